Source: an optimization exercise on an open RTL-to-GDS flow (aim: small area, a short achievable clock period and few clock cycles per item). Production flows keep margins and buffers that such runs may drop.
In this exercise RTL edits were held to simulation tests only and were not proved equivalent to the original.
Order is by start time. A run may have started before the one above it ended, and the first run may already hold edits.
The series may have gaps, and a smaller design here may also do less where the tests do not look.
Power is estimated from default activity; no workload was simulated.

--- flow/run.sh ---
#!/bin/bash
# synth_recipe.tcl (not shown) runs the flow's synth.tcl, then flattens the netlist and writes it again
# the make line also repeats each setting of config.mk as NAME=value (left out here)
make -C /OpenROAD-flow-scripts/flow DESIGN_CONFIG=/design/flow/config.mk WORK_HOME=/design/flow/orfs CLKGATE_MAP_FILE= SYNTH_SCRIPT=/design/flow/synth_recipe.tcl finish
--- flow/config.mk ---
export PLATFORM = sky130hd
export DESIGN_NAME = keyed_entry_table_with_aging_unit
export DESIGN_NICKNAME = keyed_entry_table_with_aging_unit
export VERILOG_FILES = /design/flow/design.v
export SDC_FILE = /design/flow/constraint.sdc
export NUM_CORES = 4
export LEC_CHECK = 0
export CAP_MARGIN = 20
export CORE_MARGIN = 2
export CORE_UTILIZATION = 40
export SLEW_MARGIN = 20
--- flow/constraint.sdc ---
create_clock -name core_clock -period 8.0 [get_ports {i_clk}]
set_input_delay 1.6000 -clock core_clock [delete_from_list [all_inputs] [get_ports {i_clk}]]
set_output_delay 1.6000 -clock core_clock [all_outputs]
set_load 0.01 [all_outputs]
--- flow/design.v ---
`timescale 1ns / 1ps
package keta_pkg;
    localparam int KEY_W    = 16;
    localparam int SLOT_W   = 4;
    localparam int COUNT_W  = 5;
    localparam int CFG_W    = 32;
    localparam logic [CFG_W-1:0] TIMEOUT_RESET = 32'd3;
    typedef enum logic [1:0] {
        REQ_UPDATE = 2'd0,
        REQ_JOINT  = 2'd1,
        REQ_LOOKUP = 2'd2,
        REQ_TICK   = 2'd3
    } t_req;
    typedef enum logic [2:0] {
        STS_UPDATED   = 3'd0,
        STS_ALLOCATED = 3'd1,
        STS_DROPPED   = 3'd2,
        STS_HIT       = 3'd3,
        STS_MISS      = 3'd4,
        STS_TICK_DONE = 3'd5
    } t_status;
    typedef enum logic [2:0] {
        S_IDLE   = 3'd0,
        S_MATCH  = 3'd1,
        S_FIND   = 3'd2,
        S_ACCESS = 3'd3,
        S_SWEEP  = 3'd4,
        S_REPLY  = 3'd5
    } t_state;
    typedef struct packed {
        logic search;
        logic alloc;
        logic expire;
    } t_cam_ctl;
    typedef struct packed {
        logic hit;
        logic free_any;
    } t_cam_res;
endpackage
`timescale 1ns / 1ps
module keta_ram #(
    parameter int DEPTH = 16,
    parameter int WIDTH = 8
) (
    input  logic              i_clk,
    input  logic [DEPTH-1:0]  i_we,
    input  logic [WIDTH-1:0]  i_wdata,
    input  logic [DEPTH-1:0]  i_rsel,
    output logic [WIDTH-1:0]  o_rdata
);
    logic [WIDTH-1:0] r_mem [DEPTH];
    always_ff @(posedge i_clk) begin
        for (int i = 0; i < DEPTH; i++) begin
            if (i_we[i]) begin
                r_mem[i] <= i_wdata;
            end
        end
    end
    always_comb begin
        o_rdata = '0;
        for (int i = 0; i < DEPTH; i++) begin
            o_rdata = o_rdata | (r_mem[i] & {WIDTH{i_rsel[i]}});
        end
    end
endmodule
`timescale 1ns / 1ps
module keta_key_cam #(
    parameter int ENTRIES = 16
) (
    input  logic                        i_clk,
    input  logic [ENTRIES-1:0]          i_we,
    input  logic [keta_pkg::KEY_W-1:0]  i_key,
    input  logic [ENTRIES-1:0]          i_valid,
    output logic [ENTRIES-1:0]          o_hit,
    output logic [ENTRIES-1:0]          o_free
);
    logic [keta_pkg::KEY_W-1:0] r_key [ENTRIES];
    always_ff @(posedge i_clk) begin
        for (int i = 0; i < ENTRIES; i++) begin
            if (i_we[i]) begin
                r_key[i] <= i_key;
            end
        end
    end
    always_comb begin
        for (int i = 0; i < ENTRIES; i++) begin
            o_hit[i] = i_valid[i] && (r_key[i] == i_key);
        end
    end
    always_comb begin
        logic seen;
        seen = 1'b0;
        for (int i = 0; i < ENTRIES; i++) begin
            o_free[i] = !i_valid[i] && !seen;
            seen      = seen || !i_valid[i];
        end
    end
endmodule
`timescale 1ns / 1ps
module keyed_entry_table_with_aging_unit #(
    parameter int ENTRIES       = 16,
    parameter int PAYLOAD_WIDTH = 64,
    parameter int JOINT_WIDTH   = 64,
    parameter int TIME_WIDTH    = 12
) (
    input  logic                     i_clk,
    input  logic                     i_rst_n,
    input  logic                     i_in_valid,
    output logic                     o_in_stall,
    input  logic [1:0]               i_req_type,
    input  logic [keta_pkg::KEY_W-1:0]         i_net_id,
    input  logic                     i_has_payload,
    input  logic                     i_in_game,
    input  logic [PAYLOAD_WIDTH-1:0] i_payload,
    input  logic [JOINT_WIDTH-1:0]   i_joint_data,
    output logic                     o_out_valid,
    input  logic                     i_out_stall,
    output logic [2:0]               o_status,
    output logic [keta_pkg::SLOT_W-1:0]        o_slot,
    output logic                     o_out_in_game,
    output logic [PAYLOAD_WIDTH-1:0] o_out_payload,
    output logic [JOINT_WIDTH-1:0]   o_out_joint,
    output logic [keta_pkg::COUNT_W-1:0]       o_expired_count,
    input  logic                     i_cfg_valid,
    output logic                     o_cfg_ready,
    input  logic [keta_pkg::CFG_W-1:0]         i_cfg_data
);
    localparam int IDX_W = $clog2(ENTRIES);
    logic [ENTRIES-1:0]    r_valid;
    logic [TIME_WIDTH-1:0] r_time;
    logic [TIME_WIDTH-1:0] r_timeout_lo;    
    logic                  r_timeout_big;   
    logic [TIME_WIDTH-1:0] r_stamp [ENTRIES];
    logic [ENTRIES-1:0]    r_flag;
    logic                          r_out_valid;
    logic [2:0]                    r_o_status;
    logic [keta_pkg::SLOT_W-1:0]   r_o_slot;
    logic                          r_o_in_game;
    logic [keta_pkg::COUNT_W-1:0]  r_o_expired;
    logic [ENTRIES-1:0]            r_o_rsel;    
    logic w_accept;
    logic w_upd, w_jnt, w_lkp, w_tick;
    logic [ENTRIES-1:0] w_hit, w_free, w_usel, w_pl_we, w_jt_we, w_expire;
    logic               w_any_hit, w_any_free;
    logic [ENTRIES-1:0] w_rsel;
    logic [IDX_W-1:0]   w_slot;
    logic [TIME_WIDTH-1:0] w_time_next;
    logic [keta_pkg::COUNT_W-1:0] w_count;
    assign o_in_stall  = r_out_valid && i_out_stall;
    assign w_accept    = i_in_valid && !o_in_stall;
    assign o_cfg_ready = 1'b1;
    assign w_upd  = w_accept && (i_req_type == keta_pkg::REQ_UPDATE);
    assign w_jnt  = w_accept && (i_req_type == keta_pkg::REQ_JOINT);
    assign w_lkp  = w_accept && (i_req_type == keta_pkg::REQ_LOOKUP);
    assign w_tick = w_accept && (i_req_type == keta_pkg::REQ_TICK);
    keta_key_cam #(
        .ENTRIES (ENTRIES)
    ) u_cam (
        .i_clk   (i_clk),
        .i_we    (w_usel),
        .i_key   (i_net_id),
        .i_valid (r_valid),
        .o_hit   (w_hit),
        .o_free  (w_free)
    );
    assign w_any_hit  = |w_hit;
    assign w_any_free = !(&r_valid);
    assign w_usel  = {ENTRIES{w_upd}} & (w_any_hit ? w_hit : w_free);
    assign w_pl_we = w_usel & {ENTRIES{i_has_payload}};
    assign w_jt_we = {ENTRIES{w_jnt}} & w_hit;
    assign w_rsel  = w_any_hit ? w_hit : w_free;
    always_comb begin
        w_slot = '0;
        for (int i = 0; i < ENTRIES; i++) begin
            if (w_rsel[i]) w_slot = w_slot | IDX_W'(i);
        end
    end
    assign w_time_next = r_time + 1'b1;
    always_comb begin
        for (int i = 0; i < ENTRIES; i++) begin
            logic [TIME_WIDTH-1:0] age;
            age = w_time_next - r_stamp[i];
            w_expire[i] = r_valid[i] && !r_timeout_big && (age > r_timeout_lo);
        end
    end
    always_comb begin
        w_count = '0;
        for (int i = 0; i < ENTRIES; i++) begin
            w_count = w_count + keta_pkg::COUNT_W'(w_expire[i]);
        end
    end
    always_ff @(posedge i_clk) begin
        if (!i_rst_n) begin
            r_valid       <= '0;
            r_time        <= '0;
            r_timeout_lo  <= TIME_WIDTH'(keta_pkg::TIMEOUT_RESET);
            r_timeout_big <= 1'b0;
        end else begin
            if (w_tick) begin
                r_valid <= r_valid & ~w_expire;
                r_time  <= w_time_next;
            end else begin
                r_valid <= r_valid | w_usel;
            end
            if (i_cfg_valid) begin
                r_timeout_lo  <= i_cfg_data[TIME_WIDTH-1:0];
                r_timeout_big <= |i_cfg_data[keta_pkg::CFG_W-1:TIME_WIDTH];
            end
        end
    end
    always_ff @(posedge i_clk) begin
        for (int i = 0; i < ENTRIES; i++) begin
            if (w_usel[i]) begin
                r_stamp[i] <= r_time;
                r_flag[i]  <= i_in_game;
            end
        end
    end
    keta_ram #(
        .DEPTH (ENTRIES),
        .WIDTH (PAYLOAD_WIDTH)
    ) u_payload_ram (
        .i_clk   (i_clk),
        .i_we    (w_pl_we),
        .i_wdata (i_payload),
        .i_rsel  (r_o_rsel),
        .o_rdata (o_out_payload)
    );
    keta_ram #(
        .DEPTH (ENTRIES),
        .WIDTH (JOINT_WIDTH)
    ) u_joint_ram (
        .i_clk   (i_clk),
        .i_we    (w_jt_we),
        .i_wdata (i_joint_data),
        .i_rsel  (r_o_rsel),
        .o_rdata (o_out_joint)
    );
    always_ff @(posedge i_clk) begin
        if (!i_rst_n) begin
            r_out_valid <= 1'b0;
        end else if (w_accept) begin
            r_out_valid <= 1'b1;
        end else if (!i_out_stall) begin
            r_out_valid <= 1'b0;
        end
    end
    always_ff @(posedge i_clk) begin
        if (w_accept) begin
            unique case (i_req_type)
                keta_pkg::REQ_UPDATE: begin
                    r_o_status  <= w_any_hit ? keta_pkg::STS_UPDATED
                                 : w_any_free ? keta_pkg::STS_ALLOCATED : keta_pkg::STS_DROPPED;
                    r_o_slot    <= w_slot;
                    r_o_in_game <= i_in_game && (w_any_hit || w_any_free);
                    r_o_rsel    <= '0;
                end
                keta_pkg::REQ_JOINT: begin
                    r_o_status  <= w_any_hit ? keta_pkg::STS_UPDATED : keta_pkg::STS_MISS;
                    r_o_slot    <= w_any_hit ? w_slot : '0;
                    r_o_in_game <= |(w_hit & r_flag);
                    r_o_rsel    <= '0;
                end
                keta_pkg::REQ_LOOKUP: begin
                    r_o_status  <= w_any_hit ? keta_pkg::STS_HIT : keta_pkg::STS_MISS;
                    r_o_slot    <= w_any_hit ? w_slot : '0;
                    r_o_in_game <= |(w_hit & r_flag);
                    r_o_rsel    <= w_hit;
                end
                default: begin
                    r_o_status  <= keta_pkg::STS_TICK_DONE;
                    r_o_slot    <= '0;
                    r_o_in_game <= 1'b0;
                    r_o_rsel    <= '0;
                end
            endcase
            r_o_expired <= (i_req_type == keta_pkg::REQ_TICK) ? w_count : '0;
        end
    end
    assign o_out_valid     = r_out_valid;
    assign o_status        = r_o_status;
    assign o_slot          = r_o_slot;
    assign o_out_in_game   = r_o_in_game;
    assign o_expired_count = r_o_expired;
endmodule
==> results.txt, run 1 <==
Post-Synthesis Cells=6268; Critical Path Start Type=register; grt met1 use=30.9%; Slew Limit Fails=0; status=no timing/DRC/antenna violations; initial core utilization=40.2%; Syn Area/Cell=16.8 µm²; Seq cells post-synth=2583; CTS tree=done; Slew headroom=21.9%; largest net degree at the start of global routing=129; 1st-iter DRT viols=6492; fmax=129 MHz; Post-synth EDFFs=2541; htree depth=5; share of layout cells above drive strength 1=9.60%; most frequent cells in the layout=2541 x edfxtp_1, 519 x a221oi_1, 514 x a22o_1, 378 x ha_1, 311 x clkdlybuf4s50_1; WL final=315 mm; post-place setup slack=0.0337 ns; leakage power=0.0413 µW; Ports=329; commonest non-fill, non-tap cell in the layout=edfxtp_1; DRC=0; vias in the first global route=61.2k; Final Hold Vio Count=0; initial antenna violation count=47; worst setup path class=register to register; Setup-failing EPs final=0; worst vdd ir=0.000193 V; port bufs=327; CP Capture Type=register; GRT overflow=0; CTS sink count=2583; Final ANT Viol Nets=0; area grow syn2layout=16.1%; TritonRoute pass-1 iters=5; core area=262000 µm²; via count=62.1k; hold_ws=0.502 ns; Die X=517 µm; # hold bufs at CTS=0; Top FF cell, synth=edfxtp_1; period utilization=96.6%; die area=267000 µm²; Clock Latency Late Sink=0.89 ns; Final Skew=0.115 ns; root buffer cell=clkbuf_16; Power, Total=28400 µW; Worst Tran Pin Value=1.17 ns; CP top delay family=adder cells; final core occ=46.6%; CTS clk-pin slew, worst paths=0.06 ns; Max Buffers Root-to-Sink=4; Die H=517 µm; Std-Cell Rows=188; slack of the critical path=0.269 ns; NumNets Final=7390; busiest grt layer=met2; worst endpoint required time=8.58 ns; Post-Synthesis Cell Area=105000 µm²; routed vias/inst=5.90; final critical-path required period=7.73 ns; GR Util met3=5.37%; total power density per cell area=233 nW/µm²; CP arrival=8.31 ns; CTS Buf Count=275; HP Class=register to register; GR Layer Usage met2=37.5%; sequential-to-total area share from yosys stat=73.4%; max-cap violations=0; Design Area, Final=122000 µm²; GPL Wtd Cong=0.860; Synth Warn #=6; Avg WL per Cell=29.9 µm; GRT Overall Usage=23.0%; CP bufs+invs=5; FFs w/ async S/R, synth=0%; Critical-path top delay cell=fa_1; global-route wire length before repair=443 mm; hpwl dp=171 mm; Yosys cell types=82; placed cell area=113000 µm²; Worst path max stage delay=0.67 ns; Post-Syn Nets=6857; critical-path maximum fanout=18
## through the flow
| stage | instances | setup TNS [ns] |
|---|---|---|
| floorplan | 6268 | 0 |
| global placement | 10000 | 0 |
| detailed placement | 10000 | 0 |
| CTS | 10500 | 0 |
| global route | 10500 | -0.0259 |
| finish | 10500 | 0 |
## report_power, final
| part | switching [µW] | total, µW | internal, µW |
|---|---|---|---|
| logic | 846 | 1300 | 457 |
| clock network | 5220 | 12300 | 7040 |
| registers | 16.9 | 14900 | 14900 |
## timing repair
action / in CTS / in global routing
setup buffers: 0 / 4
gates resized for setup: 1 / 19
pin swaps: 0 / 2
setup endpoints to repair: 1 / 5
## cells in the mapped netlist, types with 8 or more instances
cell / count / area share (%)
inv_1: 287 / 1.0
nand2_1: 109 / 0.39
nor2_1: 170 / 0.61
a21o_1: 105 / 0.75
a22o_1: 514 / 4.3
and3_1: 19 / 0.11
o211ai_1: 11 / 0.079
xor2_1: 167 / 1.4
edfxtp_1: 2541 / 73
mux2i_1: 12 / 0.11
o21ai_0: 72 / 0.34
nor2b_1: 34 / 0.20
a41o_1: 15 / 0.14
and2_1: 46 / 0.27
nand3_1: 42 / 0.20
clkbuf_1: 214 / 0.76
nand2b_1: 25 / 0.15
fa_1: 26 / 0.50
nand4_1: 207 / 1.2
buf_6: 8 / 0.086
buf_8: 10 / 0.14
o21a_1: 12 / 0.086
o21bai_1: 34 / 0.24
xnor2_1: 256 / 2.1
nor3_1: 44 / 0.21
buf_4: 11 / 0.079
dfxtp_1: 42 / 0.80
ha_1: 378 / 4.5
a21oi_1: 111 / 0.53
a21boi_0: 25 / 0.18
buf_1: 30 / 0.11
a31oi_1: 10 / 0.060
nor4_1: 42 / 0.25
a221oi_1: 519 / 4.3
o41a_1: 11 / 0.12
## per-layer routing
metal  up-vias  share of wire [%]
li1      26500                  -
met1     32200                 41
met2      2830                 47
met3       507                9.2
met4        36                2.8
met5         -              0.065
## registers in the layout, indices dropped and copies added, names as in the netlist
name	cells
u_joint_ram.r_mem	1024
r_timeout_lo	12
r_stamp	192
r_time	12
u_cam.r_key	256
r_timeout_big	1
r_out_valid	1
r_o_rsel	16
r_valid	16
r_o_status	3
r_flag	16
r_o_expired	5
u_payload_ram.r_mem	1024
r_o_slot	4
r_o_in_game	1
## kinds of logic after synthesis
logic type	after synthesis	share of synthesized area (%)
other cells	1	0.00357
simple gates	770	3.93
xor+xnor	424	3.54
compound gates	1504	11.7
mux	12	0.114
flops	2583	73.4
buf+inv	570	2.33
fa+ha+maj	404	4.99
## final cells by class
class | instances | area, µm²
flip-flops and latches | 2583 | 77100
inverters | 289 | 1080
well taps | 3515 | 4400
clock buffers | 327 | 7210
diodes | 13 | 32.5
multi-input cells | 3115 | 25900
clock inverters | 150 | 1320
repair buffers | 537 | 4980
fillers | 22200 | 140000
## final timing paths
kind              startpoint         endpoint  slack (ns)  cells after the start
max                r_time[1]   r_o_expired[3]        0.27                     30
min          r_timeout_lo[7]  r_timeout_lo[7]        0.50                      2
max reg2reg        r_time[1]   r_o_expired[3]        0.27                     30
min reg2reg  r_timeout_lo[7]  r_timeout_lo[7]        0.50                      2
## worst register-to-register path: cells and delay by family, from the launching register on
kind,cells,cell delay (ns)
adders and majority gates,7,3.03
and+or+nand+nor,10,2.09
buffers and inverters,5,0.73
AOI/OAI and AO/OA,5,0.67
xor gates and xnor gates,3,0.62
DFF,1,0.34
Testbench counts, summed over its fixed seeds: cycles 4,808, items 4,800.
==> inputs of run 2 (changes only) <==
==> flow/design.v (replaced) <==
`timescale 1ns / 1ps
package keta_pkg;
    localparam int KEY_W    = 16;
    localparam int SLOT_W   = 4;
    localparam int COUNT_W  = 5;
    localparam int CFG_W    = 32;
    localparam logic [CFG_W-1:0] TIMEOUT_RESET = 32'd3;
    typedef enum logic [1:0] {
        REQ_UPDATE = 2'd0,
        REQ_JOINT  = 2'd1,
        REQ_LOOKUP = 2'd2,
        REQ_TICK   = 2'd3
    } t_req;
    typedef enum logic [2:0] {
        STS_UPDATED   = 3'd0,
        STS_ALLOCATED = 3'd1,
        STS_DROPPED   = 3'd2,
        STS_HIT       = 3'd3,
        STS_MISS      = 3'd4,
        STS_TICK_DONE = 3'd5
    } t_status;
    typedef enum logic [2:0] {
        S_IDLE   = 3'd0,
        S_MATCH  = 3'd1,
        S_FIND   = 3'd2,
        S_ACCESS = 3'd3,
        S_SWEEP  = 3'd4,
        S_REPLY  = 3'd5
    } t_state;
    typedef struct packed {
        logic search;
        logic alloc;
        logic expire;
    } t_cam_ctl;
    typedef struct packed {
        logic hit;
        logic free_any;
    } t_cam_res;
endpackage
`timescale 1ns / 1ps
module keta_ram #(
    parameter int DEPTH = 16,
    parameter int WIDTH = 8
) (
    input  logic              i_clk,
    input  logic [DEPTH-1:0]  i_we,
    input  logic [WIDTH-1:0]  i_wdata,
    input  logic [DEPTH-1:0]  i_rsel,
    output logic [WIDTH-1:0]  o_rdata
);
    logic [WIDTH-1:0] r_mem [DEPTH];
    always_ff @(posedge i_clk) begin
        for (int i = 0; i < DEPTH; i++) begin
            if (i_we[i]) begin
                r_mem[i] <= i_wdata;
            end
        end
    end
    always_comb begin
        o_rdata = '0;
        for (int i = 0; i < DEPTH; i++) begin
            o_rdata = o_rdata | (r_mem[i] & {WIDTH{i_rsel[i]}});
        end
    end
endmodule
`timescale 1ns / 1ps
module keta_key_cam #(
    parameter int ENTRIES = 16
) (
    input  logic                        i_clk,
    input  logic [ENTRIES-1:0]          i_we,
    input  logic [keta_pkg::KEY_W-1:0]  i_key,
    input  logic [ENTRIES-1:0]          i_valid,
    output logic [ENTRIES-1:0]          o_hit,
    output logic [ENTRIES-1:0]          o_free
);
    logic [keta_pkg::KEY_W-1:0] r_key [ENTRIES];
    always_ff @(posedge i_clk) begin
        for (int i = 0; i < ENTRIES; i++) begin
            if (i_we[i]) begin
                r_key[i] <= i_key;
            end
        end
    end
    always_comb begin
        for (int i = 0; i < ENTRIES; i++) begin
            o_hit[i] = i_valid[i] && (r_key[i] == i_key);
        end
    end
    always_comb begin
        logic seen;
        seen = 1'b0;
        for (int i = 0; i < ENTRIES; i++) begin
            o_free[i] = !i_valid[i] && !seen;
            seen      = seen || !i_valid[i];
        end
    end
endmodule
`timescale 1ns / 1ps
module keyed_entry_table_with_aging_unit #(
    parameter int ENTRIES       = 16,
    parameter int PAYLOAD_WIDTH = 64,
    parameter int JOINT_WIDTH   = 64,
    parameter int TIME_WIDTH    = 12
) (
    input  logic                     i_clk,
    input  logic                     i_rst_n,
    input  logic                     i_in_valid,
    output logic                     o_in_stall,
    input  logic [1:0]               i_req_type,
    input  logic [keta_pkg::KEY_W-1:0]         i_net_id,
    input  logic                     i_has_payload,
    input  logic                     i_in_game,
    input  logic [PAYLOAD_WIDTH-1:0] i_payload,
    input  logic [JOINT_WIDTH-1:0]   i_joint_data,
    output logic                     o_out_valid,
    input  logic                     i_out_stall,
    output logic [2:0]               o_status,
    output logic [keta_pkg::SLOT_W-1:0]        o_slot,
    output logic                     o_out_in_game,
    output logic [PAYLOAD_WIDTH-1:0] o_out_payload,
    output logic [JOINT_WIDTH-1:0]   o_out_joint,
    output logic [keta_pkg::COUNT_W-1:0]       o_expired_count,
    input  logic                     i_cfg_valid,
    output logic                     o_cfg_ready,
    input  logic [keta_pkg::CFG_W-1:0]         i_cfg_data
);
    localparam int IDX_W = $clog2(ENTRIES);
    localparam int TW    = TIME_WIDTH;
    localparam int CW    = keta_pkg::COUNT_W;
    logic [ENTRIES-1:0] r_valid;
    logic [TW-1:0]      r_age [ENTRIES];    
    logic [ENTRIES-1:0] r_old;              
    logic [ENTRIES-1:0] r_flag;
    logic [TW-1:0]      r_to;
    logic               r_to_big;           
    logic [TW-1:0]      r_to1;
    logic               r_to1_big;          
    logic               r_to_zero;          
    logic               r_refresh;          
    typedef struct packed {
        logic [2:0]         status;
        logic [IDX_W-1:0]   slot;
        logic               in_game;
        logic [CW-1:0]      count;
    } t_res;
    logic                     r_out_valid;   
    t_res                     r_o;
    logic [PAYLOAD_WIDTH-1:0] r_o_payload;
    logic [JOINT_WIDTH-1:0]   r_o_joint;
    logic                     r_q_valid;     
    t_res                     r_q;
    logic [ENTRIES-1:0]       r_q_rsel;      
    logic                     r_in_stall;
    logic w_accept, w_upd, w_jnt, w_lkp, w_tick, w_take, w_load_o, w_load_q;
    logic [ENTRIES-1:0] w_hit, w_free, w_key_we, w_ent_we, w_pl_we, w_jt_we;
    logic [ENTRIES-1:0] w_ge, w_rsel, w_sel;
    logic               w_any_hit, w_any_free;
    logic [IDX_W-1:0]   w_hit_idx, w_free_idx, w_slot;
    logic [TW-1:0]      w_thr;
    logic               w_thr_big;
    t_res               w_res;
    logic [PAYLOAD_WIDTH-1:0] w_pl_rdata;
    logic [JOINT_WIDTH-1:0]   w_jt_rdata;
    function automatic logic ge(input logic [TW-1:0] a, input logic [TW-1:0] b);
        ge = 1'b1;
        for (int i = 0; i < TW; i++) begin
            ge = (a[i] & ~b[i]) | (~(a[i] ^ b[i]) & ge);
        end
    endfunction
    function automatic logic [CW-1:0] count16(input logic [15:0] v);
        logic [1:0] c2 [8];
        logic [2:0] c4 [4];
        logic [3:0] c8 [2];
        for (int i = 0; i < 8; i++) c2[i] = {1'b0, v[2*i]} + {1'b0, v[2*i+1]};
        for (int i = 0; i < 4; i++) c4[i] = {1'b0, c2[2*i]} + {1'b0, c2[2*i+1]};
        for (int i = 0; i < 2; i++) c8[i] = {1'b0, c4[2*i]} + {1'b0, c4[2*i+1]};
        count16 = {1'b0, c8[0]} + {1'b0, c8[1]};
    endfunction
    assign o_in_stall  = r_in_stall;
    assign w_accept    = i_in_valid && !r_in_stall;
    assign o_cfg_ready = 1'b1;
    assign w_upd  = w_accept && (i_req_type == keta_pkg::REQ_UPDATE);
    assign w_jnt  = w_accept && (i_req_type == keta_pkg::REQ_JOINT);
    assign w_lkp  = w_accept && (i_req_type == keta_pkg::REQ_LOOKUP);
    assign w_tick = w_accept && (i_req_type == keta_pkg::REQ_TICK);
    assign w_key_we = {ENTRIES{w_upd}} & w_free;
    keta_key_cam #(
        .ENTRIES (ENTRIES)
    ) u_cam (
        .i_clk   (i_clk),
        .i_we    (w_key_we),
        .i_key   (i_net_id),
        .i_valid (r_valid),
        .o_hit   (w_hit),
        .o_free  (w_free)
    );
    assign w_any_hit  = |w_hit;
    assign w_any_free = !(&r_valid);
    assign w_ent_we = {ENTRIES{w_upd}} & (w_hit | w_free);
    assign w_pl_we  = {ENTRIES{w_upd && i_has_payload}} & (w_hit | (w_free & {ENTRIES{!w_any_hit}}));
    assign w_jt_we  = {ENTRIES{w_jnt}} & w_hit;
    assign w_rsel   = {ENTRIES{w_lkp}} & w_hit;
    always_comb begin
        w_hit_idx  = '0;
        w_free_idx = '0;
        for (int i = 0; i < ENTRIES; i++) begin
            if (w_hit[i])  w_hit_idx  = w_hit_idx  | IDX_W'(i);
            if (w_free[i]) w_free_idx = w_free_idx | IDX_W'(i);
        end
    end
    assign w_slot = w_any_hit ? w_hit_idx : w_free_idx;
    assign w_thr     = r_refresh ? r_to1 : r_to;
    assign w_thr_big = r_refresh ? r_to1_big : r_to_big;
    always_comb begin
        for (int i = 0; i < ENTRIES; i++) begin
            w_ge[i] = !w_thr_big && ge(r_age[i], w_thr);
        end
    end
    always_ff @(posedge i_clk) begin
        if (!i_rst_n) begin
            r_valid   <= '0;
            r_to      <= TW'(keta_pkg::TIMEOUT_RESET);
            r_to_big  <= 1'b0;
            r_to1     <= TW'(keta_pkg::TIMEOUT_RESET + 1);
            r_to1_big <= 1'b0;
            r_to_zero <= 1'b0;
            r_refresh <= 1'b0;
        end else begin
            if (w_tick) begin
                r_valid <= r_valid & ~r_old;
            end else if (w_upd && !w_any_hit) begin
                r_valid <= r_valid | w_free;
            end
            r_refresh <= i_cfg_valid;
            if (i_cfg_valid) begin
                r_to      <= i_cfg_data[TW-1:0];
                r_to_big  <= |i_cfg_data[keta_pkg::CFG_W-1:TW];
                r_to1     <= i_cfg_data[TW-1:0] + 1'b1;
                r_to1_big <= (|i_cfg_data[keta_pkg::CFG_W-1:TW]) || (&i_cfg_data[TW-1:0]);
                r_to_zero <= (i_cfg_data == '0);
            end
        end
    end
    always_ff @(posedge i_clk) begin
        for (int i = 0; i < ENTRIES; i++) begin
            if (w_ent_we[i]) begin
                r_age[i]  <= TW'(1);
                r_old[i]  <= r_to_zero;
                r_flag[i] <= i_in_game;
            end else if (w_tick) begin
                r_age[i]  <= r_age[i] + 1'b1;
                r_old[i]  <= w_ge[i] && !(&r_age[i]);
            end else if (r_refresh) begin
                r_old[i]  <= w_ge[i];
            end
        end
    end
    assign w_sel = w_rsel | (r_q_rsel & {ENTRIES{r_q_valid}});
    keta_ram #(
        .DEPTH (ENTRIES),
        .WIDTH (PAYLOAD_WIDTH)
    ) u_payload_ram (
        .i_clk   (i_clk),
        .i_we    (w_pl_we),
        .i_wdata (i_payload),
        .i_rsel  (w_sel),
        .o_rdata (w_pl_rdata)
    );
    keta_ram #(
        .DEPTH (ENTRIES),
        .WIDTH (JOINT_WIDTH)
    ) u_joint_ram (
        .i_clk   (i_clk),
        .i_we    (w_jt_we),
        .i_wdata (i_joint_data),
        .i_rsel  (w_sel),
        .o_rdata (w_jt_rdata)
    );
    always_comb begin
        w_res = '0;
        unique case (i_req_type)
            keta_pkg::REQ_UPDATE: begin
                w_res.status  = w_any_hit ? keta_pkg::STS_UPDATED
                              : w_any_free ? keta_pkg::STS_ALLOCATED : keta_pkg::STS_DROPPED;
                w_res.slot    = w_slot;
                w_res.in_game = i_in_game && (w_any_hit || w_any_free);
            end
            keta_pkg::REQ_JOINT: begin
                w_res.status  = w_any_hit ? keta_pkg::STS_UPDATED : keta_pkg::STS_MISS;
                w_res.slot    = w_hit_idx;
                w_res.in_game = |(w_hit & r_flag);
            end
            keta_pkg::REQ_LOOKUP: begin
                w_res.status  = w_any_hit ? keta_pkg::STS_HIT : keta_pkg::STS_MISS;
                w_res.slot    = w_hit_idx;
                w_res.in_game = |(w_hit & r_flag);
            end
            default: begin
                w_res.status  = keta_pkg::STS_TICK_DONE;
                w_res.count   = count16(r_valid & r_old);
            end
        endcase
    end
    assign w_take   = r_out_valid && !i_out_stall;
    assign w_load_o = r_q_valid ? w_take : (w_accept && (!r_out_valid || !i_out_stall));
    assign w_load_q = !r_q_valid && w_accept && r_out_valid && i_out_stall;
    always_ff @(posedge i_clk) begin
        if (!i_rst_n) begin
            r_out_valid <= 1'b0;
            r_q_valid   <= 1'b0;
            r_in_stall  <= 1'b0;
        end else begin
            if (w_load_o) begin
                r_out_valid <= 1'b1;
            end else if (w_take) begin
                r_out_valid <= 1'b0;
            end
            if (w_load_q) begin
                r_q_valid <= 1'b1;
            end else if (w_take) begin
                r_q_valid <= 1'b0;
            end
            r_in_stall <= w_load_q || (r_q_valid && !w_take) || i_cfg_valid;
        end
    end
    always_ff @(posedge i_clk) begin
        if (w_load_o) begin
            r_o         <= r_q_valid ? r_q : w_res;
            r_o_payload <= w_pl_rdata;
            r_o_joint   <= w_jt_rdata;
        end
        if (w_load_q) begin
            r_q      <= w_res;
            r_q_rsel <= w_rsel;
        end
    end
    assign o_out_valid     = r_out_valid;
    assign o_status        = r_o.status;
    assign o_slot          = r_o.slot;
    assign o_out_in_game   = r_o.in_game;
    assign o_expired_count = r_o.count;
    assign o_out_payload   = r_o_payload;
    assign o_out_joint     = r_o_joint;
endmodule
--- a/flow/config.mk
+++ b/flow/config.mk
@@ -7,5 +7,7 @@
 export LEC_CHECK = 0
 export CAP_MARGIN = 20
 export CORE_MARGIN = 2
-export CORE_UTILIZATION = 40
+export CORE_UTILIZATION = 55
+export CTS_BUF_LIST = sky130_fd_sc_hd__clkbuf_4 sky130_fd_sc_hd__clkbuf_8
+export SETUP_SLACK_MARGIN = 5.0
 export SLEW_MARGIN = 20
==> run 2 against run 1 <==
Still clean. Worst hold slack got worse by 0.026 ns. Wire length rose by 29%. Core utilization rose by 26 points. Worst setup slack improved by 3.6 ns. Global-route usage rose by 16 points. Combinational power rose by 34%. Critical endpoint is now r_o[2]. Largest cell class unchanged.
==> results.txt, run 2 <==
status=no timing/DRC/antenna violations; 1st-iter DRT viols=10.6k (+64%); Slew headroom=33.5% (+12 points); Final ANT Viol Nets=0 (unchanged); core area=193000 µm² (-26%); biggest regs=u_joint_ram.r_mem x1024, u_payload_ram.r_mem x1024, u_cam.r_key x256; sequential power share=54.9% (+2.6 points); NumNets Final=8159 (+10%); period utilization=52.2% (-44 points); Internal=22600 µW (+1.2%); hpwl dp=160 mm (-6.6%); vias in the first global route=67.9k (+11%); initial antenna violation count=39 (-17%); # hold bufs at CTS=0 (unchanged); htree depth=5 (unchanged); TritonRoute pass-1 iters=6 (+1); area leader, netlist=edfxtp_1; Synth Warn #=9 (+3); Syn Area/Cell=16.8 µm² (+0.11%); final critical-path required period=4.18 ns (-3.55 ns); Top FF cell, synth=edfxtp_1; Clock Latency Late Sink=1.19 ns (+0.30 ns); worst endpoint required time=8.84 ns (+0.26 ns); reported net switching power=6880 µW (+13%); max-cap violations=0 (unchanged); CTS sink count=2745 (+6.3%); via count=72.0k (+16%); reg2reg path depth=12 (-60%); routed vias/inst=6.77 (+15%); Area contributors post-synth=edfxtp_1 71%, dfxtp_1 4.5%, a22o_1 4.2%, a221oi_1 4.2%, ha_1 2.4%; share of total power in the clock network=39.2% (-3.9 points); RSZ-0062 raised after global routing=true; die area=197000 µm² (-26%); HP Class=register to register; Setup-failing EPs final=0 (unchanged); Final Hold Vio Count=0 (unchanged); Die X=444 µm (-14%); Commonest cells post-synth=2506 x edfxtp_1, 516 x a22o_1, 506 x a221oi_1; Post-Synthesis Cell Area=107000 µm² (+1.4%); area grow syn2layout=30.8%; CTS Buf Count=445 (+62%); Worst Tran Pin Value=0.978 ns (-0.194 ns); CTS tree=done; setup TNS=0 ns (unchanged); initial core utilization=55.4% (+15 points); largest net degree at the start of global routing=51 (-60%); GRT overflow=0 (unchanged); commonest non-fill, non-tap cell in the layout=edfxtp_1; CP Capture Type=register; global-route wire length before repair=531 mm (+20%); Logic pwr share=5.9% (+1.3 points); FFs w/ async S/R, synth=0% (unchanged); sequential-to-total area share from yosys stat=75.1% (+1.7 points); total power density per cell area=211 nW/µm² (-9.3%); hold path depth=2 (unchanged); Die H=444 µm (-14%); Seq cells post-synth=2745 (+6.3%); DRC=0 (unchanged); Final Skew=0.122 ns (+0.00653 ns); CP arrival=5.02 ns (-3.29 ns); Avg WL per Cell=38.2 µm (+28%); post-place setup slack=1.99 ns (+1.95 ns); worst setup path class=register to register; post-synth top area share=70.6% (-2.0 points); Post-Synthesis Cells=6351 (+1.3%); WL final=406 mm (+29%); Post-synth EDFFs=2506 (-1.4%); Post-Syn Nets=6750 (-1.6%); CTS clk-pin slew, worst paths=0.06 ns (about the same); fmax=239 MHz (+85%); Sw Share=23.3% (+1.9 points); Slew Limit Fails=0 (unchanged); Std-Cell Rows=161 (-14%); count leader, synth=edfxtp_1; share of layout cells above drive strength 1=27.7% (+18 points); GRT Overall Usage=38.8% (+16 points); most frequent cells in the layout=2506 x edfxtp_1, 513 x a22o_1, 460 x clkbuf_8, 302 x a221oi_1, 270 x nor2_1; worst vdd ir=0.000194 V (+0.55%); Max Buffers Root-to-Sink=4 (unchanged); slack of the critical path=3.82 ns (+3.55 ns); GPL Wtd Cong=0.877 (+2.0%); leakage power=0.0483 µW (+17%); port bufs=327 (unchanged); Ports=329 (unchanged); critical-path maximum fanout=2 (-16); root buffer cell=clkbuf_8; Critical Path Start Type=register; Yosys cell types=84 (+2.4%)
==> run 2: cell types whose count changed after synthesis, moves of 137 or more <==
cell,delta
buf_2,+172
clkbuf_1,-140
dfxtp_1,+197
ha_1,-174
inv_1,-254
nor2_1,+137
==> run 2: cell families after synthesis <==
family | synth area share (%)
flip-flops | 75.1
other | 0.00352
multiplexers | 0.367
buffers and inverters | 1.88
AND/OR/NAND/NOR | 5.79
AO/OA/AOI/OAI | 10.7
adder cells (fa/ha/maj) | 2.58
XOR/XNOR | 3.66
==> run 2: stage by stage <==
step	total power [µW]	cells	utilization [%]	hold WS, ns	area [µm²]
after floorplan	17200	6351	-	0.427	107000
after global placement	17900	9054	58.9	0.452	114000
after detailed placement	18000	9057	59.0	0.468	114000
after CTS	29300	10400	70.1	0.480	135000
after global routing	30300	10600	72.4	0.510	139000
final	29500	10600	72.4	0.476	140000
==> run 2: metal layers <==
layer / vias to the layer above / wire, µm / global-route usage (%)
met5: - / 132 / 0
met4: 20 / 34300 / 24.3
met3: 1476 / 49300 / 8.11
met2: 5682 / 186000 / 61.5
met1: 35900 / 137000 / 49.1
li1: 28900 / - / -
==> run 2: area by class of cell <==
cell class	instances	area [µm²]
sequential	2745	80100
tap	2526	3160
multi-input combinational	3248	27800
clock buffer	584	7260
fill	11700	53100
inverter	33	124
timing repair buffer	1287	20200
antenna	29	72.6
clock inverter	182	860
==> run 2: power by group through the flow <==
stage	sequential (µW)	clock [µW]	combinational [µW]
6_report	16200	11600	1740
4_1_cts	16200	11500	1680
3_3_place_gp	16500	0	1470
5_1_grt	16200	12200	1900
2_1_floorplan	16400	0	834
3_5_place_dp	16500	0	1510
==> run 2: timing repair <==
action,in CTS,in global routing
gates cloned,227,50
pin swaps,233,232
hold endpoints to repair,0,0
setup buffers,390,115
setup endpoints to repair,2709,2153
resized for setup,1552,423
==> run 2: worst paths after layout <==
path | slack, ns | from | end
worst max-delay path | 3.82 | r_old[5] | r_o[2]
worst max register to register | 3.82 | r_old[5] | r_o[2]
worst min-delay path | 0.48 | r_to[0] | r_to[0]
worst min register to register | 0.48 | r_to[0] | r_to[0]
==> run 2: worst max-delay path, stage by stage, from the launching register on <==
cell	delay, ns
edfxtp_1	0.51
and2_4	0.20
fa_1	0.49
inv_2	0.04
fa_2	0.57
fa_2	0.47
fa_1	0.51
inv_2	0.04
ha_4	0.15
fa_2	0.34
xor2_1	0.18
and2_4	0.17
mux2_4	0.27
Testbench counts for the RTL of run 2, summed over its fixed seeds: cycles 4,816, items 4,800.
==> inputs of run 3 (changes only) <==
--- a/flow/design.v
+++ b/flow/design.v
@@ -154,7 +154,7 @@
     logic                     r_in_stall;
     logic w_accept, w_upd, w_jnt, w_lkp, w_tick, w_take, w_load_o, w_load_q;
     logic [ENTRIES-1:0] w_hit, w_free, w_key_we, w_ent_we, w_pl_we, w_jt_we;
-    logic [ENTRIES-1:0] w_ge, w_rsel, w_sel;
+    logic [ENTRIES-1:0] w_ge, w_rsel, w_sel, w_old_tick, w_old_keep;
     logic               w_any_hit, w_any_free;
     logic [IDX_W-1:0]   w_hit_idx, w_free_idx, w_slot;
     logic [TW-1:0]      w_thr;
@@ -163,19 +163,67 @@
     logic [PAYLOAD_WIDTH-1:0] w_pl_rdata;
     logic [JOINT_WIDTH-1:0]   w_jt_rdata;
     function automatic logic ge(input logic [TW-1:0] a, input logic [TW-1:0] b);
-        ge = 1'b1;
+        logic [15:0] g, e;
+        logic [7:0]  g1, e1;
+        logic [3:0]  g2, e2;
+        logic [1:0]  g3, e3;
+        g = '0;
+        e = '1;
         for (int i = 0; i < TW; i++) begin
-            ge = (a[i] & ~b[i]) | (~(a[i] ^ b[i]) & ge);
+            g[i] = a[i] & ~b[i];
+            e[i] = ~(a[i] ^ b[i]);
+        end
+        for (int i = 0; i < 8; i++) begin
+            g1[i] = g[2*i+1] | (e[2*i+1] & g[2*i]);
+            e1[i] = e[2*i+1] & e[2*i];
+        end
+        for (int i = 0; i < 4; i++) begin
+            g2[i] = g1[2*i+1] | (e1[2*i+1] & g1[2*i]);
+            e2[i] = e1[2*i+1] & e1[2*i];
+        end
+        for (int i = 0; i < 2; i++) begin
+            g3[i] = g2[2*i+1] | (e2[2*i+1] & g2[2*i]);
+            e3[i] = e2[2*i+1] & e2[2*i];
+        end
+        ge = g3[1] | (e3[1] & (g3[0] | e3[0]));
+    endfunction
+    function automatic logic [TW-1:0] inc(input logic [TW-1:0] a);
+        logic c;
+        for (int i = 0; i < TW; i++) begin
+            c = 1'b1;
+            for (int j = i - 1; j >= 0; j--) c = c & a[j];
+            inc[i] = a[i] ^ c;
         end
     endfunction
     function automatic logic [CW-1:0] count16(input logic [15:0] v);
-        logic [1:0] c2 [8];
-        logic [2:0] c4 [4];
-        logic [3:0] c8 [2];
-        for (int i = 0; i < 8; i++) c2[i] = {1'b0, v[2*i]} + {1'b0, v[2*i+1]};
-        for (int i = 0; i < 4; i++) c4[i] = {1'b0, c2[2*i]} + {1'b0, c2[2*i+1]};
-        for (int i = 0; i < 2; i++) c8[i] = {1'b0, c4[2*i]} + {1'b0, c4[2*i+1]};
-        count16 = {1'b0, c8[0]} + {1'b0, c8[1]};
+        logic [2:0]  c2 [8];
+        logic [4:0]  c4 [4];
+        logic [8:0]  c8 [2];
+        logic [16:0] c16;
+        for (int i = 0; i < 8; i++) begin
+            c2[i][0] = !v[2*i] && !v[2*i+1];
+            c2[i][1] = v[2*i] ^ v[2*i+1];
+            c2[i][2] = v[2*i] && v[2*i+1];
+        end
+        for (int i = 0; i < 4; i++) begin
+            c4[i] = '0;
+            for (int a = 0; a < 3; a++)
+                for (int b = 0; b < 3; b++)
+                    c4[i][a+b] = c4[i][a+b] | (c2[2*i][a] & c2[2*i+1][b]);
+        end
+        for (int i = 0; i < 2; i++) begin
+            c8[i] = '0;
+            for (int a = 0; a < 5; a++)
+                for (int b = 0; b < 5; b++)
+                    c8[i][a+b] = c8[i][a+b] | (c4[2*i][a] & c4[2*i+1][b]);
+        end
+        c16 = '0;
+        for (int a = 0; a < 9; a++)
+            for (int b = 0; b < 9; b++)
+                c16[a+b] = c16[a+b] | (c8[0][a] & c8[1][b]);
+        count16 = '0;
+        for (int k = 0; k < 17; k++)
+            if (c16[k]) count16 = count16 | CW'(k);
     endfunction
     assign o_in_stall  = r_in_stall;
     assign w_accept    = i_in_valid && !r_in_stall;
@@ -242,18 +290,21 @@
             end
         end
     end
+    always_comb begin
+        for (int i = 0; i < ENTRIES; i++) begin
+            w_old_tick[i] = w_ge[i] && !(&r_age[i]);
+            w_old_keep[i] = r_refresh ? w_ge[i] : r_old[i];
+        end
+    end
     always_ff @(posedge i_clk) begin
         for (int i = 0; i < ENTRIES; i++) begin
             if (w_ent_we[i]) begin
                 r_age[i]  <= TW'(1);
-                r_old[i]  <= r_to_zero;
                 r_flag[i] <= i_in_game;
             end else if (w_tick) begin
-                r_age[i]  <= r_age[i] + 1'b1;
-                r_old[i]  <= w_ge[i] && !(&r_age[i]);
-            end else if (r_refresh) begin
-                r_old[i]  <= w_ge[i];
+                r_age[i]  <= inc(r_age[i]);
             end
+            r_old[i] <= w_ent_we[i] ? r_to_zero : (w_tick ? w_old_tick[i] : w_old_keep[i]);
         end
     end
     assign w_sel = w_rsel | (r_q_rsel & {ENTRIES{r_q_valid}});
==> flow/flow/run.sh (new file) <==
#!/bin/bash
# The standard layout (standard.sh: standard synthesis through final), with one change:
# the port buffers that global placement inserts are plain buffers (buf_4) instead of the
# delay buffers buffer_ports picks by default. Every port still gets its buffer.
set -euo pipefail
bash standard.sh "BUFFER_PORTS_ARGS=-buffer_cell sky130_fd_sc_hd__buf_4" finish > standard_flow.log 2>&1
==> flow/standard.sh (new file) <==
#!/bin/bash
# synth_recipe.tcl (not shown) runs the flow's synth.tcl, then flattens the netlist and writes it again
# the make line also repeats each setting of config.mk as NAME=value (left out here)
make -C /OpenROAD-flow-scripts/flow DESIGN_CONFIG=/design/flow/config.mk WORK_HOME=/design/flow/orfs CLKGATE_MAP_FILE= SYNTH_SCRIPT=/design/flow/synth_recipe.tcl "${@:-finish}"
--- a/flow/config.mk
+++ b/flow/config.mk
@@ -5,9 +5,13 @@
 export SDC_FILE = /design/flow/constraint.sdc
 export NUM_CORES = 4
 export LEC_CHECK = 0
+export ABC_AREA = 1
+export ABC_CLOCK_PERIOD_IN_PS = 2500
 export CAP_MARGIN = 20
 export CORE_MARGIN = 2
 export CORE_UTILIZATION = 55
-export CTS_BUF_LIST = sky130_fd_sc_hd__clkbuf_4 sky130_fd_sc_hd__clkbuf_8
+export CTS_CLUSTER_DIAMETER = 80
+export CTS_CLUSTER_SIZE = 20
 export SETUP_SLACK_MARGIN = 5.0
 export SLEW_MARGIN = 20
+export TNS_END_PERCENT = 0
removed: flow/run.sh
==> run 3 against run 2 <==
Still clean. Sequential cell count unchanged. Highest routed layer unchanged. Register-to-register slack better by 0.84 ns. Sequential share of layout area rose by 6.4 points. Clock-buffer cell count fell by 396. Critical path depth increased by 4. Core utilization is 9.6 points lower. Critical endpoint is now u_payload_ram.r_mem[14][45]. Clock skew shrank 0.081 ns. Final cell count rose by 14%. Largest power group unchanged.
==> results.txt, run 3 <==
worst vdd ir=0.000243 V (+25%); Max Buffers Root-to-Sink=3 (-1); final critical-path required period=3.49 ns (-0.691 ns); Seq cells post-synth=2745 (unchanged); WL final=342 mm (-16%); die area=204000 µm² (+3.5%); hpwl dp=181 mm (+13%); Top FF cell, synth=edfxtp_1; Clock Latency Late Sink=0.86 ns (-0.33 ns); Post-Synthesis Cells=8865 (+40%); area leader, netlist=edfxtp_1; Final ANT Viol Nets=0 (unchanged); most frequent cells in the layout=2740 x nand2_1, 2506 x edfxtp_1, 510 x nor2_1, 476 x buf_4, 414 x inv_1; Std-Cell Rows=164 (+1.9%); worst endpoint required time=8.56 ns (-0.28 ns); via count=73.6k (+2.1%); max-cap violations=0 (unchanged); commonest non-fill, non-tap cell in the layout=nand2_1; Post-synth EDFFs=2506 (unchanged); FFs w/ async S/R, synth=0% (unchanged); routed vias/inst=6.06 (-10%); root buffer cell=clkbuf_16; CTS clk-pin slew, worst paths=0.08 ns (+0.02 ns); area grow syn2layout=13.7%; post-place setup slack=2.14 ns (+0.157 ns); CP arrival=4.04 ns (-0.98 ns); HP Class=register to register; R2R Setup Slk=4.66 ns (+0.84 ns); Post-Syn Nets=9280 (+37%); global-route wire length before repair=486 mm (-8.6%); Design Area, Final=126000 µm² (-10%); Yosys cell types=61 (-27%); Area contributors post-synth=edfxtp_1 68%, nand2_1 9.4%, dfxtp_1 4.3%, ha_1 2.6%, nand4_1 2.3%; Final Hold Vio Count=0 (unchanged); Slew Limit Fails=0 (unchanged); fmax=287 MHz (+20%); sequential-to-total area share from yosys stat=72.5% (-2.6 points); CP Capture Type=register; CP Cell Sequence=buf_16 > clkinvlp_4 > buf_8 > buf_4 > o211ai_1 > nor2_1 > nand3_4 > nand2_2 > nor2_4 > nand2_4 > nor2_8 > inv_16 > a211oi_4 > buf_6 > buf_12 > buf_12; Slew headroom=28.1% (-5.4 points); Worst path max stage delay=0.31 ns (-0.26 ns); Die X=452 µm (+1.8%); NumNets Final=9818 (+20%); # hold bufs at CTS=0 (unchanged); slack of the critical path=4.51 ns (+0.691 ns); DRC=0 (unchanged); CTS Buf Count=166 (-63%); fin cells=12.1k (+14%); core area=200000 µm² (+3.7%); CP most frequent cell=buf_12; count leader, synth=nand2_1; largest net degree at the start of global routing=82 (+61%); Avg WL per Cell=28.2 µm (-26%); reg2reg path depth=10 (-2); share of layout cells above drive strength 1=11.6% (-16 points); Final Skew=0.0403 ns (-0.0815 ns); biggest regs=u_joint_ram.r_mem x1024, u_payload_ram.r_mem x1024, u_cam.r_key x256; period utilization=43.6% (-8.6 points); 1st-iter DRT viols=8675 (-18%); Synth Warn #=9 (unchanged); status=no timing/DRC/antenna violations; Critical-path top delay cell=a211oi_4; CTS tree=done; setup TNS=0 ns (unchanged); Critical Path Start Type=input pin; post-synth top area share=68.1% (-2.4 points); vias in the first global route=69.1k (+1.7%); RSZ-0062 raised after global routing=true; Setup-failing EPs final=0 (unchanged); worst setup path class=input pin to register; Ports=329 (unchanged); GRT Overall Usage=33.0% (-5.8 points); Syn Area/Cell=12.5 µm² (-26%); CTS sink count=2745 (unchanged); leakage power=0.0453 µW (-6.1%); Placed Cells=11.7k (+29%); port bufs=327 (unchanged); placed cell area=117000 µm² (+2.8%); TritonRoute pass-1 iters=8 (+2); GRT overflow=0 (unchanged); GPL Wtd Cong=0.925 (+5.5%); initial antenna violation count=34 (-13%); Commonest cells post-synth=2754 x nand2_1, 2506 x edfxtp_1, 543 x nor2_1; final core occ=62.9% (-9.6 points); Worst Tran Pin Value=1.07 ns (+0.0965 ns); critical-path maximum fanout=15 (+13); hold path depth=2 (unchanged); Die H=452 µm (+1.8%); htree depth=4 (-1); Post-Synthesis Cell Area=110000 µm² (+3.6%); total power density per cell area=215 nW/µm² (+1.6%); initial core utilization=55.3% (about the same)
-- run 3: cell types whose count changed in the layout (fill, tap and decap cells not counted), sizes merged, moves of 266 or more --
| cell | before | now |
|---|---|---|
| a22o | 516 | 171 |
| buf | 1055 | 647 |
| nand2 | 233 | 2763 |
| nor2 | 307 | 573 |
| a221oi | 513 | 101 |
| clkbuf | 631 | 195 |
| inv | 34 | 447 |
-- run 3: layout make-up --
cell class	instances	area, µm²
repair inverters	3	26.3
clock buffers	188	4370
well taps	2656	3320
repair buffers	666	7430
flip-flops and latches	2745	80000
clock inverters	37	425
diodes	16	40.0
inverters	449	1820
multi-input cells	5372	28100
fillers	15300	74100
-- run 3: final timing paths --
kind,start,endpoint
setup / recovery,i_net_id[1],u_payload_ram.r_mem[14][45]
hold / removal,r_to[2],r_to[2]
setup reg to reg,r_refresh,r_old[8]
hold reg to reg,r_to[2],r_to[2]
-- run 3: cells by family after synthesis --
| logic type | after synthesis | synth area share (%) |
|---|---|---|
| adder cells (fa/ha/maj) | 230 | 2.61 |
| other | 1 | 0.00340 |
| XOR/XNOR | 104 | 0.825 |
| buffers and inverters | 753 | 2.99 |
| AO/OA/AOI/OAI | 923 | 5.36 |
| AND/OR/NAND/NOR | 4103 | 15.7 |
| multiplexers | 6 | 0.0544 |
| flip-flops | 2745 | 72.5 |
-- run 3: through the flow --
step	hold slack (ns)	total power (µW)
2_1_floorplan	0.425	17600
3_3_place_gp	0.446	18400
3_5_place_dp	0.461	18500
4_1_cts	0.471	27100
5_1_grt	0.495	27900
6_report	0.470	27000
-- run 3: timing repair --
item,in CTS,in global routing
setup buffers,145,11
setup endpoints to repair,2687,2832
pin swaps,49,9
gates cloned,37,6
resized for setup,252,53
-- run 3: routing by layer --
| metal | track usage [%] | wire [µm] |
|---|---|---|
| met3 | 5.33 | 32700 |
| met4 | 10.8 | 11300 |
| met1 | 48.3 | 143000 |
| met2 | 50.9 | 155000 |
| met5 | 0 | 122 |
-- run 3: worst max-delay path: cells and delay by family --
kind                   cells  cell delay (ns)
AND/OR/NAND/NOR            6             0.76
buffers and inverters      8             1.16
AO/OA/AOI/OAI              2             0.48
-- run 3: power by group --
| part | switching (µW) | internal [µW] |
|---|---|---|
| sequential | 320 | 15900 |
| combinational | 1240 | 762 |
| clock | 4690 | 4010 |
| total | 6250 | 20700 |
Testbench counts for the RTL of run 3, summed over its fixed seeds: cycles 4,816, items 4,800.
==> inputs of run 4 (changes only) <==
--- a/flow/design.v
+++ b/flow/design.v
@@ -153,6 +153,7 @@
     logic [ENTRIES-1:0]       r_q_rsel;      
     logic                     r_in_stall;
     logic w_accept, w_upd, w_jnt, w_lkp, w_tick, w_take, w_load_o, w_load_q;
+    logic w_o_new, w_o_fromq, w_o_hold;
     logic [ENTRIES-1:0] w_hit, w_free, w_key_we, w_ent_we, w_pl_we, w_jt_we;
     logic [ENTRIES-1:0] w_ge, w_rsel, w_sel, w_old_tick, w_old_keep;
     logic               w_any_hit, w_any_free;
@@ -307,7 +308,7 @@
             r_old[i] <= w_ent_we[i] ? r_to_zero : (w_tick ? w_old_tick[i] : w_old_keep[i]);
         end
     end
-    assign w_sel = w_rsel | (r_q_rsel & {ENTRIES{r_q_valid}});
+    assign w_sel = (w_rsel & {ENTRIES{w_o_new}}) | (r_q_rsel & {ENTRIES{w_o_fromq}});
     keta_ram #(
         .DEPTH (ENTRIES),
         .WIDTH (PAYLOAD_WIDTH)
@@ -353,8 +354,11 @@
             end
         endcase
     end
-    assign w_take   = r_out_valid && !i_out_stall;
-    assign w_load_o = r_q_valid ? w_take : (w_accept && (!r_out_valid || !i_out_stall));
+    assign w_take    = r_out_valid && !i_out_stall;
+    assign w_o_new   = !r_q_valid && w_accept && (!r_out_valid || !i_out_stall);
+    assign w_o_fromq = r_q_valid && w_take;
+    assign w_load_o  = w_o_new || w_o_fromq;
+    assign w_o_hold  = r_out_valid && !w_load_o;
     assign w_load_q = !r_q_valid && w_accept && r_out_valid && i_out_stall;
     always_ff @(posedge i_clk) begin
         if (!i_rst_n) begin
@@ -376,11 +380,11 @@
         end
     end
     always_ff @(posedge i_clk) begin
-        if (w_load_o) begin
-            r_o         <= r_q_valid ? r_q : w_res;
-            r_o_payload <= w_pl_rdata;
-            r_o_joint   <= w_jt_rdata;
-        end
+        r_o         <= (w_o_new ? w_res : '0) | (w_o_fromq ? r_q : '0) | (w_o_hold ? r_o : '0);
+        r_o_payload <= w_pl_rdata | (r_o_payload & {PAYLOAD_WIDTH{w_o_hold}});
+        r_o_joint   <= w_jt_rdata | (r_o_joint & {JOINT_WIDTH{w_o_hold}});
+    end
+    always_ff @(posedge i_clk) begin
         if (w_load_q) begin
             r_q      <= w_res;
             r_q_rsel <= w_rsel;
--- a/flow/config.mk
+++ b/flow/config.mk
@@ -9,7 +9,7 @@
 export ABC_CLOCK_PERIOD_IN_PS = 2500
 export CAP_MARGIN = 20
 export CORE_MARGIN = 2
-export CORE_UTILIZATION = 55
+export CORE_UTILIZATION = 65
 export CTS_CLUSTER_DIAMETER = 80
 export CTS_CLUSTER_SIZE = 20
 export SETUP_SLACK_MARGIN = 5.0
==> run 4 against run 3 <==
Synthesized cell count increased by 7.3%. Sequential share of layout area decreased by 1.1 points. Non-clock buffer count decreased by 42. Global-route usage increased by 6.4 points. Largest power group unchanged. Highest routed layer unchanged.
==> results.txt, run 4 <==
status=no timing/DRC/antenna violations; Syn Area/Cell=11.7 µm² (-6.4%); Final ANT Viol Nets=0 (unchanged); GRT Overall Usage=39.4% (+6.4 points); Slew headroom=21.0% (-7.2 points); Yosys cell types=60 (-1.6%); Post-synth EDFFs=2365 (-5.6%); Die H=417 µm (-7.8%); Clock Latency Late Sink=0.86 ns (about the same); largest net degree at the start of global routing=65 (-21%); slack of the critical path=4.50 ns (-0.00788 ns); max-cap violations=0 (unchanged); area grow syn2layout=13.1%; NumNets Final=10.4k (+6.2%); TritonRoute pass-1 iters=6 (-2); CP top delay family=buffers and inverters; Crit path depth=8 (-8); CP Cell Sequence=buf_12 > xor2_1 > nor3_1 > nand3_4 > buf_12 > nor2_4 > buf_6 > buf_6; CTS sink count=2745 (unchanged); Std-Cell Rows=151 (-7.9%); final critical-path required period=3.50 ns (+0.00788 ns); Post-Synthesis Cell Area=111000 µm² (+0.42%); GRT overflow=0 (unchanged); Post-Synthesis Cells=9509 (+7.3%); Commonest cells post-synth=3135 x nand2_1, 2365 x edfxtp_1, 714 x nor2_1; FFs w/ async S/R, synth=0% (unchanged); CTS clk-pin slew, worst paths=0.08 ns (about the same); RSZ-0062 raised after global routing=true; initial antenna violation count=35 (+2.9%); port bufs=327 (unchanged); Synth Warn #=9 (unchanged); 1st-iter DRT viols=11.2k (+29%); Area contributors post-synth=edfxtp_1 64%, nand2_1 11%, dfxtp_1 6.9%, ha_1 2.6%, nor2_1 2.4%; GPL Wtd Cong=0.936 (+1.2%); DRC=0 (unchanged); Worst Tran Pin Value=1.18 ns (+0.110 ns); Top FF cell, synth=edfxtp_1; Fillers=11.2k (-27%); Final Skew=0.0337 ns (-0.00659 ns); period utilization=43.7% (+0.099 points); Worst path max stage delay=0.51 ns (+0.20 ns); CTS Buf Count=160 (-3.6%); share of layout cells above drive strength 1=10.9% (-0.75 points); Avg WL per Cell=28.3 µm (+0.35%); routed vias/inst=6.26 (+3.3%); Seq cells post-synth=2745 (unchanged); hpwl dp=177 mm (-1.9%); CP arrival=3.98 ns (-0.06 ns); worst setup path class=input pin to register; Final Hold Vio Count=0 (unchanged); # hold bufs at CTS=0 (unchanged); die area=174000 µm² (-15%); reg2reg path depth=12 (+2); critical-path maximum fanout=33 (+18); Max Buffers Root-to-Sink=3 (unchanged); Post-Syn Nets=9924 (+6.9%); final core occ=74.0% (+11 points); commonest non-fill, non-tap cell in the layout=nand2_1; Critical-path top delay cell=nor3_1; Design Area, Final=125000 µm² (-0.11%); Ports=329 (unchanged); leakage power=0.0470 µW (+3.7%); count leader, synth=nand2_1; Setup-failing EPs final=0 (unchanged); worst endpoint required time=8.49 ns (-0.07 ns); CP bufs+invs=4 (-4); worst vdd ir=0.000226 V (-7.0%); hold path depth=2 (unchanged); placed cell area=116000 µm² (-0.79%); HP Class=register to register; core area=169000 µm² (-15%); Critical Path Start Type=input pin; CTS tree=done; CP Capture Type=register; biggest regs=u_joint_ram.r_mem x1024, u_payload_ram.r_mem x1024, u_cam.r_key x256; vias in the first global route=72.1k (+4.4%); post-synth top area share=64.0% (-4.1 points); area leader, netlist=edfxtp_1; Slew Limit Fails=0 (unchanged); sequential-to-total area share from yosys stat=70.9% (-1.6 points); global-route wire length before repair=491 mm (+1.1%); fmax=286 MHz (-0.23%); initial core utilization=65.4% (+10 points); WL final=351 mm (+2.4%); most frequent cells in the layout=3099 x nand2_1, 2365 x edfxtp_1, 667 x nor2_1, 484 x nand3_1; total power density per cell area=208 nW/µm² (-3.2%); root buffer cell=clkbuf_16; setup TNS=0 ns (unchanged); post-place setup slack=2.39 ns (+0.245 ns); via count=77.5k (+5.3%); htree depth=4 (unchanged); Die X=417 µm (-7.8%)
## run 4: cell count changes after synthesis, moves of 152 or more
cell     change
nand4_1    -192
nand2_1    +381
a22o_1     -152
nand3_1    +368
nor2_1     +171
## run 4: cell families (layout without fill, tap and decap cells)
kind of cell,Yosys count,after routing,synth area share (%)
buffers and inverters,820,1404,3.40
other,1,29,0.00338
multiplexers,4,4,0.0361
adder cells (fa/ha/maj),230,230,2.59
AND/OR/NAND/NOR,4772,4797,17.8
flip-flops,2745,2745,70.9
XOR/XNOR,123,123,0.971
AO/OA/AOI/OAI,814,824,4.35
## run 4: timing repair
action,4_1_cts,5_1_grt
setup endpoints to repair,2670,2582
pin swaps,51,20
gates cloned,58,14
setup buffers,118,20
resized for setup,337,108
## run 4: per-stage QoR
stage	cells	hold slack (ns)	total power [µW]
after floorplan	9509	0.425	17100
after global placement	11900	0.440	17700
after detailed placement	11900	0.445	17700
after CTS	12300	0.460	26000
after global routing	12400	0.485	26800
final	12400	0.460	26100
## run 4: worst paths after layout
| kind | start | endpoint | slack (ns) |
|---|---|---|---|
| max | i_net_id[2] | u_joint_ram.r_mem[15][48] | 4.50 |
| min | r_to[8] | r_to[8] | 0.46 |
| max reg2reg | r_refresh | r_old[8] | 4.62 |
| min reg2reg | r_to[8] | r_to[8] | 0.46 |
## run 4: where the power goes
part | internal [µW] | total (µW) | switching [µW] | leakage [µW]
Clock | 3920 | 8570 | 4650 | 0.00228
Combinational | 569 | 1520 | 950 | 0.0203
Sequential | 15700 | 16000 | 266 | 0.0244
Total | 20200 | 26100 | 5860 | 0.0470
## run 4: area by class of cell
type,count,area (µm²),area share (%)
Sequential cell,2745,78600,62.7
Multi-Input combinational cell,5979,30100,24.0
Timing Repair Buffer,624,6980,5.57
Clock buffer,255,4450,3.54
Tap cell,2218,2780,2.21
Inverter,498,2100,1.68
Clock inverter,26,305,0.243
Antenna cell,28,70.1,0.0559
Timing Repair inverter,1,11.3,0.00898
## run 4: per-layer routing
layer	global-route usage, %	wire length [µm]
met3	8.26	43500
met2	59.8	157000
met1	53.1	128000
met4	23.0	22500
met5	0	86
## run 4: worst register-to-register path, cell delays in order (launching register included)
cell and delay [ns]:
dfxtp_1 0.32, buf_4 0.35, nor2_1 0.14, a21oi_4 0.76
ha_1 0.41, nand2_1 0.08, o21ai_0 0.10, a21oi_1 0.13
o41ai_1 0.09, nand4_1 0.07, o211ai_1 0.09, o2111ai_1 0.11
o21ai_0 0.33
Testbench counts for the RTL of run 4, summed over its fixed seeds: cycles 4,816, items 4,800.
==> inputs of run 5 (changes only) <==
--- a/flow/design.v
+++ b/flow/design.v
@@ -152,7 +152,14 @@
     t_res                     r_q;
     logic [ENTRIES-1:0]       r_q_rsel;      
     logic                     r_in_stall;
-    logic w_accept, w_upd, w_jnt, w_lkp, w_tick, w_take, w_load_o, w_load_q;
+    logic w_accept, w_exec, w_upd, w_jnt, w_lkp, w_tick, w_take, w_load_o, w_load_q;
+    logic w_s1_valid, w_out_valid, w_q_valid;
+    logic                     r_s1_valid;
+    logic [1:0]               r_s1_type;
+    logic [keta_pkg::KEY_W-1:0] r_s1_key;
+    logic                     r_s1_has_payload;
+    logic                     r_s1_in_game;
+    logic [PAYLOAD_WIDTH-1:0] r_s1_data;       
     logic w_o_new, w_o_fromq, w_o_hold;
     logic [ENTRIES-1:0] w_hit, w_free, w_key_we, w_ent_we, w_pl_we, w_jt_we;
     logic [ENTRIES-1:0] w_ge, w_rsel, w_sel, w_old_tick, w_old_keep;
@@ -228,26 +235,36 @@
     endfunction
     assign o_in_stall  = r_in_stall;
     assign w_accept    = i_in_valid && !r_in_stall;
+    assign w_exec      = r_s1_valid && !r_refresh && (!r_q_valid || w_take);
     assign o_cfg_ready = 1'b1;
-    assign w_upd  = w_accept && (i_req_type == keta_pkg::REQ_UPDATE);
-    assign w_jnt  = w_accept && (i_req_type == keta_pkg::REQ_JOINT);
-    assign w_lkp  = w_accept && (i_req_type == keta_pkg::REQ_LOOKUP);
-    assign w_tick = w_accept && (i_req_type == keta_pkg::REQ_TICK);
-    assign w_key_we = {ENTRIES{w_upd}} & w_free;
+    assign w_upd  = w_exec && (r_s1_type == keta_pkg::REQ_UPDATE);
+    assign w_jnt  = w_exec && (r_s1_type == keta_pkg::REQ_JOINT);
+    assign w_lkp  = w_exec && (r_s1_type == keta_pkg::REQ_LOOKUP);
+    assign w_tick = w_exec && (r_s1_type == keta_pkg::REQ_TICK);
+    always_ff @(posedge i_clk) begin
+        if (w_accept) begin
+            r_s1_type        <= i_req_type;
+            r_s1_key         <= i_net_id;
+            r_s1_has_payload <= i_has_payload;
+            r_s1_in_game     <= i_in_game;
+            r_s1_data        <= (i_req_type == keta_pkg::REQ_JOINT) ? i_joint_data : i_payload;
+        end
+    end
+    assign w_key_we = w_free;
     keta_key_cam #(
         .ENTRIES (ENTRIES)
     ) u_cam (
         .i_clk   (i_clk),
         .i_we    (w_key_we),
-        .i_key   (i_net_id),
+        .i_key   (r_s1_key),
         .i_valid (r_valid),
         .o_hit   (w_hit),
         .o_free  (w_free)
     );
     assign w_any_hit  = |w_hit;
     assign w_any_free = !(&r_valid);
-    assign w_ent_we = {ENTRIES{w_upd}} & (w_hit | w_free);
-    assign w_pl_we  = {ENTRIES{w_upd && i_has_payload}} & (w_hit | (w_free & {ENTRIES{!w_any_hit}}));
+    assign w_ent_we = w_free | ({ENTRIES{w_upd}} & w_hit);
+    assign w_pl_we  = {ENTRIES{w_upd && r_s1_has_payload}} & (w_hit | (w_free & {ENTRIES{!w_any_hit}}));
     assign w_jt_we  = {ENTRIES{w_jnt}} & w_hit;
     assign w_rsel   = {ENTRIES{w_lkp}} & w_hit;
     always_comb begin
@@ -301,7 +318,7 @@
         for (int i = 0; i < ENTRIES; i++) begin
             if (w_ent_we[i]) begin
                 r_age[i]  <= TW'(1);
-                r_flag[i] <= i_in_game;
+                r_flag[i] <= r_s1_in_game;
             end else if (w_tick) begin
                 r_age[i]  <= inc(r_age[i]);
             end
@@ -315,7 +332,7 @@
     ) u_payload_ram (
         .i_clk   (i_clk),
         .i_we    (w_pl_we),
-        .i_wdata (i_payload),
+        .i_wdata (r_s1_data),
         .i_rsel  (w_sel),
         .o_rdata (w_pl_rdata)
     );
@@ -325,18 +342,18 @@
     ) u_joint_ram (
         .i_clk   (i_clk),
         .i_we    (w_jt_we),
-        .i_wdata (i_joint_data),
+        .i_wdata (r_s1_data),
         .i_rsel  (w_sel),
         .o_rdata (w_jt_rdata)
     );
     always_comb begin
         w_res = '0;
-        unique case (i_req_type)
+        unique case (r_s1_type)
             keta_pkg::REQ_UPDATE: begin
                 w_res.status  = w_any_hit ? keta_pkg::STS_UPDATED
                               : w_any_free ? keta_pkg::STS_ALLOCATED : keta_pkg::STS_DROPPED;
                 w_res.slot    = w_slot;
-                w_res.in_game = i_in_game && (w_any_hit || w_any_free);
+                w_res.in_game = r_s1_in_game && (w_any_hit || w_any_free);
             end
             keta_pkg::REQ_JOINT: begin
                 w_res.status  = w_any_hit ? keta_pkg::STS_UPDATED : keta_pkg::STS_MISS;
@@ -355,28 +372,25 @@
         endcase
     end
     assign w_take    = r_out_valid && !i_out_stall;
-    assign w_o_new   = !r_q_valid && w_accept && (!r_out_valid || !i_out_stall);
+    assign w_o_new   = w_exec && !r_q_valid && (!r_out_valid || !i_out_stall);
     assign w_o_fromq = r_q_valid && w_take;
     assign w_load_o  = w_o_new || w_o_fromq;
     assign w_o_hold  = r_out_valid && !w_load_o;
-    assign w_load_q = !r_q_valid && w_accept && r_out_valid && i_out_stall;
+    assign w_load_q  = w_exec && (r_q_valid || (r_out_valid && i_out_stall));
+    assign w_s1_valid  = w_accept || (r_s1_valid && !w_exec);
+    assign w_out_valid = w_load_o || (r_out_valid && !w_take);
+    assign w_q_valid   = w_load_q || (r_q_valid && !w_take);
     always_ff @(posedge i_clk) begin
         if (!i_rst_n) begin
+            r_s1_valid  <= 1'b0;
             r_out_valid <= 1'b0;
             r_q_valid   <= 1'b0;
             r_in_stall  <= 1'b0;
         end else begin
-            if (w_load_o) begin
-                r_out_valid <= 1'b1;
-            end else if (w_take) begin
-                r_out_valid <= 1'b0;
-            end
-            if (w_load_q) begin
-                r_q_valid <= 1'b1;
-            end else if (w_take) begin
-                r_q_valid <= 1'b0;
-            end
-            r_in_stall <= w_load_q || (r_q_valid && !w_take) || i_cfg_valid;
+            r_s1_valid  <= w_s1_valid;
+            r_out_valid <= w_out_valid;
+            r_q_valid   <= w_q_valid;
+            r_in_stall  <= w_s1_valid && w_out_valid && w_q_valid;
         end
     end
     always_ff @(posedge i_clk) begin
==> run 5 against run 4 <==
Still clean on timing, DRC and antenna. Combinational power is 12% lower. Clock-buffer cell count is 13 higher. Clock skew is 0.0031 ns higher. Sequential share of layout area is 0.32 points lower. Sequential cell count is 85 higher. Final cell count is 3.6% higher. Non-clock buffer count is 159 higher. Global-route usage is 0.59 points lower. First-iteration DRC count is 19% higher. Core utilization is 0.62 points higher. Critical endpoint is now u_payload_ram.r_mem[8][14].
==> results.txt, run 5 <==
final critical-path required period=3.41 ns (-0.0892 ns); DRC=0 (unchanged); area grow syn2layout=13.8%; reported net switching power=5940 µW (+1.3%); GPL Wtd Cong=0.925 (-1.2%); CTS sink count=2830 (+3.1%); vias in the first global route=74.2k (+2.8%); CTS tree=done; Final Skew=0.0368 ns (+0.00306 ns); critical-path maximum fanout=16 (-52%); setup TNS=0 ns (unchanged); CP Capture Type=register; sequential-to-total area share from yosys stat=71.0% (+0.095 points); Slew Limit Fails=0 (unchanged); Die H=423 µm (+1.5%); Fillers=11.4k (+1.8%); Critical Path Start Type=register; status=no timing/DRC/antenna violations; Internal=20800 µW (+2.8%); share of layout cells above drive strength 1=12.6% (+1.7 points); biggest regs=u_joint_ram.r_mem x1024, u_payload_ram.r_mem x1024, u_cam.r_key x256; Worst path max stage delay=0.37 ns (-0.14 ns); Seq cells post-synth=2830 (+3.1%); CP Cell Sequence=buf_4 > buf_4 > o21ai_0 > nor2_1 > nand2_1 > nor2_4 > nand3_4 > nand2_1 > nor2_2 > nand2_4 > nor2_4 > nand2_1 > a21oi_4 > buf_12 > clkbuf_16; GRT overflow=0 (unchanged); fmax=294 MHz (+2.6%); CP most frequent cell=nand2_1; Top FF cell, synth=edfxtp_1; max-cap violations=0 (unchanged); initial core utilization=65.6% (+0.12 points); via count=81.2k (+4.8%); 1st-iter DRT viols=13.4k (+19%); Area contributors post-synth=edfxtp_1 64%, nand2_1 10%, dfxtp_1 6.7%, nand3_1 3.6%, ha_1 2.5%; Std-Cell Rows=153 (+1.3%); fin cells=12.8k (+3.6%); TritonRoute pass-1 iters=9 (+3); Post-Syn Nets=10.1k (+2.1%); CTS clk-pin slew, worst paths=0.08 ns (about the same); total power density per cell area=205 nW/µm² (-1.3%); worst endpoint required time=8.54 ns (+0.05 ns); Yosys cell types=73 (+22%); area leader, netlist=edfxtp_1; Avg WL per Cell=28.9 µm (+2.1%); core area=174000 µm² (+2.9%); GRT Overall Usage=38.8% (-0.59 points); Critical-path top delay cell=edfxtp_1; Die X=423 µm (+1.5%); HP Class=register to register; Placed Cells=12.2k (+2.8%); Post-Synthesis Cells=9715 (+2.2%); Commonest cells post-synth=3123 x nand2_1, 2449 x edfxtp_1, 828 x nand3_1; CP arrival=3.94 ns (-0.04 ns); Clock Latency Late Sink=0.86 ns (about the same); Post-synth EDFFs=2449 (+3.6%); root buffer cell=clkbuf_16; CTS Buf Count=164 (+2.5%); FFs w/ async S/R, synth=0% (unchanged); NumNets Final=10.8k (+3.4%); leakage power=0.0479 µW (+2.1%); count leader, synth=nand2_1; global-route wire length before repair=499 mm (+1.7%); sequential power share=62.1% (+0.8 points); Slew headroom=16.1% (-4.8 points); Max Buffers Root-to-Sink=3 (unchanged); Logic pwr share=5.0% (-0.8 points); Power, Total=26700 µW (+2.4%); Post-Synthesis Cell Area=114000 µm² (+3.1%); Sw Share=22.2% (-0.26 points); Final Hold Vio Count=0 (unchanged); die area=179000 µm² (+3.1%); initial antenna violation count=8 (-77%); post-synth top area share=64.3% (+0.28 points); most frequent cells in the layout=3099 x nand2_1, 2449 x edfxtp_1, 827 x nand3_1, 716 x nor2_1, 593 x buf_4; # hold bufs at CTS=0 (unchanged); largest net degree at the start of global routing=129 (+98%); routed vias/inst=6.34 (+1.2%); hpwl dp=179 mm (+0.80%); Synth Warn #=9 (unchanged); Syn Area/Cell=11.8 µm² (+0.91%); Final ANT Viol Nets=0 (unchanged); worst vdd ir=0.000257 V (+14%); commonest non-fill, non-tap cell in the layout=nand2_1; final core occ=74.6% (+0.62 points); htree depth=4 (unchanged); period utilization=42.6% (-1.1 points); port bufs=327 (unchanged); RSZ-0062 raised after global routing=true; WL final=371 mm (+5.7%); share of total power in the clock network=32.9% (about the same); Setup-failing EPs final=0 (unchanged); Worst Tran Pin Value=1.26 ns (+0.0738 ns); Ports=329 (unchanged); worst setup path class=register to register
## run 5: changes by cell type after synthesis, sizes merged, moves of 36 or more
| cell | before | now |
|---|---|---|
| nand3 | 502 | 850 |
| xor2 | 104 | 68 |
| inv | 486 | 401 |
| edfxtp | 2365 | 2449 |
| a22o | 19 | 60 |
| nand4 | 208 | 135 |
| mux2 | 0 | 64 |
| a21oi | 328 | 274 |
| a22oi | 102 | 3 |
| a211oi | 73 | 21 |
## run 5: kinds of logic after synthesis
group / after synthesis / share of synthesized area, %
muxes: 72 / 0.700
xor gates and xnor gates: 80 / 0.613
adders and majority gates: 230 / 2.52
other: 1 / 0.00328
DFF: 2830 / 71.0
AOI/OAI and AO/OA: 656 / 3.40
buffers and inverters: 737 / 3.17
and+or+nand+nor: 5109 / 18.6
## run 5: final timing paths
kind | startpoint | to | slack [ns] | cells after the start
setup / recovery | r_s1_key[5] | u_payload_ram.r_mem[8][14] | 4.59 | 15
hold / removal | u_payload_ram.r_mem[8][22] | r_o_payload[22] | 0.46 | 2
setup reg to reg | r_s1_key[5] | u_payload_ram.r_mem[8][14] | 4.59 | 15
hold reg to reg | u_payload_ram.r_mem[8][22] | r_o_payload[22] | 0.46 | 2
## run 5: layout make-up
cell class              count  area (µm²)  area share (%)
repair inverters            1        7.51         0.00577
diodes                      4        10.0         0.00769
clock buffers             268        4610            3.54
repair buffers            783        8480            6.52
well taps                2325        2910            2.24
inverters                 406        1700            1.30
clock inverters            20         244           0.188
multi-input cells        6179       31000            23.8
flip-flops and latches   2830       81200            62.4
## run 5: repair_timing
item / 4_1_cts / 5_1_grt
cloned: 44 / 37
pin swaps: 31 / 35
endpoints found under the setup margin: 2479 / 2232
setup buffers: 85 / 159
resized for setup: 175 / 167
## run 5: through the flow
stage / hold WS (ns) / cell area (µm²) / setup slack (ns)
2_1_floorplan: 0.425 / 115000 / 4.05
3_3_place_gp: 0.433 / 120000 / 2.93
3_5_place_dp: 0.439 / 120000 / 3.09
4_1_cts: 0.453 / 127000 / 4.54
5_1_grt: 0.479 / 130000 / 4.59
6_report: 0.465 / 130000 / 4.59
## run 5: worst max-delay path, delay by kind of cell (launching register included)
family          cells  cell delay [ns]
buf+inv             4             0.88
flops               1             0.37
simple gates        9             1.31
compound gates      2             0.49
## run 5: metal layers
layer / wire [µm] / up-vias / global-route usage (%)
li1: - / 35000 / -
met1: 134000 / 39200 / 54.8
met2: 164000 / 5969 / 58.9
met3: 53900 / 963 / 7.74
met4: 18900 / 0 / 17.6
met5: 0 / - / 0
## run 5: power by group through the flow
stage                     registers (µW)  logic (µW)  clock network (µW)
after floorplan                    16800         726                   0
after global placement             16900        1080                   0
after detailed placement           16900        1150                   0
after CTS                          16600        1190                8770
after global routing               16600        1490                9280
final                              16600        1340                8790
Testbench counts for the RTL of run 5, summed over its fixed seeds: cycles 4,816, items 4,800.
==> inputs of run 6 (changes only) <==
--- a/flow/design.v
+++ b/flow/design.v
@@ -69,30 +69,21 @@
 ) (
     input  logic                        i_clk,
     input  logic [ENTRIES-1:0]          i_we,
-    input  logic [keta_pkg::KEY_W-1:0]  i_key,
-    input  logic [ENTRIES-1:0]          i_valid,
-    output logic [ENTRIES-1:0]          o_hit,
-    output logic [ENTRIES-1:0]          o_free
+    input  logic [keta_pkg::KEY_W-1:0]  i_wkey,
+    input  logic [keta_pkg::KEY_W-1:0]  i_skey,
+    output logic [ENTRIES-1:0]          o_match
 );
     logic [keta_pkg::KEY_W-1:0] r_key [ENTRIES];
     always_ff @(posedge i_clk) begin
         for (int i = 0; i < ENTRIES; i++) begin
             if (i_we[i]) begin
-                r_key[i] <= i_key;
+                r_key[i] <= i_wkey;
             end
         end
     end
     always_comb begin
         for (int i = 0; i < ENTRIES; i++) begin
-            o_hit[i] = i_valid[i] && (r_key[i] == i_key);
-        end
-    end
-    always_comb begin
-        logic seen;
-        seen = 1'b0;
-        for (int i = 0; i < ENTRIES; i++) begin
-            o_free[i] = !i_valid[i] && !seen;
-            seen      = seen || !i_valid[i];
+            o_match[i] = (r_key[i] == i_skey);
         end
     end
 endmodule
@@ -129,13 +120,14 @@
     localparam int TW    = TIME_WIDTH;
     localparam int CW    = keta_pkg::COUNT_W;
     logic [ENTRIES-1:0] r_valid;
+    logic [ENTRIES-1:0] r_free;             
     logic [TW-1:0]      r_age [ENTRIES];    
     logic [ENTRIES-1:0] r_old;              
     logic [ENTRIES-1:0] r_flag;
     logic [TW-1:0]      r_to;
     logic               r_to_big;           
-    logic [TW-1:0]      r_to1;
-    logic               r_to1_big;          
+    logic [TW-1:0]      r_thr;
+    logic               r_thr_big;
     logic               r_to_zero;          
     logic               r_refresh;          
     typedef struct packed {
@@ -160,6 +152,9 @@
     logic                     r_s1_has_payload;
     logic                     r_s1_in_game;
     logic [PAYLOAD_WIDTH-1:0] r_s1_data;       
+    logic [ENTRIES-1:0]       r_s1_match;
+    logic [ENTRIES-1:0]       w_match;
+    logic                     w_match_prev;    
     logic w_o_new, w_o_fromq, w_o_hold;
     logic [ENTRIES-1:0] w_hit, w_free, w_key_we, w_ent_we, w_pl_we, w_jt_we;
     logic [ENTRIES-1:0] w_ge, w_rsel, w_sel, w_old_tick, w_old_keep;
@@ -170,6 +165,14 @@
     t_res               w_res;
     logic [PAYLOAD_WIDTH-1:0] w_pl_rdata;
     logic [JOINT_WIDTH-1:0]   w_jt_rdata;
+    function automatic logic [ENTRIES-1:0] lowest_free(input logic [ENTRIES-1:0] v);
+        logic seen;
+        seen = 1'b0;
+        for (int i = 0; i < ENTRIES; i++) begin
+            lowest_free[i] = !v[i] && !seen;
+            seen           = seen || !v[i];
+        end
+    endfunction
     function automatic logic ge(input logic [TW-1:0] a, input logic [TW-1:0] b);
         logic [15:0] g, e;
         logic [7:0]  g1, e1;
@@ -248,6 +251,7 @@
             r_s1_has_payload <= i_has_payload;
             r_s1_in_game     <= i_in_game;
             r_s1_data        <= (i_req_type == keta_pkg::REQ_JOINT) ? i_joint_data : i_payload;
+            r_s1_match       <= (w_free & {ENTRIES{w_match_prev}}) | (~w_free & w_match);
         end
     end
     assign w_key_we = w_free;
@@ -256,17 +260,23 @@
     ) u_cam (
         .i_clk   (i_clk),
         .i_we    (w_key_we),
-        .i_key   (r_s1_key),
-        .i_valid (r_valid),
-        .o_hit   (w_hit),
-        .o_free  (w_free)
+        .i_wkey  (r_s1_key),
+        .i_skey  (i_net_id),
+        .o_match (w_match)
     );
+    assign w_free = r_free;
+    assign w_match_prev = (r_s1_key == i_net_id);
+    always_comb begin
+        for (int i = 0; i < ENTRIES; i++) begin
+            w_hit[i] = r_valid[i] && r_s1_match[i];
+        end
+    end
     assign w_any_hit  = |w_hit;
     assign w_any_free = !(&r_valid);
     assign w_ent_we = w_free | ({ENTRIES{w_upd}} & w_hit);
     assign w_pl_we  = {ENTRIES{w_upd && r_s1_has_payload}} & (w_hit | (w_free & {ENTRIES{!w_any_hit}}));
     assign w_jt_we  = {ENTRIES{w_jnt}} & w_hit;
-    assign w_rsel   = {ENTRIES{w_lkp}} & w_hit;
+    assign w_rsel   = {ENTRIES{r_s1_valid && (r_s1_type == keta_pkg::REQ_LOOKUP)}} & w_hit;
     always_comb begin
         w_hit_idx  = '0;
         w_free_idx = '0;
@@ -276,8 +286,8 @@
         end
     end
     assign w_slot = w_any_hit ? w_hit_idx : w_free_idx;
-    assign w_thr     = r_refresh ? r_to1 : r_to;
-    assign w_thr_big = r_refresh ? r_to1_big : r_to_big;
+    assign w_thr     = r_thr;
+    assign w_thr_big = r_thr_big;
     always_comb begin
         for (int i = 0; i < ENTRIES; i++) begin
             w_ge[i] = !w_thr_big && ge(r_age[i], w_thr);
@@ -286,25 +296,31 @@
     always_ff @(posedge i_clk) begin
         if (!i_rst_n) begin
             r_valid   <= '0;
+            r_free    <= ENTRIES'(1);
             r_to      <= TW'(keta_pkg::TIMEOUT_RESET);
             r_to_big  <= 1'b0;
-            r_to1     <= TW'(keta_pkg::TIMEOUT_RESET + 1);
-            r_to1_big <= 1'b0;
+            r_thr     <= TW'(keta_pkg::TIMEOUT_RESET);
+            r_thr_big <= 1'b0;
             r_to_zero <= 1'b0;
             r_refresh <= 1'b0;
         end else begin
             if (w_tick) begin
                 r_valid <= r_valid & ~r_old;
+                r_free  <= lowest_free(r_valid & ~r_old);
             end else if (w_upd && !w_any_hit) begin
                 r_valid <= r_valid | w_free;
+                r_free  <= lowest_free(r_valid | w_free);
             end
             r_refresh <= i_cfg_valid;
             if (i_cfg_valid) begin
                 r_to      <= i_cfg_data[TW-1:0];
                 r_to_big  <= |i_cfg_data[keta_pkg::CFG_W-1:TW];
-                r_to1     <= i_cfg_data[TW-1:0] + 1'b1;
-                r_to1_big <= (|i_cfg_data[keta_pkg::CFG_W-1:TW]) || (&i_cfg_data[TW-1:0]);
+                r_thr     <= i_cfg_data[TW-1:0] + 1'b1;
+                r_thr_big <= (|i_cfg_data[keta_pkg::CFG_W-1:TW]) || (&i_cfg_data[TW-1:0]);
                 r_to_zero <= (i_cfg_data == '0);
+            end else begin
+                r_thr     <= r_to;
+                r_thr_big <= r_to_big;
             end
         end
     end
@@ -325,7 +341,7 @@
             r_old[i] <= w_ent_we[i] ? r_to_zero : (w_tick ? w_old_tick[i] : w_old_keep[i]);
         end
     end
-    assign w_sel = (w_rsel & {ENTRIES{w_o_new}}) | (r_q_rsel & {ENTRIES{w_o_fromq}});
+    assign w_sel = r_q_valid ? r_q_rsel : w_rsel;
     keta_ram #(
         .DEPTH (ENTRIES),
         .WIDTH (PAYLOAD_WIDTH)
@@ -390,13 +406,13 @@
             r_s1_valid  <= w_s1_valid;
             r_out_valid <= w_out_valid;
             r_q_valid   <= w_q_valid;
-            r_in_stall  <= w_s1_valid && w_out_valid && w_q_valid;
+            r_in_stall  <= w_s1_valid && ((w_out_valid && w_q_valid) || i_cfg_valid);
         end
     end
     always_ff @(posedge i_clk) begin
         r_o         <= (w_o_new ? w_res : '0) | (w_o_fromq ? r_q : '0) | (w_o_hold ? r_o : '0);
-        r_o_payload <= w_pl_rdata | (r_o_payload & {PAYLOAD_WIDTH{w_o_hold}});
-        r_o_joint   <= w_jt_rdata | (r_o_joint & {JOINT_WIDTH{w_o_hold}});
+        r_o_payload <= (w_pl_rdata & {PAYLOAD_WIDTH{w_load_o}}) | (r_o_payload & {PAYLOAD_WIDTH{w_o_hold}});
+        r_o_joint   <= (w_jt_rdata & {JOINT_WIDTH{w_load_o}}) | (r_o_joint & {JOINT_WIDTH{w_o_hold}});
     end
     always_ff @(posedge i_clk) begin
         if (w_load_q) begin
--- a/flow/config.mk
+++ b/flow/config.mk
@@ -6,12 +6,11 @@
 export NUM_CORES = 4
 export LEC_CHECK = 0
 export ABC_AREA = 1
-export ABC_CLOCK_PERIOD_IN_PS = 2500
 export CAP_MARGIN = 20
 export CORE_MARGIN = 2
-export CORE_UTILIZATION = 65
+export CORE_UTILIZATION = 60
 export CTS_CLUSTER_DIAMETER = 80
 export CTS_CLUSTER_SIZE = 20
 export SETUP_SLACK_MARGIN = 5.0
 export SLEW_MARGIN = 20
-export TNS_END_PERCENT = 0
+export TNS_END_PERCENT = 20
==> run 6 against run 5 <==
Register-to-register slack gained 0.26 ns. First-iteration DRC count down 23%. Still clean on timing, DRC and antenna. Critical path depth fell by 14. Die area rose by 8.4%. Clock skew is 0.0026 ns lower. Clock-buffer cell count up 16. Synthesized cell count down 3.5%. Global-route usage down 2.2 points. Core utilization down 7.3 points. Final cell count decreased by 2.7%. Synthesized area grew 0.18%. Highest routed layer is now met5.
==> results.txt, run 6 <==
1st-iter DRT viols=10.4k (-23%); Post-Synthesis Cell Area=115000 µm² (+0.18%); Top FF cell, synth=edfxtp_1; GR Layer Usage met2=57.5% (-1.4 points); worst reg2reg path endpoint=r_o_payload[46]; post-synth top area share=64.6% (+0.30 points); DRC=0 (unchanged); Placed Cells=12.0k (-1.1%); FFs w/ async S/R, synth=0% (unchanged); most frequent cells in the layout=2775 x nand2_1, 2465 x edfxtp_1, 482 x buf_4, 468 x inv_1, 452 x nor2_1; via count=77.6k (-4.5%); Synth Warn #=9 (unchanged); Commonest cells post-synth=2799 x nand2_1, 2465 x edfxtp_1, 476 x inv_1; CTS tree=done; CP Capture Type=primary output; Critical Path Start Type=register; Die X=441 µm (+4.1%); Post-Synthesis Cells=9373 (-3.5%); Syn Area/Cell=12.2 µm² (+3.8%); worst endpoint required time=6.40 ns (-2.14 ns); GRT overflow=0 (unchanged); Final ANT Viol Nets=0 (unchanged); Crit path depth=1 (-14); routed vias/inst=6.22 (-1.8%); Fillers=14.0k (+23%); hold_ws=0.451 ns (-0.0135 ns); period utilization=40.1% (-2.5 points); TritonRoute pass-1 iters=8 (-1); CP top delay family=flip-flops; Final Skew=0.0342 ns (-0.00264 ns); largest net degree at the start of global routing=76 (-41%); sequential-to-total area share from yosys stat=71.6% (+0.57 points); vias in the first global route=72.3k (-2.5%); Die H=441 µm (+4.1%); R2R Setup Slk=4.85 ns (+0.26 ns); fmax=312 MHz (+6.1%); Std-Cell Rows=160 (+4.6%); grt met1 use=51.7% (-3.1 points); htree depth=4 (unchanged); count leader, synth=nand2_1; RSZ-0062 raised after global routing=true; WL final=358 mm (-3.5%); HP Class=register to register; root buffer cell=clkbuf_16; area grow syn2layout=11.7%; Critical-path top delay cell=dfxtp_1; Post-synth EDFFs=2465 (+0.65%); CTS clk-pin slew, worst paths=0.09 ns (about the same); reg2reg path depth=13 (-2); total power density per cell area=217 nW/µm² (+5.7%); Post-Syn Nets=9788 (-3.4%); hpwl dp=194 mm (+8.6%); worst vdd ir=0.000197 V (-23%); GPL Wtd Cong=0.895 (-3.2%); NumNets Final=10.2k (-5.1%); global-route wire length before repair=506 mm (+1.4%); leakage power=0.0465 µW (-3.0%); Max Buffers Root-to-Sink=3 (unchanged); Slew headroom=19.0% (+2.9 points); critical-path maximum fanout=2 (-14); Worst Tran Pin Value=1.22 ns (-0.0428 ns); Ports=329 (unchanged); GR Util met3=6.49% (-1.2 points); share of layout cells above drive strength 1=10.5% (-2.1 points); Seq cells post-synth=2862 (+1.1%); biggest regs=u_joint_ram.r_mem x1024, u_payload_ram.r_mem x1024, u_cam.r_key x256; final critical-path required period=3.21 ns (-0.197 ns); Critical Path End=o_out_joint[59]; CTS Buf Count=166 (+1.2%); CP arrival=1.61 ns (-2.33 ns); Slew Limit Fails=0 (unchanged); die area=194000 µm² (+8.4%); Setup-failing EPs final=0 (unchanged); busiest grt layer=met2; commonest non-fill, non-tap cell in the layout=nand2_1; Yosys cell types=61 (-16%); GRT Overall Usage=36.5% (-2.2 points); initial antenna violation count=7 (-1); CTS sink count=2862 (+1.1%); max-cap violations=0 (unchanged); setup TNS=0 ns (unchanged); Worst path max stage delay=0.54 ns (+0.17 ns); Final Hold Vio Count=0 (unchanged); Avg WL per Cell=28.7 µm (-0.79%); Area contributors post-synth=edfxtp_1 65%, nand2_1 9.2%, dfxtp_1 6.9%, ha_1 2.5%, inv_1 1.6%; area leader, netlist=edfxtp_1; CP bufs+invs=1 (-3); fin cells=12.5k (-2.7%); CP Cell Sequence=buf_4; # hold bufs at CTS=0 (unchanged); r2r startpoint=r_s1_type[0]; core area=190000 µm² (+8.9%); port bufs=327 (unchanged); Clock Latency Late Sink=0.85 ns (about the same); worst setup path class=register to primary output; initial core utilization=60.3% (-5.3 points); status=no timing/DRC/antenna violations; CP startpoint=r_o_joint[59]
run 6: cell types whose count changed after synthesis, moves of 108 or more:
| cell | delta |
|---|---|
| o21ai_0 | +138 |
| nor2_1 | -278 |
| nand2_1 | -324 |
| a22o_1 | +108 |
| nand3_1 | -519 |
run 6: worst register-to-register path, stage by stage, from the launching register on:
cell and delay (ns):
edfxtp_1 0.41, inv_1 0.08, ha_1 0.29, nand2_8 0.19, o21ai_0 0.13, nand2_2 0.37, inv_12 0.19, buf_12 0.32
nand2_1 0.10, nand3_1 0.09, nor3_2 0.39, nand4_1 0.24, o21ai_1 0.18, nand2_1 0.06
run 6: cell families after synthesis:
kind of cell | synth area share (%)
xor+xnor | 1.11
mux | 0.638
flops | 71.6
fa+ha+maj | 2.51
other cells | 0.00327
buf+inv | 3.05
compound gates | 6.13
simple gates | 15.0
run 6: layout make-up:
| class | count | area (µm²) | area share [%] |
|---|---|---|---|
| tap | 2511 | 3140 | 2.46 |
| clock buffer | 284 | 4770 | 3.73 |
| sequential | 2862 | 82000 | 64.1 |
| timing repair buffer | 591 | 5560 | 4.35 |
| antenna | 6 | 15.0 | 0.0117 |
| inverter | 501 | 2200 | 1.72 |
| multi-input combinational | 5680 | 29900 | 23.4 |
| timing repair inverter | 9 | 77.6 | 0.0606 |
| clock inverter | 21 | 244 | 0.191 |
run 6: per-stage QoR:
stage	cell area (µm²)	util [%]	worst slack [ns]	power, µW
floorplan	115000	-	4.14	18100
global route	128000	67.3	4.75	28500
CTS	127000	66.9	4.77	27700
global placement	120000	63.3	2.92	18900
finish	128000	67.3	4.79	27800
detailed placement	120000	63.4	2.84	19000
run 6: report_power, final:
part | total, µW | internal [µW] | switching [µW]
registers | 16800 | 16500 | 332
logic | 1910 | 636 | 1270
clock network | 9000 | 4130 | 4870
run 6: metal layers:
metal  wire (µm)  vias to the layer above
met5          41                        -
met4       13800                        6
met3       38200                      637
met2      165000                     4219
met1      141000                    38600
li1            -                    34100
run 6: what timing repair did:
action / in CTS / in global routing
gates cloned: 25 / 1
pin swaps: 23 / 10
gates resized for setup: 234 / 66
setup buffers: 33 / 33
endpoints found under the setup margin: 2343 / 1613
run 6: worst min-delay path by stage:
stage,startpoint,end,slack [ns],cells past startpoint
floorplan,r_to[10],r_to[10],0.41,2
global placement,r_to[10],r_to[10],0.43,2
detailed placement,r_to[10],r_to[10],0.43,2
CTS,r_to[10],r_to[10],0.45,2
global route,r_o_joint[26],r_o_joint[26],0.47,2
finish,r_to[10],r_to[10],0.45,2
Testbench counts for the RTL of run 6, summed over its fixed seeds: cycles 4,816, items 4,800.
==> inputs of run 7 (changes only) <==
==> flow/flow/run.sh (replaced) <==
#!/bin/bash
# The standard layout (standard.sh: standard synthesis through final), with two changes:
# - the port buffers that global placement inserts are plain buffers (buf_4) instead of the
#   delay buffers buffer_ports picks by default; every port still gets its buffer;
# - timing repair may resize a cell to a variant with another footprint (for example a
#   flip-flop to a stronger drive of the same flip-flop), not only to same-footprint cells.
set -euo pipefail
bash standard.sh "BUFFER_PORTS_ARGS=-buffer_cell sky130_fd_sc_hd__buf_4" MATCH_CELL_FOOTPRINT=0 finish > standard_flow.log 2>&1
==> run 7 against run 6 <==
Maximum frequency is 3.2% lower. First-iteration DRC count is 2.4% higher. Clock power is 2% lower. Via count is 0.18% higher. Final cell count is 0.32% lower. Worst setup slack worse by 0.11 ns. Register-to-register slack worse by 0.07 ns. Synthesized cell count stayed put. Critical path depth is 7 higher. Synthesized area stayed put. Highest routed layer unchanged.
==> results.txt, run 7 <==
Critical Path Start Type=input pin; GPL Wtd Cong=0.912 (+1.9%); max-cap violations=0 (unchanged); Design Area, Final=128000 µm² (-0.19%); critical-path maximum fanout=16 (+14); Seq cells post-synth=2862 (unchanged); worst vdd ir=0.000205 V (+3.9%); final critical-path required period=3.31 ns (+0.106 ns); Post-synth EDFFs=2465 (unchanged); NumNets Final=10.2k (-0.22%); Final Hold Vio Count=0 (unchanged); HP Class=register to register; 1st-iter DRT viols=10.6k (+2.4%); area leader, netlist=edfxtp_1; Hold Crit Start=r_to[10]; Slew Limit Fails=0 (unchanged); WL final=360 mm (+0.65%); via count=77.7k (+0.18%); global-route wire length before repair=505 mm (-0.22%); Commonest cells post-synth=2799 x nand2_1, 2465 x edfxtp_1, 476 x inv_1; RSZ-0062 raised after global routing=true; Slew headroom=20.2% (+1.2 points); CTS Buf Count=165 (-0.60%); initial core utilization=60.3% (unchanged); Post-Synthesis Cell Area=115000 µm² (unchanged); largest net degree at the start of global routing=86 (+13%); share of layout cells above drive strength 1=10.2% (-0.32 points); Avg WL per Cell=29.0 µm (+0.97%); R2R Setup Slk=4.78 ns (-0.07 ns); Worst Tran Pin Value=1.20 ns (-0.0196 ns); post-synth top area share=64.6% (unchanged); CTS sink count=2862 (unchanged); reg2reg path depth=9 (-4); setup TNS=0 ns (unchanged); vias in the first global route=71.9k (-0.66%); Syn Area/Cell=12.2 µm² (unchanged); Final ANT Viol Nets=0 (unchanged); Clock Latency Late Sink=0.84 ns (about the same); Power, Total=27500 µW (-0.76%); r2r startpoint=r_s1_match[14]; htree depth=4 (unchanged); Yosys cell types=61 (unchanged); Max Buffers Root-to-Sink=3 (unchanged); die area=194000 µm² (unchanged); biggest regs=u_joint_ram.r_mem x1024, u_payload_ram.r_mem x1024, u_cam.r_key x256; status=no timing/DRC/antenna violations; sequential-to-total area share from yosys stat=71.6% (unchanged); Post-Synthesis Cells=9373 (unchanged); CP arrival=3.85 ns (+2.24 ns); hold path depth=2 (unchanged); leakage power=0.0464 µW (-0.18%); hpwl dp=195 mm (+0.31%); area grow syn2layout=11.5%; GRT Overall Usage=36.5% (about the same); total power density per cell area=216 nW/µm² (-0.57%); Final Skew=0.0310 ns (-0.00316 ns); fin cells=12.4k (-0.32%); Worst Hold Endpoint=r_to[10]; GRT overflow=0 (unchanged); initial antenna violation count=11 (+4); TritonRoute pass-1 iters=8 (unchanged); count leader, synth=nand2_1; Die H=441 µm (unchanged); most frequent cells in the layout=2776 x nand2_1, 2465 x edfxtp_1, 469 x inv_1, 461 x buf_4, 448 x nor2_1; period utilization=41.4% (+1.3 points); core area=190000 µm² (unchanged); placed cell area=120000 µm² (about the same); commonest non-fill, non-tap cell in the layout=nand2_1; worst endpoint required time=8.54 ns (+2.14 ns); Die X=441 µm (unchanged); port bufs=327 (unchanged); CTS clk-pin slew, worst paths=0.09 ns (about the same); Synth Warn #=9 (unchanged); worst setup path class=input pin to register; root buffer cell=clkbuf_16; fmax=302 MHz (-3.2%); # hold bufs at CTS=0 (unchanged); Area contributors post-synth=edfxtp_1 65%, nand2_1 9.2%, dfxtp_1 6.9%, ha_1 2.5%, inv_1 1.6%; Top FF cell, synth=edfxtp_1; Setup-failing EPs final=0 (unchanged); FFs w/ async S/R, synth=0% (unchanged); Std-Cell Rows=160 (unchanged); Placed Cells=12.0k (-0.12%); Ports=329 (unchanged); DRC=0 (unchanged); CP Capture Type=register; worst reg2reg path endpoint=u_payload_ram.r_mem[1][60]; CTS tree=done; Post-Syn Nets=9788 (unchanged); routed vias/inst=6.25 (+0.50%)
-- run 7: critical path: stages --
cell	delay, ns
buf_4	0.14
o21ai_4	0.22
nand2_2	0.13
nor2_4	0.17
inv_2	0.23
o21ai_2	0.82
inv_1	0.37
nand2_1	0.15
-- run 7: final cells by class --
cell class / instances / area [µm²]
Clock buffer: 269 / 4590
Fill cell: 13900 / 62300
Timing Repair Buffer: 576 / 5560
Inverter: 501 / 2270
Timing Repair inverter: 9 / 88.8
Sequential cell: 2862 / 82000
Tap cell: 2511 / 3140
Multi-Input combinational cell: 5673 / 29800
Clock inverter: 18 / 190
Antenna cell: 6 / 15.0
-- run 7: metrics by stage --
stage | hold WS (ns) | setup WS (ns) | util [%]
5_1_grt | 0.483 | 4.64 | 67.2
4_1_cts | 0.451 | 4.54 | 66.7
3_3_place_gp | 0.432 | 3.34 | 63.3
3_5_place_dp | 0.431 | 3.29 | 63.3
6_report | 0.449 | 4.69 | 67.2
2_1_floorplan | 0.414 | 4.14 | -
-- run 7: power breakdown --
group | internal [µW] | switching (µW) | leakage (µW)
combinational | 635 | 1210 | 0.0186
clock | 4010 | 4810 | 0.00229
sequential | 16500 | 372 | 0.0255
total | 21200 | 6390 | 0.0464
-- run 7: worst max-delay path by stage --
stage | start | to | slack [ns] | cells after the start
after global placement | i_out_stall | r_o_joint[4] | 3.34 | 8
after detailed placement | i_out_stall | r_o_payload[19] | 3.29 | 8
after floorplan | i_out_stall | u_payload_ram.r_mem[10][0] | 4.14 | 6
final | i_out_stall | r_old[5] | 4.69 | 8
after CTS | i_out_stall | u_joint_ram.r_mem[1][21] | 4.54 | 5
after global routing | i_out_stall | r_old[6] | 4.64 | 11
-- run 7: layer usage --
layer,share of wire [%],vias up,GRT usage (%)
met5,0.0022,-,0
met4,3.5,2,11.9
met3,12,672,6.38
met2,45,4617,56.6
met1,39,38400,52.9
li1,-,34000,-
-- run 7: cells by family after synthesis --
logic type | synth area share (%)
adders and majority gates | 2.51
buffers and inverters | 3.05
muxes | 0.638
xor gates and xnor gates | 1.11
and+or+nand+nor | 15.0
AOI/OAI and AO/OA | 6.13
other | 0.00327
DFF | 71.6
-- run 7: timing repair --
action | 4_1_cts | 5_1_grt
cloned | 22 | 2
setup endpoints to repair | 1722 | 1676
gates resized for setup | 255 | 71
pin swaps | 16 | 3
setup buffers | 25 | 22
==> inputs of run 8 (changes only) <==
--- a/flow/design.v
+++ b/flow/design.v
@@ -238,7 +238,7 @@
     endfunction
     assign o_in_stall  = r_in_stall;
     assign w_accept    = i_in_valid && !r_in_stall;
-    assign w_exec      = r_s1_valid && !r_refresh && (!r_q_valid || w_take);
+    assign w_exec      = r_s1_valid && !r_refresh && !r_q_valid;
     assign o_cfg_ready = 1'b1;
     assign w_upd  = w_exec && (r_s1_type == keta_pkg::REQ_UPDATE);
     assign w_jnt  = w_exec && (r_s1_type == keta_pkg::REQ_JOINT);
@@ -392,7 +392,7 @@
     assign w_o_fromq = r_q_valid && w_take;
     assign w_load_o  = w_o_new || w_o_fromq;
     assign w_o_hold  = r_out_valid && !w_load_o;
-    assign w_load_q  = w_exec && (r_q_valid || (r_out_valid && i_out_stall));
+    assign w_load_q  = w_exec && r_out_valid && i_out_stall;
     assign w_s1_valid  = w_accept || (r_s1_valid && !w_exec);
     assign w_out_valid = w_load_o || (r_out_valid && !w_take);
     assign w_q_valid   = w_load_q || (r_q_valid && !w_take);
==> run 8 against run 7 <==
Still clean on timing, DRC and antenna. Core utilization shrank 0.41 points. Via count down 1.2%. Design area decreased by 0.71%. Critical path depth is 7 lower. Synthesized area down 0.14%. First-iteration DRC count rose by 0.93%. Worst setup slack better by 0.10 ns. Sequential cell count did not move. Worst hold slack gained 0.0063 ns. Sequential share of layout area increased by 0.46 points. Non-clock buffer count is 41 lower.
==> results.txt, run 8 <==
most frequent cells in the layout=2723 x nand2_1, 2465 x edfxtp_1, 484 x inv_1, 424 x buf_4, 392 x dfxtp_1; Worst Tran Pin Value=1.18 ns (-0.0141 ns); max-cap violations=0 (unchanged); GPL Wtd Cong=0.903 (-0.98%); Clock Latency Late Sink=0.85 ns (about the same); port bufs=327 (unchanged); Crit path depth=1 (-7); slack of the critical path=4.79 ns (+0.103 ns); CP Cell Sequence=buf_4; area leader, netlist=edfxtp_1; Area contributors post-synth=edfxtp_1 65%, nand2_1 9.0%, dfxtp_1 6.9%, ha_1 2.5%, inv_1 1.6%; CP Capture Type=primary output; Synth Warn #=9 (unchanged); routed vias/inst=6.23 (-0.34%); worst endpoint required time=6.40 ns (-2.14 ns); global-route wire length before repair=498 mm (-1.5%); core area=190000 µm² (-0.11%); Worst path max stage delay=0.57 ns (-0.25 ns); CP top delay family=flip-flops; Die X=441 µm (about the same); worst vdd ir=0.000256 V (+25%); count leader, synth=nand2_1; biggest regs=u_joint_ram.r_mem x1024, u_payload_ram.r_mem x1024, u_cam.r_key x256; Critical-path top delay cell=dfxtp_1; GRT Overall Usage=35.9% (-0.65 points); CTS sink count=2862 (unchanged); area grow syn2layout=10.8%; fmax=311 MHz (+3.2%); Final ANT Viol Nets=0 (unchanged); r2r startpoint=r_s1_type[0]; Top FF cell, synth=edfxtp_1; Max Buffers Root-to-Sink=3 (unchanged); commonest non-fill, non-tap cell in the layout=nand2_1; R2R Setup Slk=4.84 ns (+0.06 ns); Seq cells post-synth=2862 (unchanged); Post-Synthesis Cells=9318 (-0.59%); die area=194000 µm² (-0.14%); share of layout cells above drive strength 1=9.66% (-0.56 points); post-place setup slack=3.19 ns (-0.104 ns); total power density per cell area=219 nW/µm² (+1.4%); CP startpoint=r_o_payload[4]; largest net degree at the start of global routing=129 (+50%); Post-synth EDFFs=2465 (unchanged); Yosys cell types=61 (unchanged); DRC=0 (unchanged); GRT overflow=0 (unchanged); root buffer cell=clkbuf_16; Std-Cell Rows=160 (unchanged); # hold bufs at CTS=0 (unchanged); Syn Area/Cell=12.3 µm² (+0.45%); setup TNS=0 ns (unchanged); Commonest cells post-synth=2743 x nand2_1, 2465 x edfxtp_1, 488 x inv_1; Avg WL per Cell=28.7 µm (-0.96%); vias in the first global route=71.1k (-1.1%); Final Skew=0.0286 ns (-0.00236 ns); CP bufs+invs=1 (-2); CTS Buf Count=165 (unchanged); HP Class=register to register; Slew Limit Fails=0 (unchanged); Post-Syn Nets=9733 (-0.56%); sequential-to-total area share from yosys stat=71.7% (+0.099 points); critical-path maximum fanout=2 (-14); post-synth top area share=64.7% (+0.090 points); CTS clk-pin slew, worst paths=0.09 ns (about the same); initial core utilization=60.3% (about the same); htree depth=4 (unchanged); FFs w/ async S/R, synth=0% (unchanged); Critical Path Start Type=register; Setup-failing EPs final=0 (unchanged); CTS tree=done; Post-Synthesis Cell Area=114000 µm² (-0.14%); hpwl dp=188 mm (-3.5%); leakage power=0.0463 µW (-0.27%); final critical-path required period=3.21 ns (-0.103 ns); RSZ-0062 raised after global routing=true; 1st-iter DRT viols=10.7k (+0.93%); via count=76.8k (-1.2%); CP arrival=1.61 ns (-2.24 ns); NumNets Final=10.1k (-1.0%); WL final=354 mm (-1.8%); status=no timing/DRC/antenna violations; Final Hold Vio Count=0 (unchanged); TritonRoute pass-1 iters=8 (unchanged); worst setup path class=register to primary output; Critical Path End=o_out_payload[4]; initial antenna violation count=7 (-4); reg2reg path depth=15 (+6); Slew headroom=21.2% (+1.0 points); worst reg2reg path endpoint=r_o_joint[1]; Die H=441 µm (about the same); period utilization=40.2% (-1.3 points); Ports=329 (unchanged)
[run 8: cell count changes in the layout (fill, tap and decap cells not counted), moves of 15 or more]
cell      change
o21ai_0      +45
nand3_1      -35
xnor2_1      +15
a221oi_1     +26
nor2_1       -62
buf_4        -37
a21oi_1      +24
nand2_1      -53
xor2_1       -31
inv_1        +15
[run 8: worst min-delay path: cells and delay by family, from the launching register on]
kind             cells  cell delay, ns
AND/OR/NAND/NOR      2            0.10
flip-flops           1            0.32
[run 8: logic make-up after synthesis]
kind of cell             after synthesis  share of synthesized area [%]
AND/OR/NAND/NOR                     3967                           14.4
flip-flops                          2862                           71.7
AO/OA/AOI/OAI                       1204                           6.65
buffers and inverters                861                           3.11
adder cells (fa/ha/maj)              230                           2.52
XOR/XNOR                             129                          0.988
multiplexers                          64                          0.630
other                                  1                        0.00328
[run 8: final cells by class]
type                    count  area, µm²
multi-input cells        5595      29400
repair buffers            535       5080
fillers                 14000      63000
clock inverters            22        248
flip-flops and latches   2862      82000
inverters                 519       2210
clock buffers             271       4680
well taps                2511       3140
repair inverters            5       41.3
diodes                      4       10.0
[run 8: timing repair]
action,CTS,global route
endpoints found under the setup margin,1952,1833
setup buffers,21,11
pin swaps,14,3
gates cloned,10,7
gates resized for setup,239,68
[run 8: routing by layer]
metal	GRT usage, %	part of all wire, %
met4	12.0	3.9
met2	56.0	45
met3	5.76	11
met5	0	0.035
met1	51.8	40
[run 8: stage by stage]
| step | cell area [µm²] | cells | power, µW | hold slack [ns] | utilization, % |
|---|---|---|---|---|---|
| 6_report | 127000 | 12300 | 27700 | 0.456 | 66.8 |
| 5_1_grt | 127000 | 12300 | 28500 | 0.469 | 66.8 |
| 4_1_cts | 126000 | 12300 | 27700 | 0.457 | 66.5 |
| 3_5_place_dp | 120000 | 12000 | 19100 | 0.441 | 63.3 |
| 3_3_place_gp | 120000 | 12000 | 19000 | 0.435 | 63.3 |
| 2_1_floorplan | 115000 | 9318 | 18200 | 0.417 | - |
[run 8: how the worst min path moves through the flow]
stage                               start               to  slack [ns]  cells after the start
after floorplan                   r_to[3]         r_thr[3]        0.42                      2
after global placement            r_to[3]         r_thr[3]        0.44                      2
after detailed placement  r_o_payload[23]  r_o_payload[23]        0.44                      2
after CTS                 r_o_payload[23]  r_o_payload[23]        0.46                      2
after global routing        r_o_joint[26]    r_o_joint[26]        0.47                      2
final                     r_o_payload[23]  r_o_payload[23]        0.46                      2
[run 8: report_power, final]
group          internal (µW)  switching (µW)
combinational            646            1160
sequential             16600             443
clock                   4090            4840
Testbench counts for the RTL of run 8, summed over its fixed seeds: cycles 4,816, items 4,800.

port drivers added, routing unchanged:
How much do the figures lean on ideal ports? The routed layouts below were timed once more, with nothing changed but the port constraints.
Step 1, drivers: a clkbuf_16 drives i_clk and a buf_2 each remaining input, both assumed.
Step 2, shift: input delay + t, output delay - t, t = (earliest + latest rising clock arrival at the registers) / 2. This alone moves slack from input paths to output paths.
Slacks: no drivers / after step 1 / after step 2; pairs: no drivers / after step 1.
run	shift t [ns]	setup WS [ns]	hold slack, ns	clock arrival spread, ns	worst slew at a driven data input, ns
run 1	0.922	0.269 / 0.269 / 0.269	0.502 / 0.502 / 0.502	0.115 / 0.115	0.23
run 2	1.207	3.821 / 3.821 / 2.996	0.476 / 0.476 / 0.476	0.123 / 0.122	0.24
run 3	0.945	4.512 / 4.465 / 3.521	0.470 / 0.470 / 0.470	0.040 / 0.041	0.25
run 4	0.935	4.504 / 4.476 / 3.541	0.460 / 0.460 / 0.460	0.034 / 0.034	0.23
run 5	0.942	4.593 / 4.593 / 3.809	0.465 / 0.465 / 0.465	0.037 / 0.037	0.06
run 6	0.936	4.791 / 4.687 / 3.945	0.451 / 0.451 / 0.451	0.035 / 0.035	0.09
run 7	0.921	4.685 / 4.607 / 3.808	0.449 / 0.449 / 0.449	0.035 / 0.034	0.07
run 8	0.924	4.788 / 4.697 / 4.029	0.456 / 0.456 / 0.456	0.035 / 0.035	0.04
After both steps setup and hold are still met in every run listed. For run 3, which loses most, drivers alone change the setup slack by -0.047 ns; drivers and shift together by -0.991 ns.
